Source: an optimization exercise on an open RTL-to-GDS flow (aim: a short achievable clock period and few clock cycles). Production flows keep margins and buffers that such runs may drop. Only simulation tests tie the RTL to the original design; equivalence was not proved. Order is by start time. A run may have started before the one above it ended, and the first run may already hold edits. Some runs may be left out. An edit can pass the tests and still lose a function that they never use.

$ cat run.sh
#!/bin/bash
# synth_recipe.tcl (not shown) runs the flow's synth.tcl, then flattens the netlist and writes it again
# the make line also repeats each setting of config.mk as NAME=value (left out here)
make -C /OpenROAD-flow-scripts/flow DESIGN_CONFIG=/design/flow/config.mk WORK_HOME=/design/flow/orfs CLKGATE_MAP_FILE= SYNTH_SCRIPT=/design/flow/synth_recipe.tcl finish
$ cat config.mk
export PLATFORM = sky130hd
export DESIGN_NAME = procesador_multiciclo
export DESIGN_NICKNAME = procesador_multiciclo
export VERILOG_FILES = /design/flow/design.v
export SDC_FILE = /design/flow/constraint.sdc
export NUM_CORES = 4
export LEC_CHECK = 0
export ABC_CLOCK_PERIOD_IN_PS = 2500
export CAP_MARGIN = 20
export CORE_MARGIN = 2
export CORE_UTILIZATION = 40
export SETUP_SLACK_MARGIN = 3.5
export SLEW_MARGIN = 20
export TNS_END_PERCENT = 100
$ cat constraint.sdc
create_clock -name core_clock -period 6.5 [get_ports {clk}]
set_input_delay 1.3000 -clock core_clock [delete_from_list [all_inputs] [get_ports {clk}]]
set_output_delay 1.3000 -clock core_clock [all_outputs]
set_load 0.01 [all_outputs]
$ cat design.v
package procesador_multiciclo_pkg;
   localparam logic [5:0] OP_RTYPE = 6'h00;
   localparam logic [5:0] OP_ADDI  = 6'h08;
   localparam logic [5:0] OP_LW    = 6'h23;
   localparam logic [5:0] OP_SW    = 6'h2B;
   localparam logic [5:0] OP_BEQ   = 6'h04;
   localparam logic [5:0] OP_J     = 6'h02;
   localparam logic [5:0] FN_ADD = 6'h20;
   localparam logic [5:0] FN_SUB = 6'h22;
   localparam logic [5:0] FN_AND = 6'h24;
   localparam logic [5:0] FN_OR  = 6'h25;
   localparam logic [5:0] FN_SLT = 6'h2A;
endpackage
module banco_reg_param #(
   parameter int DW = 32
) (
   input  logic          clk,
   input  logic          rst_n,
   input  logic [4:0]    ra1,
   input  logic [4:0]    ra2,
   output logic [DW-1:0] rd1,
   output logic [DW-1:0] rd2,
   input  logic          we,
   input  logic [4:0]    wa,
   input  logic [DW-1:0] wd
);
   logic [31:0][DW-1:0] regs;
   always_ff @(posedge clk or negedge rst_n) begin
      if (!rst_n)                 regs     <= '0;
      else if (we && wa != 5'd0)  regs[wa] <= wd;
   end
   assign rd1 = (ra1 == 5'd0) ? '0 : regs[ra1];
   assign rd2 = (ra2 == 5'd0) ? '0 : regs[ra2];
endmodule
module procesador_multiciclo #(
   parameter int            DW       = 32,
   parameter int            AW       = 8,
   parameter logic [AW-1:0] RESET_PC = '0
) (
   input  logic          clk,
   input  logic          rst_n,
   output logic          mem_req,
   output logic          mem_we,
   output logic [AW-1:0] mem_addr,
   output logic [DW-1:0] mem_wdata,
   input  logic [DW-1:0] mem_rdata,
   input  logic          mem_ack,
   output logic          halted,
   output logic [AW-1:0] pc_dbg
);
   function automatic logic [6:0] predec(input logic [31:0] w, input logic [5:0] a);
      logic [5:0] t;
      logic       p;
      t = a + 6'd1 + w[5:0];
      p = 1'b0;
      if (w[31:26] == procesador_multiciclo_pkg::OP_J) begin
         p = 1'b1;
         t = w[5:0];
      end else if (w[31:26] == procesador_multiciclo_pkg::OP_BEQ) begin
         p = (w[25:21] == w[20:16]) || w[15];
      end
      predec = {p, t};
   endfunction
   logic [31:0] cm_data [0:63];
   logic [5:0]  cm_tgt  [0:63];
   logic [63:0] cm_pt;
   logic [63:0] cm_v;
   logic [5:0]  pc_f;
   logic        d_v;
   logic [31:0] d_ir;
   logic [5:0]  d_pc, d_tgt;
   logic        d_pt;
   logic        e_v;
   logic [31:0] e_a, e_b;
   logic [4:0]  e_dst;
   logic        e_wen;
   logic        e_add, e_sub, e_and, e_or, e_slt, e_lw, e_sw, e_beq, e_ill;
   logic [5:0]  e_maddr, e_pc, e_pc1, e_alt;
   logic        e_pt;
   logic        halting, halted_q;
   logic [AW-1:0] pc_dbg_q;
   logic        req_q, we_q;
   logic [5:0]  addr_q;
   logic [31:0] wdata_q;
   logic [5:0]  pf;           
   logic [5:0]  sq_a [0:3];
   logic [31:0] sq_d [0:3];
   logic [1:0]  sq_h, sq_t;
   logic [2:0]  sq_n;
   wire         fill_now = req_q && !we_q && mem_ack;
   wire [6:0]   fill_pd  = predec(mem_rdata, addr_q);
   logic [31:0] rv1, rv2, e_res;
   logic        rf_we;
   banco_reg_param #(.DW(32)) u_rf (
      .clk   (clk),
      .rst_n (rst_n),
      .ra1   (d_ir[25:21]),
      .ra2   (d_ir[20:16]),
      .rd1   (rv1),
      .rd2   (rv2),
      .we    (rf_we),
      .wa    (e_dst),
      .wd    (e_res)
   );
   wire        f_hit = cm_v[pc_f];
   wire        f_ok  = f_hit || (fill_now && addr_q == pc_f);
   wire [31:0] f_w   = f_hit ? cm_data[pc_f] : mem_rdata;
   wire        f_pt  = f_hit ? cm_pt[pc_f]  : fill_pd[6];
   wire [5:0]  f_tgt = f_hit ? cm_tgt[pc_f] : fill_pd[5:0];
   wire [5:0]  d_op  = d_ir[31:26];
   wire [5:0]  d_fn  = d_ir[5:0];
   wire [4:0]  d_rs  = d_ir[25:21];
   wire [4:0]  d_rt  = d_ir[20:16];
   wire [4:0]  d_rd  = d_ir[15:11];
   wire        d_r   = d_op == procesador_multiciclo_pkg::OP_RTYPE;
   wire        d_fadd = d_fn == procesador_multiciclo_pkg::FN_ADD;
   wire        d_fsub = d_fn == procesador_multiciclo_pkg::FN_SUB;
   wire        d_fand = d_fn == procesador_multiciclo_pkg::FN_AND;
   wire        d_for  = d_fn == procesador_multiciclo_pkg::FN_OR;
   wire        d_fslt = d_fn == procesador_multiciclo_pkg::FN_SLT;
   wire        d_rok  = d_r && (d_fadd || d_fsub || d_fand || d_for || d_fslt);
   wire        d_addi = d_op == procesador_multiciclo_pkg::OP_ADDI;
   wire        d_lw   = d_op == procesador_multiciclo_pkg::OP_LW;
   wire        d_sw   = d_op == procesador_multiciclo_pkg::OP_SW;
   wire        d_beq  = d_op == procesador_multiciclo_pkg::OP_BEQ;
   wire        d_j    = d_op == procesador_multiciclo_pkg::OP_J;
   wire        d_ill  = !(d_rok || d_addi || d_lw || d_sw || d_beq || d_j);
   wire [4:0]  d_dst  = d_r ? d_rd : d_rt;
   wire        d_wen  = (d_rok || d_addi || d_lw) && (d_dst != 5'd0);
   wire        fwd1   = e_v && e_wen && (e_dst == d_rs);
   wire        fwd2   = e_v && e_wen && (e_dst == d_rt);
   wire [31:0] d_a    = fwd1 ? e_res : rv1;
   wire [31:0] d_bv   = fwd2 ? e_res : rv2;
   wire [31:0] d_simm = {{16{d_ir[15]}}, d_ir[15:0]};
   wire [7:0]  d_ea   = rv1[7:0] + d_ir[7:0];
   wire [31:0] x_sum  = e_a + e_b;
   wire [31:0] x_dif  = e_a - e_b;
   wire        x_lt   = $signed(e_a) < $signed(e_b);
   wire        x_hit  = cm_v[e_maddr];
   wire [31:0] x_ld   = x_hit ? cm_data[e_maddr] : mem_rdata;
   wire        x_ldok = x_hit || (fill_now && addr_q == e_maddr);
   wire        x_eq   = e_a == e_b;
   always_comb begin
      e_res = ({32{e_add}} & x_sum) | ({32{e_sub}} & x_dif) |
              ({32{e_and}} & (e_a & e_b)) | ({32{e_or}} & (e_a | e_b)) |
              ({32{e_slt}} & {31'd0, x_lt}) | ({32{e_lw}} & x_ld);
   end
   wire sq_full   = sq_n[2];
   wire ex_stall  = e_v && ((e_lw && !x_ldok) || (e_sw && sq_full));
   wire ex_go     = e_v && !ex_stall;
   wire mispred   = e_v && e_beq && (x_eq != e_pt);
   wire halt_trig = e_v && e_ill;
   wire st_do     = ex_go && e_sw;
   wire br_do     = e_v && e_beq;
   wire        a_ok  = cm_v[e_alt];
   wire [31:0] a_w   = cm_data[e_alt];
   wire        a_pt  = cm_pt[e_alt];
   wire [5:0]  a_tgt = cm_tgt[e_alt];
   assign rf_we = ex_go && e_wen;
   wire id_haz  = d_v && (d_lw || d_sw) && fwd1;
   wire id_go   = d_v && !ex_stall && !id_haz && !mispred && !halt_trig && !halting;
   wire id_free = !d_v || id_go;
   wire if_go   = f_ok && id_free && !ex_stall && !mispred && !halt_trig && !halting;
   always_ff @(posedge clk or negedge rst_n) begin
      if (!rst_n) begin
         pc_f  <= RESET_PC[7:2];
         d_v   <= 1'b0;
         e_v   <= 1'b0;
         halting <= 1'b0;
         pc_dbg_q <= '0;
      end else begin
         if (mispred) begin
            d_v  <= a_ok;
            pc_f <= !a_ok ? e_alt : a_pt ? a_tgt : e_alt + 6'd1;
         end else if (halt_trig || halting) begin
            d_v  <= 1'b0;
         end else if (id_free && !ex_stall) begin
            d_v <= f_ok;
            if (f_ok) pc_f <= f_pt ? f_tgt : pc_f + 6'd1;
         end
         if (!ex_stall) e_v <= id_go;
         if (halt_trig) begin
            halting  <= 1'b1;
            pc_dbg_q <= {e_pc1, 2'b00};
         end
      end
   end
   always_ff @(posedge clk) begin
      if (mispred) begin
         d_ir  <= a_w;
         d_pc  <= e_alt;
         d_pt  <= a_pt;
         d_tgt <= a_tgt;
      end else if (if_go) begin
         d_ir  <= f_w;
         d_pc  <= pc_f;
         d_pt  <= f_pt;
         d_tgt <= f_tgt;
      end
      if (id_go) begin
         e_a     <= d_a;
         e_b     <= d_addi ? d_simm : d_bv;
         e_dst   <= d_dst;
         e_wen   <= d_wen;
         e_add   <= (d_r && d_fadd) || d_addi;
         e_sub   <= d_r && d_fsub;
         e_and   <= d_r && d_fand;
         e_or    <= d_r && d_for;
         e_slt   <= d_r && d_fslt;
         e_lw    <= d_lw;
         e_sw    <= d_sw;
         e_beq   <= d_beq;
         e_ill   <= d_ill;
         e_maddr <= d_ea[7:2];
         e_pc    <= d_pc;
         e_pc1   <= d_pc + 6'd1;
         e_alt   <= d_pt ? d_pc + 6'd1 : d_tgt;
         e_pt    <= d_pt;
      end
   end
   wire [6:0] st_pd = predec(e_b, e_maddr);
   always_ff @(posedge clk) begin
      for (int i = 0; i < 64; i++) begin
         if (st_do && e_maddr == 6'(i)) begin
            cm_data[i] <= e_b;
            cm_pt[i]   <= st_pd[6];
            cm_tgt[i]  <= st_pd[5:0];
         end else if (fill_now && addr_q == 6'(i) && !cm_v[i]) begin
            cm_data[i] <= mem_rdata;
            cm_pt[i]   <= fill_pd[6];
            cm_tgt[i]  <= fill_pd[5:0];
         end else if (br_do && e_pc == 6'(i)) begin
            cm_pt[i]   <= x_eq;
         end
      end
   end
   always_ff @(posedge clk or negedge rst_n) begin
      if (!rst_n) cm_v <= '0;
      else begin
         if (st_do)    cm_v[e_maddr] <= 1'b1;
         if (fill_now) cm_v[addr_q]  <= 1'b1;
      end
   end
   wire port_free = !req_q || mem_ack;
   wire stop_rd   = halting || halt_trig;
   wire rd_q      = req_q && !we_q;
   wire dneed     = e_v && e_lw && !x_hit && !(rd_q && addr_q == e_maddr);
   wire ineed     = !f_hit && !(rd_q && addr_q == pc_f);
   logic [3:0] pf_ok;
   always_comb begin
      for (int k = 0; k < 4; k++)
         pf_ok[k] = !cm_v[6'(pf + 6'(k))] && !(rd_q && addr_q == 6'(pf + 6'(k)));
   end
   wire sq_pop = port_free && !dneed && !(ineed && !stop_rd) && (sq_n != 3'd0);
   always_ff @(posedge clk or negedge rst_n) begin
      if (!rst_n) begin
         req_q    <= 1'b0;
         we_q     <= 1'b0;
         addr_q   <= '0;
         wdata_q  <= '0;
         pf       <= '0;
         halted_q <= 1'b0;
      end else begin
         if (port_free) begin
            req_q <= 1'b0;
            we_q  <= 1'b0;
            if (dneed) begin
               req_q  <= 1'b1;
               addr_q <= e_maddr;
            end else if (ineed && !stop_rd) begin
               req_q  <= 1'b1;
               addr_q <= pc_f;
               pf     <= pc_f + 6'd1;
            end else if (sq_n != 3'd0) begin
               req_q   <= 1'b1;
               we_q    <= 1'b1;
               addr_q  <= sq_a[sq_h];
               wdata_q <= sq_d[sq_h];
            end else if (!stop_rd) begin
               if (pf_ok[0]) begin
                  req_q  <= 1'b1;
                  addr_q <= pf;
                  pf     <= pf + 6'd1;
               end else if (pf_ok[1]) begin
                  req_q  <= 1'b1;
                  addr_q <= pf + 6'd1;
                  pf     <= pf + 6'd2;
               end else if (pf_ok[2]) begin
                  req_q  <= 1'b1;
                  addr_q <= pf + 6'd2;
                  pf     <= pf + 6'd3;
               end else if (pf_ok[3]) begin
                  req_q  <= 1'b1;
                  addr_q <= pf + 6'd3;
                  pf     <= pf + 6'd4;
               end else begin
                  pf     <= pf + 6'd4;
               end
            end
         end
         if (stop_rd && sq_n == 3'd0 && port_free) halted_q <= 1'b1;
      end
   end
   always_ff @(posedge clk or negedge rst_n) begin
      if (!rst_n) begin
         sq_h <= '0;
         sq_t <= '0;
         sq_n <= '0;
      end else begin
         if (st_do) sq_t <= sq_t + 2'd1;
         if (sq_pop) sq_h <= sq_h + 2'd1;
         sq_n <= sq_n + {2'd0, st_do} - {2'd0, sq_pop};
      end
   end
   always_ff @(posedge clk) begin
      if (st_do) begin
         sq_a[sq_t] <= e_maddr;
         sq_d[sq_t] <= e_b;
      end
   end
   assign mem_req   = req_q;
   assign mem_we    = we_q;
   assign mem_addr  = {addr_q, 2'b00};
   assign mem_wdata = wdata_q;
   assign halted    = halted_q;
   assign pc_dbg    = pc_dbg_q;
endmodule
==> run_summary.xml, run 1 <==
<?xml version="1.0" encoding="UTF-8"?>
<metrics>
  <group name="logic_synthesis">
    <metric name="syn_avg_cell_area" unit="sq um">9.98</metric>
    <metric name="main_combinational_cell_family_by_area_after_synthesis" unit="">compound AO/OA/AOI/OAI gates</metric>
    <metric name="synth-xor-area-share" unit="%">0.541</metric>
    <metric name="post-synth-top-area-fraction" unit="%">36.9</metric>
    <metric name="part_of_the_yosys_area_used_for_sequential_elements" unit="%">49.6</metric>
    <metric name="ys_warns" unit="">4</metric>
    <metric name="complex_gate_fraction_of_the_synthesized_area" unit="%">22.4</metric>
    <metric name="synth_ff_type" unit="">sky130_fd_sc_hd__edfxtp_1</metric>
    <metric name="synthDistinctLibCells" unit="">105</metric>
    <metric name="synth_async_sr_flop_share" unit="%">29.3</metric>
    <metric name="postSynthRegisterBits" unit="">3954</metric>
    <metric name="syn-instance-count" unit="">22799</metric>
    <metric name="post_synth_instance_area" unit="sq um">228000</metric>
    <metric name="yosys.area_share.simple" unit="%">13.2</metric>
    <metric name="yosys-top-cells-area" unit="">sky130_fd_sc_hd__edfxtp_1 (37%), sky130_fd_sc_hd__dfrtp_1 (13%), sky130_fd_sc_hd__a22oi_1 (10%), sky130_fd_sc_hd__mux4_2 (6.5%), sky130_fd_sc_hd__o21ai_0 (6.5%)</metric>
    <metric name="synth_top_cell_by_area" unit="">sky130_fd_sc_hd__edfxtp_1</metric>
    <metric name="synthMuxAreaShare" unit="%">8.72</metric>
    <metric name="post_synth_fa_ha_maj_area_fraction" unit="%">0.841</metric>
    <metric name="synth_edf_count" unit="">2797</metric>
  </group>
  <group name="global_route">
    <metric name="overflow" unit="">27367</metric>
    <metric name="first_global_vias" unit="">320517</metric>
    <metric name="pin_count_of_the_biggest_net_entering_global_routing" unit="">179</metric>
    <metric name="grt_util_all_layers" unit="%">98.1</metric>
    <metric name="grt_first_pass_wirelength" unit="um">3800000</metric>
  </group>
  <group name="clocking">
    <metric name="root_buffer" unit="">sky130_fd_sc_hd__clkbuf_16</metric>
    <metric name="htreeDepth" unit="">5</metric>
    <metric name="cts-buffers-inserted" unit="">458</metric>
    <metric name="max-clock-path-buffers" unit="">4</metric>
    <metric name="cts_hold_buffers" unit="">0</metric>
    <metric name="clock-sinks" unit="">3954</metric>
  </group>
  <group name="placed_design">
    <metric name="place.gp.congestion" unit="">1.18</metric>
    <metric name="port_buffers" unit="">81</metric>
    <metric name="hpwlAfterDp" unit="um">1370000</metric>
  </group>
  <group name="die">
    <metric name="ios" unit="">86</metric>
    <metric name="die_width" unit="um">758</metric>
    <metric name="starting_utilization_of_the_core_area" unit="%">40.1</metric>
    <metric name="placement_rows" unit="">277</metric>
    <metric name="die_h" unit="um">758</metric>
  </group>
  <group name="run_status">
    <metric name="error_line" unit="">[ERROR GRT-0116] Global routing finished with congestion. Check the congestion regions in the DRC Viewer.</metric>
    <metric name="status" unit="">stopped before the end</metric>
    <metric name="failed_stage" unit="">global routing</metric>
  </group>
</metrics>
-- cell usage after synthesis, types with 37 or more instances --
| cell | n |
|---|---|
| sky130_fd_sc_hd__nand2_1 | 3727 |
| sky130_fd_sc_hd__a22oi_1 | 3084 |
| sky130_fd_sc_hd__o21ai_0 | 2968 |
| sky130_fd_sc_hd__edfxtp_1 | 2797 |
| sky130_fd_sc_hd__clkbuf_1 | 1710 |
| sky130_fd_sc_hd__dfrtp_1 | 1157 |
| sky130_fd_sc_hd__nor2_1 | 1141 |
| sky130_fd_sc_hd__a21oi_1 | 933 |
| sky130_fd_sc_hd__mux4_2 | 661 |
| sky130_fd_sc_hd__buf_2 | 507 |
| sky130_fd_sc_hd__nand4_1 | 499 |
| sky130_fd_sc_hd__mux2i_1 | 391 |
| sky130_fd_sc_hd__nand3_1 | 298 |
| sky130_fd_sc_hd__nor3_1 | 279 |
| sky130_fd_sc_hd__buf_1 | 269 |
| sky130_fd_sc_hd__and3_1 | 176 |
| sky130_fd_sc_hd__ha_1 | 145 |
| sky130_fd_sc_hd__nor4_1 | 145 |
| sky130_fd_sc_hd__inv_1 | 144 |
| sky130_fd_sc_hd__a221oi_1 | 118 |
| sky130_fd_sc_hd__xnor2_1 | 95 |
| sky130_fd_sc_hd__mux2_2 | 92 |
| sky130_fd_sc_hd__a222oi_1 | 89 |
| sky130_fd_sc_hd__o21bai_1 | 87 |
| sky130_fd_sc_hd__a31oi_1 | 74 |
| sky130_fd_sc_hd__a211oi_1 | 69 |
| sky130_fd_sc_hd__a22o_1 | 63 |
| sky130_fd_sc_hd__a221o_1 | 61 |
| sky130_fd_sc_hd__and2_1 | 59 |
| sky130_fd_sc_hd__nand2b_1 | 59 |
| sky130_fd_sc_hd__nor2b_1 | 58 |
| sky130_fd_sc_hd__a2111oi_0 | 52 |
| sky130_fd_sc_hd__or2_1 | 47 |
| sky130_fd_sc_hd__or2_2 | 46 |
| sky130_fd_sc_hd__nor3_2 | 43 |
| sky130_fd_sc_hd__o22ai_1 | 43 |
| sky130_fd_sc_hd__xor2_1 | 43 |
| sky130_fd_sc_hd__or4_1 | 42 |
| sky130_fd_sc_hd__o21ai_1 | 41 |
| sky130_fd_sc_hd__o211ai_1 | 37 |
-- worst min-delay path by stage --
stage                    endpoint  depth (start not counted)
floorplan                    e_pt                          0
global placement    u_rf.regs[30]                          0
detailed placement  u_rf.regs[15]                          0
CTS                 u_rf.regs[10]                          1
-- kinds of logic after synthesis --
family / count (synthesis)
other: 1
DFF: 3954
buffers and inverters: 2678
AOI/OAI and AO/OA: 7970
xor gates and xnor gates: 139
adders and majority gates: 150
muxes: 1144
and+or+nand+nor: 6763
-- routing by layer --
metal / GRT usage, % / GRT overflow
met1: 96.2 / 3760
met2: 108 / 14372
met3: 92.3 / 3253
met4: 96.1 / 5654
met5: 77.3 / 328
-- repair_timing --
item	in CTS
pin swaps	906
setup endpoints to repair	6572
gates resized for setup	6073
gates cloned	725
setup buffers	2697
-- stage by stage --
step | instances | instance area [sq um] | TNS (ns) | setup WS, ns
after floorplan | 22802 | 238000 | 0 | 2.41
after detailed placement | 29421 | 252000 | 0 | 0.351
after CTS | 33700 | 339000 | 0 | 1.71
after global placement | 29399 | 251000 | -7.78 | -0.283
Testbench counts, summed over its fixed seeds: cycles 74,306.
==> run 2: changes to the inputs <==
==> design.v (replaced) <==
package procesador_multiciclo_pkg;
   localparam logic [5:0] OP_RTYPE = 6'h00;
   localparam logic [5:0] OP_ADDI  = 6'h08;
   localparam logic [5:0] OP_LW    = 6'h23;
   localparam logic [5:0] OP_SW    = 6'h2B;
   localparam logic [5:0] OP_BEQ   = 6'h04;
   localparam logic [5:0] OP_J     = 6'h02;
   localparam logic [5:0] FN_ADD = 6'h20;
   localparam logic [5:0] FN_SUB = 6'h22;
   localparam logic [5:0] FN_AND = 6'h24;
   localparam logic [5:0] FN_OR  = 6'h25;
   localparam logic [5:0] FN_SLT = 6'h2A;
endpackage
module banco_reg_param #(
   parameter int DW = 32
) (
   input  logic          clk,
   input  logic          rst_n,
   input  logic [31:0]   rs1,
   input  logic [31:0]   rs2,
   input  logic [31:0]   rs3,
   input  logic [31:0]   rs4,
   output logic [DW-1:0] rd1,
   output logic [DW-1:0] rd2,
   output logic [DW-1:0] rd3,
   output logic [DW-1:0] rd4,
   input  logic [31:0]   ws0,
   input  logic [DW-1:0] wd0,
   input  logic [31:0]   ws1,
   input  logic [DW-1:0] wd1
);
   logic [31:0][DW-1:0] regs;
   always_ff @(posedge clk or negedge rst_n) begin
      if (!rst_n) regs <= '0;
      else begin
         for (int i = 1; i < 32; i++) begin
            if (ws1[i])      regs[i] <= wd1;
            else if (ws0[i]) regs[i] <= wd0;
         end
      end
   end
   always_comb begin
      rd1 = '0;
      rd2 = '0;
      rd3 = '0;
      rd4 = '0;
      for (int i = 1; i < 32; i++) begin
         rd1 = rd1 | ({DW{rs1[i]}} & regs[i]);
         rd2 = rd2 | ({DW{rs2[i]}} & regs[i]);
         rd3 = rd3 | ({DW{rs3[i]}} & regs[i]);
         rd4 = rd4 | ({DW{rs4[i]}} & regs[i]);
      end
   end
endmodule
module procesador_multiciclo #(
   parameter int            DW       = 32,
   parameter int            AW       = 8,
   parameter logic [AW-1:0] RESET_PC = '0
) (
   input  logic          clk,
   input  logic          rst_n,
   output logic          mem_req,
   output logic          mem_we,
   output logic [AW-1:0] mem_addr,
   output logic [DW-1:0] mem_wdata,
   input  logic [DW-1:0] mem_rdata,
   input  logic          mem_ack,
   output logic          halted,
   output logic [AW-1:0] pc_dbg
);
   function automatic logic [6:0] predec(input logic [31:0] w, input logic [5:0] a);
      logic [5:0] t;
      logic       p;
      t = a + 6'd1 + w[5:0];
      p = 1'b0;
      if (w[31:26] == procesador_multiciclo_pkg::OP_J) begin
         p = 1'b1;
         t = w[5:0];
      end else if (w[31:26] == procesador_multiciclo_pkg::OP_BEQ) begin
         p = (w[25:21] == w[20:16]) || w[15];
      end
      predec = {p, t};
   endfunction
   function automatic logic [6:0] iclass(input logic [31:0] w);
      logic r, rok, addi, lw, sw, beq, j;
      r    = w[31:26] == procesador_multiciclo_pkg::OP_RTYPE;
      rok  = r && (w[5:0] == procesador_multiciclo_pkg::FN_ADD ||
                   w[5:0] == procesador_multiciclo_pkg::FN_SUB ||
                   w[5:0] == procesador_multiciclo_pkg::FN_AND ||
                   w[5:0] == procesador_multiciclo_pkg::FN_OR  ||
                   w[5:0] == procesador_multiciclo_pkg::FN_SLT);
      addi = w[31:26] == procesador_multiciclo_pkg::OP_ADDI;
      lw   = w[31:26] == procesador_multiciclo_pkg::OP_LW;
      sw   = w[31:26] == procesador_multiciclo_pkg::OP_SW;
      beq  = w[31:26] == procesador_multiciclo_pkg::OP_BEQ;
      j    = w[31:26] == procesador_multiciclo_pkg::OP_J;
      iclass = {!(rok || addi || lw || sw || beq || j), j, beq, sw, lw, addi, rok};
   endfunction
   function automatic logic pairf(input logic [31:0] w0, input logic [31:0] w1);
      logic [6:0] c0, c1;
      logic [4:0] dst0;
      logic       wr0, mem0, mem1, rdrs1, rdrt1;
      c0    = iclass(w0);
      c1    = iclass(w1);
      dst0  = c0[0] ? w0[15:11] : w0[20:16];
      wr0   = (c0[0] || c0[1] || c0[2]) && dst0 != 5'd0;
      mem0  = c0[2] || c0[3];
      mem1  = c1[2] || c1[3];
      rdrs1 = c1[0] || c1[1] || c1[2] || c1[3] || c1[4];
      rdrt1 = c1[0] || c1[3] || c1[4];
      pairf = !c0[6] && !c0[5] && !c1[6] &&
              !(mem0 && mem1) && !(c0[4] && (c1[4] || mem1)) &&
              !(wr0 && ((rdrs1 && w1[25:21] == dst0) || (rdrt1 && w1[20:16] == dst0)));
   endfunction
   function automatic logic [63:0] dec6(input logic [5:0] a);
      dec6 = 64'd1 << a;
   endfunction
   function automatic logic [31:0] dec5(input logic [4:0] a);
      dec5 = 32'd1 << a;
   endfunction
   function automatic logic [63:0] rot1(input logic [63:0] x);
      rot1 = {x[62:0], x[63]};
   endfunction
   logic [31:0] cm_data [0:63];
   logic [5:0]  cm_tgt  [0:63];
   logic [63:0] cm_pt;
   logic [63:0] cm_v;
   logic [63:0] cm_pair;
   logic [5:0]  pc_f;
   logic [63:0] pc_oh;
   logic        d_v, d_two;
   logic [31:0] d_ir0, d_ir1;
   logic [31:0] d_s0_oh, d_t0_oh, d_s1_oh, d_t1_oh;
   logic [5:0]  d_pc, d_tgt0, d_tgt1;
   logic        d_pt0, d_pt1;
   logic        e_v;
   logic [31:0] e_a0, e_b0, e_a1, e_b1, e_sdata;
   logic [4:0]  e_dst0, e_dst1;
   logic [31:0] e_dst0_oh, e_dst1_oh;
   logic        e_wen0, e_wen1, e_fw0, e_fw1, e_lh0, e_lh1;
   logic        e_add0, e_sub0, e_and0, e_or0, e_slt0, e_ld0;
   logic        e_add1, e_sub1, e_and1, e_or1, e_slt1, e_ld1;
   logic        e_lw, e_sw, e_beq, e_bslot, e_ill, e_pt;
   logic [5:0]  e_maddr, e_pc1, e_alt;
   logic [63:0] e_maddr_oh, e_alt_oh, e_bpc_oh;
   logic        w_we0, w_we1;
   logic [4:0]  w_dst0, w_dst1;
   logic [31:0] w_ws0, w_ws1;
   logic [31:0] w_res0, w_res1;
   logic        halting, halted_q;
   logic [AW-1:0] pc_dbg_q;
   logic        req_q, we_q;
   logic [5:0]  addr_q;
   logic [31:0] wdata_q;
   logic [5:0]  pf;           
   logic [5:0]  sq_a [0:3];
   logic [31:0] sq_d [0:3];
   logic [1:0]  sq_h, sq_t;
   logic [2:0]  sq_n;
   wire         fill_now = req_q && !we_q && mem_ack;
   wire         fill_ok  = fill_now && !cm_v[addr_q];
   wire [6:0]   fill_pd  = predec(mem_rdata, addr_q);
   logic [31:0] rv_s0, rv_t0, rv_s1, rv_t1, alu0, alu1, res0, res1;
   banco_reg_param #(.DW(32)) u_rf (
      .clk   (clk),
      .rst_n (rst_n),
      .rs1   (d_s0_oh),
      .rs2   (d_t0_oh),
      .rs3   (d_s1_oh),
      .rs4   (d_t1_oh),
      .rd1   (rv_s0),
      .rd2   (rv_t0),
      .rd3   (rv_s1),
      .rd4   (rv_t1),
      .ws0   (w_ws0),
      .wd0   (w_res0),
      .ws1   (w_ws1),
      .wd1   (w_res1)
   );
   wire [63:0] pc1_oh = rot1(pc_oh);
   wire        f_hit  = |(pc_oh & cm_v);
   wire        byp_f  = fill_ok && addr_q == pc_f;
   wire        f_ok   = f_hit || byp_f;
   logic [31:0] r_f0, r_f1, r_x;
   logic [5:0]  t_f0, t_f1;
   always_comb begin
      r_f0 = '0; r_f1 = '0; r_x = '0;
      t_f0 = '0; t_f1 = '0;
      for (int i = 0; i < 64; i++) begin
         r_f0 = r_f0 | ({32{pc_oh[i]}} & cm_data[i]);
         r_f1 = r_f1 | ({32{pc1_oh[i]}} & cm_data[i]);
         r_x  = r_x  | ({32{e_maddr_oh[i]}} & cm_data[i]);
         t_f0 = t_f0 | ({6{pc_oh[i]}} & cm_tgt[i]);
         t_f1 = t_f1 | ({6{pc1_oh[i]}} & cm_tgt[i]);
      end
   end
   wire [31:0] f_w0   = r_f0 | ({32{byp_f}} & mem_rdata);
   wire        f_pt0  = |(pc_oh & cm_pt) | (byp_f & fill_pd[6]);
   wire [5:0]  f_tgt0 = t_f0 | ({6{byp_f}} & fill_pd[5:0]);
   wire        f_two  = |(pc_oh & cm_pair & ~cm_pt);
   wire [31:0] f_w1   = r_f1;
   wire        f_pt1  = |(pc1_oh & cm_pt);
   wire [5:0]  f_tgt1 = t_f1;
   wire [5:0]  f_nxt  = f_two ? (f_pt1 ? f_tgt1 : pc_f + 6'd2) :
                                (f_pt0 ? f_tgt0 : pc_f + 6'd1);
   wire [63:0] f_nxt_oh = f_two ? (f_pt1 ? dec6(f_tgt1) : rot1(pc1_oh)) :
                                  (f_pt0 ? dec6(f_tgt0) : pc1_oh);
   wire [6:0]  c0 = iclass(d_ir0);
   wire [6:0]  c1 = iclass(d_ir1);
   wire        d_r0   = d_ir0[31:26] == procesador_multiciclo_pkg::OP_RTYPE;
   wire        d_r1   = d_ir1[31:26] == procesador_multiciclo_pkg::OP_RTYPE;
   wire [4:0]  d_dst0 = d_r0 ? d_ir0[15:11] : d_ir0[20:16];
   wire [4:0]  d_dst1 = d_r1 ? d_ir1[15:11] : d_ir1[20:16];
   wire        d_wen0 = (c0[0] || c0[1] || c0[2]) && d_dst0 != 5'd0;
   wire        d_wen1 = d_two && (c1[0] || c1[1] || c1[2]) && d_dst1 != 5'd0;
   wire        d_mem1 = d_two && (c1[2] || c1[3]);
   wire        d_beq1 = d_two && c1[4];
   function automatic logic [3:0] fsel(input logic [4:0] r, input logic ev,
                                       input logic ew0, input logic [4:0] ea0,
                                       input logic ew1, input logic [4:0] ea1,
                                       input logic ww0, input logic [4:0] wa0,
                                       input logic ww1, input logic [4:0] wa1);
      fsel = {ev && ew1 && ea1 == r, ev && ew0 && ea0 == r,
              ww1 && wa1 == r, ww0 && wa0 == r};
   endfunction
   wire [3:0] fs_s0 = fsel(d_ir0[25:21], e_v, e_fw0, e_dst0, e_fw1, e_dst1, w_we0, w_dst0, w_we1, w_dst1);
   wire [3:0] fs_t0 = fsel(d_ir0[20:16], e_v, e_fw0, e_dst0, e_fw1, e_dst1, w_we0, w_dst0, w_we1, w_dst1);
   wire [3:0] fs_s1 = fsel(d_ir1[25:21], e_v, e_fw0, e_dst0, e_fw1, e_dst1, w_we0, w_dst0, w_we1, w_dst1);
   wire [3:0] fs_t1 = fsel(d_ir1[20:16], e_v, e_fw0, e_dst0, e_fw1, e_dst1, w_we0, w_dst0, w_we1, w_dst1);
   function automatic logic [31:0] wsel(input logic [3:0] fs, input logic [31:0] rf,
                                        input logic [31:0] wr0, input logic [31:0] wr1);
      wsel = fs[1] ? wr1 : fs[0] ? wr0 : rf;
   endfunction
   wire [31:0] b_s0 = wsel(fs_s0, rv_s0, w_res0, w_res1);
   wire [31:0] b_t0 = wsel(fs_t0, rv_t0, w_res0, w_res1);
   wire [31:0] b_s1 = wsel(fs_s1, rv_s1, w_res0, w_res1);
   wire [31:0] b_t1 = wsel(fs_t1, rv_t1, w_res0, w_res1);
   function automatic logic [31:0] xsel(input logic s1, input logic s0, input logic [31:0] base,
                                        input logic [31:0] r1, input logic [31:0] r0);
      xsel = ({32{s1}} & r1) | ({32{s0 && !s1}} & r0) | ({32{!s1 && !s0}} & base);
   endfunction
   wire [31:0] d_imm0 = {{16{d_ir0[15]}}, d_ir0[15:0]};
   wire [31:0] d_imm1 = {{16{d_ir1[15]}}, d_ir1[15:0]};
   wire [31:0] d_s0 = xsel(fs_s0[3], fs_s0[2], b_s0, alu1, alu0);
   wire [31:0] d_s1 = xsel(fs_s1[3], fs_s1[2], b_s1, alu1, alu0);
   wire [31:0] d_b0 = xsel(fs_t0[3] && !c0[1], fs_t0[2] && !c0[1], c0[1] ? d_imm0 : b_t0, alu1, alu0);
   wire [31:0] d_b1 = xsel(fs_t1[3] && !c1[1], fs_t1[2] && !c1[1], c1[1] ? d_imm1 : b_t1, alu1, alu0);
   wire [31:0] d_sd = xsel(d_mem1 ? fs_t1[3] : fs_t0[3], d_mem1 ? fs_t1[2] : fs_t0[2],
                           d_mem1 ? b_t1 : b_t0, alu1, alu0);
   function automatic logic lmatch(input logic [4:0] r, input logic ev,
                                   input logic l0, input logic [4:0] a0,
                                   input logic l1, input logic [4:0] a1);
      lmatch = ev && ((l0 && a0 == r) || (l1 && a1 == r));
   endfunction
   wire d_lhz = (c0[0] || c0[1] || c0[2] || c0[3] || c0[4]) && lmatch(d_ir0[25:21], e_v, e_lh0, e_dst0, e_lh1, e_dst1) ||
                (c0[0] || c0[3] || c0[4]) && lmatch(d_ir0[20:16], e_v, e_lh0, e_dst0, e_lh1, e_dst1) ||
                d_two && (c1[0] || c1[1] || c1[2] || c1[3] || c1[4]) && lmatch(d_ir1[25:21], e_v, e_lh0, e_dst0, e_lh1, e_dst1) ||
                d_two && (c1[0] || c1[3] || c1[4]) && lmatch(d_ir1[20:16], e_v, e_lh0, e_dst0, e_lh1, e_dst1);
   wire [7:0]  d_ea0  = rv_s0[7:0] + d_ir0[7:0];
   wire [7:0]  d_ea1  = rv_s1[7:0] + d_ir1[7:0];
   wire        x_hit  = |(e_maddr_oh & cm_v);
   wire        byp_x  = fill_ok && addr_q == e_maddr;
   wire [31:0] x_ld   = r_x | ({32{byp_x}} & mem_rdata);
   wire        x_ldok = x_hit || byp_x;
   wire        x_lt0  = $signed(e_a0) < $signed(e_b0);
   wire        x_lt1  = $signed(e_a1) < $signed(e_b1);
   wire        x_eq   = e_bslot ? (e_a1 == e_b1) : (e_a0 == e_b0);
   always_comb begin
      alu0 = ({32{e_add0}} & (e_a0 + e_b0)) | ({32{e_sub0}} & (e_a0 - e_b0)) |
             ({32{e_and0}} & (e_a0 & e_b0)) | ({32{e_or0}}  & (e_a0 | e_b0)) |
             ({32{e_slt0}} & {31'd0, x_lt0});
      alu1 = ({32{e_add1}} & (e_a1 + e_b1)) | ({32{e_sub1}} & (e_a1 - e_b1)) |
             ({32{e_and1}} & (e_a1 & e_b1)) | ({32{e_or1}}  & (e_a1 | e_b1)) |
             ({32{e_slt1}} & {31'd0, x_lt1});
      res0 = e_ld0 ? x_ld : alu0;
      res1 = e_ld1 ? x_ld : alu1;
   end
   wire sq_full   = sq_n[2];
   wire ex_stall  = e_v && ((e_lw && !x_ldok) || (e_sw && sq_full));
   wire ex_go     = e_v && !ex_stall;
   wire mispred   = ex_go && e_beq && (x_eq != e_pt);
   wire kill1     = mispred && !e_bslot;
   wire halt_trig = e_v && e_ill;
   wire st_do     = e_v && e_sw && !sq_full;    
   wire br_do     = ex_go && e_beq;
   wire id_haz  = d_v && (d_lhz || ((c0[2] || c0[3]) ? (fs_s0 != 4'b0000) : (d_mem1 && fs_s1 != 4'b0000)));
   wire id_go   = d_v && !ex_stall && !id_haz && !mispred && !halt_trig && !halting;
   wire id_free = !d_v || id_go;
   always_ff @(posedge clk or negedge rst_n) begin
      if (!rst_n) begin
         pc_f  <= RESET_PC[7:2];
         pc_oh <= dec6(RESET_PC[7:2]);
         d_v   <= 1'b0;
         e_v   <= 1'b0;
         w_we0 <= 1'b0;
         w_we1 <= 1'b0;
         w_ws0 <= '0;
         w_ws1 <= '0;
         halting <= 1'b0;
         pc_dbg_q <= '0;
      end else begin
         if (mispred) begin
            d_v   <= 1'b0;
            pc_f  <= e_alt;
            pc_oh <= e_alt_oh;
         end else if (halt_trig || halting) begin
            d_v  <= 1'b0;
         end else if (id_free && !ex_stall) begin
            d_v <= f_ok;
            if (f_ok) begin
               pc_f  <= f_nxt;
               pc_oh <= f_nxt_oh;
            end
         end
         if (!ex_stall) e_v <= id_go;
         w_we0 <= ex_go && e_wen0;
         w_we1 <= ex_go && e_wen1 && !kill1;
         w_ws0 <= (ex_go && e_wen0) ? e_dst0_oh : 32'd0;
         w_ws1 <= (ex_go && e_wen1 && !kill1) ? e_dst1_oh : 32'd0;
         if (halt_trig) begin
            halting  <= 1'b1;
            pc_dbg_q <= {e_pc1, 2'b00};
         end
      end
   end
   always_ff @(posedge clk) begin
      if (!ex_stall && !id_haz) begin
         d_two   <= f_two;
         d_ir0   <= f_w0;
         d_ir1   <= f_w1;
         d_s0_oh <= dec5(f_w0[25:21]);
         d_t0_oh <= dec5(f_w0[20:16]);
         d_s1_oh <= dec5(f_w1[25:21]);
         d_t1_oh <= dec5(f_w1[20:16]);
         d_pc    <= pc_f;
         d_pt0   <= f_pt0;
         d_tgt0  <= f_tgt0;
         d_pt1   <= f_pt1;
         d_tgt1  <= f_tgt1;
      end
      if (!ex_stall) begin
         e_a0      <= d_s0;
         e_b0      <= d_b0;
         e_a1      <= d_s1;
         e_b1      <= d_b1;
         e_sdata   <= d_sd;
         e_dst0    <= d_dst0;
         e_dst1    <= d_dst1;
         e_dst0_oh <= dec5(d_dst0);
         e_dst1_oh <= dec5(d_dst1);
         e_wen0    <= d_wen0;
         e_fw0     <= d_wen0 && !c0[2];
         e_fw1     <= d_wen1 && !c1[2];
         e_lh0     <= d_wen0 && c0[2];
         e_lh1     <= d_wen1 && c1[2];
         e_wen1    <= d_wen1;
         e_add0    <= (c0[0] && d_ir0[5:0] == procesador_multiciclo_pkg::FN_ADD) || c0[1];
         e_sub0    <= c0[0] && d_ir0[5:0] == procesador_multiciclo_pkg::FN_SUB;
         e_and0    <= c0[0] && d_ir0[5:0] == procesador_multiciclo_pkg::FN_AND;
         e_or0     <= c0[0] && d_ir0[5:0] == procesador_multiciclo_pkg::FN_OR;
         e_slt0    <= c0[0] && d_ir0[5:0] == procesador_multiciclo_pkg::FN_SLT;
         e_ld0     <= c0[2];
         e_add1    <= (c1[0] && d_ir1[5:0] == procesador_multiciclo_pkg::FN_ADD) || c1[1];
         e_sub1    <= c1[0] && d_ir1[5:0] == procesador_multiciclo_pkg::FN_SUB;
         e_and1    <= c1[0] && d_ir1[5:0] == procesador_multiciclo_pkg::FN_AND;
         e_or1     <= c1[0] && d_ir1[5:0] == procesador_multiciclo_pkg::FN_OR;
         e_slt1    <= c1[0] && d_ir1[5:0] == procesador_multiciclo_pkg::FN_SLT;
         e_ld1     <= d_two && c1[2];
         e_lw      <= c0[2] || (d_two && c1[2]);
         e_sw      <= c0[3] || (d_two && c1[3]);
         e_beq     <= c0[4] || d_beq1;
         e_bslot   <= d_beq1;
         e_pt      <= d_beq1 ? d_pt1 : d_pt0;
         e_alt     <= d_beq1 ? (d_pt1 ? d_pc + 6'd2 : d_tgt1) : (d_pt0 ? d_pc + 6'd1 : d_tgt0);
         e_alt_oh  <= dec6(d_beq1 ? (d_pt1 ? d_pc + 6'd2 : d_tgt1) : (d_pt0 ? d_pc + 6'd1 : d_tgt0));
         e_bpc_oh  <= dec6(d_beq1 ? d_pc + 6'd1 : d_pc);
         e_ill     <= c0[6];
         e_maddr   <= d_mem1 ? d_ea1[7:2] : d_ea0[7:2];
         e_maddr_oh <= d_mem1 ? dec6(d_ea1[7:2]) : dec6(d_ea0[7:2]);
         e_pc1     <= d_pc + 6'd1;
      end
      w_dst0 <= e_dst0;
      w_dst1 <= e_dst1;
      w_res0 <= res0;
      w_res1 <= res1;
   end
   wire [6:0] st_pd = predec(e_sdata, e_maddr);
   logic [63:0] wr_now;
   always_comb begin
      for (int i = 0; i < 64; i++)
         wr_now[i] = (st_do && e_maddr_oh[i]) || (fill_now && addr_q == 6'(i));
   end
   always_ff @(posedge clk or negedge rst_n) begin
      if (!rst_n) begin
         for (int i = 0; i < 64; i++) begin
            cm_data[i] <= '0;
            cm_tgt[i]  <= '0;
         end
         cm_pt <= '0;
      end else for (int i = 0; i < 64; i++) begin
         if (st_do && e_maddr_oh[i]) begin
            cm_data[i] <= e_sdata;
            cm_pt[i]   <= st_pd[6];
            cm_tgt[i]  <= st_pd[5:0];
         end else if (fill_ok && addr_q == 6'(i)) begin
            cm_data[i] <= mem_rdata;
            cm_pt[i]   <= fill_pd[6];
            cm_tgt[i]  <= fill_pd[5:0];
         end else if (br_do && e_bpc_oh[i]) begin
            cm_pt[i]   <= x_eq;
         end
      end
   end
   always_ff @(posedge clk or negedge rst_n) begin
      if (!rst_n) begin
         cm_v    <= '0;
         cm_pair <= '0;
      end else begin
         for (int i = 0; i < 64; i++) begin
            if (wr_now[i]) cm_v[i] <= 1'b1;
            cm_pair[i] <= cm_v[i] && cm_v[(i + 1) % 64] && !wr_now[i] && !wr_now[(i + 1) % 64] &&
                          pairf(cm_data[i], cm_data[(i + 1) % 64]);
         end
      end
   end
   wire port_free = !req_q || mem_ack;
   wire stop_rd   = halting || halt_trig;
   wire rd_q      = req_q && !we_q;
   wire dneed     = e_v && e_lw && !x_hit && !(rd_q && addr_q == e_maddr);
   wire ineed     = !f_hit && !(rd_q && addr_q == pc_f);
   logic [3:0] pf_ok;
   always_comb begin
      for (int k = 0; k < 4; k++)
         pf_ok[k] = !cm_v[6'(pf + 6'(k))] && !(rd_q && addr_q == 6'(pf + 6'(k)));
   end
   wire sq_pop = port_free && !dneed && !(ineed && !stop_rd) && (sq_n != 3'd0);
   always_ff @(posedge clk or negedge rst_n) begin
      if (!rst_n) begin
         req_q    <= 1'b0;
         we_q     <= 1'b0;
         addr_q   <= '0;
         wdata_q  <= '0;
         pf       <= '0;
         halted_q <= 1'b0;
      end else begin
         if (port_free) begin
            req_q <= 1'b0;
            we_q  <= 1'b0;
            if (dneed) begin
               req_q  <= 1'b1;
               addr_q <= e_maddr;
            end else if (ineed && !stop_rd) begin
               req_q  <= 1'b1;
               addr_q <= pc_f;
               pf     <= pc_f + 6'd1;
            end else if (sq_n != 3'd0) begin
               req_q   <= 1'b1;
               we_q    <= 1'b1;
               addr_q  <= sq_a[sq_h];
               wdata_q <= sq_d[sq_h];
            end else if (!stop_rd) begin
               if (pf_ok[0]) begin
                  req_q  <= 1'b1;
                  addr_q <= pf;
                  pf     <= pf + 6'd1;
               end else if (pf_ok[1]) begin
                  req_q  <= 1'b1;
                  addr_q <= pf + 6'd1;
                  pf     <= pf + 6'd2;
               end else if (pf_ok[2]) begin
                  req_q  <= 1'b1;
                  addr_q <= pf + 6'd2;
                  pf     <= pf + 6'd3;
               end else if (pf_ok[3]) begin
                  req_q  <= 1'b1;
                  addr_q <= pf + 6'd3;
                  pf     <= pf + 6'd4;
               end else begin
                  pf     <= pf + 6'd4;
               end
            end
         end
         if (stop_rd && sq_n == 3'd0 && port_free) halted_q <= 1'b1;
      end
   end
   always_ff @(posedge clk or negedge rst_n) begin
      if (!rst_n) begin
         sq_h <= '0;
         sq_t <= '0;
         sq_n <= '0;
      end else begin
         if (st_do) sq_t <= sq_t + 2'd1;
         if (sq_pop) sq_h <= sq_h + 2'd1;
         sq_n <= sq_n + {2'd0, st_do} - {2'd0, sq_pop};
      end
   end
   always_ff @(posedge clk) begin
      if (st_do) begin
         sq_a[sq_t] <= e_maddr;
         sq_d[sq_t] <= e_sdata;
      end
   end
   assign mem_req   = req_q;
   assign mem_we    = we_q;
   assign mem_addr  = {addr_q, 2'b00};
   assign mem_wdata = wdata_q;
   assign halted    = halted_q;
   assign pc_dbg    = pc_dbg_q;
endmodule
==> config.mk (replaced) <==
export PLATFORM = sky130hd
export DESIGN_NAME = procesador_multiciclo
export DESIGN_NICKNAME = procesador_multiciclo
export VERILOG_FILES = /design/flow/design.v
export SDC_FILE = /design/flow/constraint.sdc
export NUM_CORES = 4
export LEC_CHECK = 0
export ABC_CLOCK_PERIOD_IN_PS = 3000
export CAP_MARGIN = 20
export CORE_MARGIN = 2
export CORE_UTILIZATION = 25
export SETUP_SLACK_MARGIN = 3.0
export SLEW_MARGIN = 20
==> run 2 against run 1 <==
Effect of this change:
- the run again fails in global routing
- synthesized cell count up 56%
- area after synthesis up 36%
==> run_summary.xml, run 2 <==
<?xml version="1.0" encoding="UTF-8"?>
<metrics>
  <group name="logic_synthesis">
    <metric name="syn-instance-count" unit="">35499</metric>
    <metric name="count_leader_synth" unit="">sky130_fd_sc_hd__nand2_1</metric>
    <metric name="synth_edf_count" unit="">827</metric>
    <metric name="post_synth_instance_area" unit="sq um">310000</metric>
    <metric name="syn_avg_cell_area" unit="sq um">8.72</metric>
    <metric name="post-synth-top-area-fraction" unit="%">30.8</metric>
    <metric name="part_of_the_yosys_area_used_for_sequential_elements" unit="%">39.3</metric>
    <metric name="synth_top_cell_by_area" unit="">sky130_fd_sc_hd__dfrtp_1</metric>
    <metric name="ys_warns" unit="">4</metric>
    <metric name="complex_gate_fraction_of_the_synthesized_area" unit="%">27.1</metric>
    <metric name="yosys.area_share.simple" unit="%">15.4</metric>
    <metric name="synth-xor-area-share" unit="%">2.44</metric>
    <metric name="synth_async_sr_flop_share" unit="%">80.9</metric>
    <metric name="synth_ff_type" unit="">sky130_fd_sc_hd__dfrtp_1</metric>
    <metric name="synthMuxAreaShare" unit="%">9.45</metric>
    <metric name="synthDistinctLibCells" unit="">109</metric>
    <metric name="postSynthRegisterBits" unit="">4714</metric>
    <metric name="main_combinational_cell_family_by_area_after_synthesis" unit="">compound AO/OA/AOI/OAI gates</metric>
    <metric name="post_synth_fa_ha_maj_area_fraction" unit="%">0.974</metric>
    <metric name="synth_common_cells" unit="">sky130_fd_sc_hd__nand2_1 (4264), sky130_fd_sc_hd__dfrtp_1 (3812), sky130_fd_sc_hd__clkbuf_1 (3233), sky130_fd_sc_hd__nor2_1 (3133), sky130_fd_sc_hd__mux2i_1 (2588)</metric>
    <metric name="yosys-top-cells-area" unit="">sky130_fd_sc_hd__dfrtp_1 (31%), sky130_fd_sc_hd__mux2i_1 (8.4%), sky130_fd_sc_hd__edfxtp_1 (8.0%), sky130_fd_sc_hd__a22oi_1 (5.2%), sky130_fd_sc_hd__nand2_1 (5.2%)</metric>
  </group>
  <group name="placed_design">
    <metric name="post-place-cells" unit="">51633</metric>
    <metric name="hpwlAfterDp" unit="um">3040000</metric>
    <metric name="place.gp.congestion" unit="">1.25</metric>
    <metric name="port_buffers" unit="">81</metric>
  </group>
  <group name="clocking">
    <metric name="clock-sinks" unit="">4714</metric>
    <metric name="root_buffer" unit="">sky130_fd_sc_hd__clkbuf_16</metric>
    <metric name="cts-buffers-inserted" unit="">639</metric>
    <metric name="max-clock-path-buffers" unit="">5</metric>
    <metric name="htreeDepth" unit="">6</metric>
  </group>
  <group name="global_route">
    <metric name="pin_count_of_the_biggest_net_entering_global_routing" unit="">146</metric>
    <metric name="grt_util_all_layers" unit="%">69.5</metric>
    <metric name="overflow" unit="">1</metric>
  </group>
  <group name="die">
    <metric name="starting_utilization_of_the_core_area" unit="%">25.1</metric>
    <metric name="die_width" unit="um">1120</metric>
    <metric name="ios" unit="">86</metric>
    <metric name="placement_rows" unit="">408</metric>
    <metric name="die_h" unit="um">1120</metric>
  </group>
  <group name="run_status">
    <metric name="error_line" unit="">[ERROR GRT-0232] Routing congestion too high. Check the congestion heatmap in the GUI.</metric>
    <metric name="failed_stage" unit="">global routing</metric>
    <metric name="status" unit="">stopped before the end</metric>
  </group>
</metrics>
-- run 2: cell count changes after synthesis, sizes merged, moves of 541 or more --
cell / previous run / this run
a21oi: 933 / 1839
a221oi: 127 / 1730
o21ai: 3010 / 1891
clkbuf: 1718 / 3241
dfrtp: 1157 / 3812
a22oi: 3084 / 2162
edfxtp: 2797 / 827
mux4: 661 / 120
mux2i: 391 / 2588
nor2: 1142 / 3159
a31oi: 75 / 1184
a22o: 63 / 1636
-- run 2: timing repair --
action                                  in CTS
hold buffers                                 0
setup buffers                             1731
pin swaps                                 1349
cloned                                     210
gates resized for setup                   4340
endpoints found under the setup margin    4026
-- run 2: worst max-delay path by stage --
stage,start,endpoint,slack (ns),cells past startpoint
after floorplan,mem_ack,e_a0[0],-3.00,7
after global placement,mem_ack,w_res0[13],-0.32,9
after detailed placement,mem_ack,d_s0_oh[20],0.53,12
after CTS,d_s1_oh[11],e_maddr_oh[28],2.33,13
-- run 2: routing by layer --
metal | track usage [%] | GRT overflow
met5 | 43.5 | 0
met1 | 68.9 | 0
met2 | 79.2 | 0
met4 | 68.6 | 0
met3 | 62.0 | 1
-- run 2: kinds of logic after synthesis --
| group | Yosys count |
|---|---|
| buffers and inverters | 4338 |
| flip-flops | 4714 |
| XOR/XNOR | 862 |
| AND/OR/NAND/NOR | 10647 |
| other | 1 |
| adder cells (fa/ha/maj) | 237 |
| multiplexers | 2766 |
| AO/OA/AOI/OAI | 11934 |
-- run 2: stage by stage --
stage | hold slack [ns] | util, % | area (sq um) | worst slack [ns]
2_1_floorplan | 0.423 | - | 310000 | -3.00
4_1_cts | 0.0734 | 33.9 | 418000 | 2.33
3_3_place_gp | 0.434 | 28.5 | 352000 | -0.321
3_5_place_dp | 0.432 | 28.6 | 353000 | 0.531
Testbench counts for the RTL of run 2, summed over its fixed seeds: cycles 50,841.
==> run 3: changes to the inputs <==
==> design.v (replaced) <==
package procesador_multiciclo_pkg;
   localparam logic [5:0] OP_RTYPE = 6'h00;
   localparam logic [5:0] OP_ADDI  = 6'h08;
   localparam logic [5:0] OP_LW    = 6'h23;
   localparam logic [5:0] OP_SW    = 6'h2B;
   localparam logic [5:0] OP_BEQ   = 6'h04;
   localparam logic [5:0] OP_J     = 6'h02;
   localparam logic [5:0] FN_ADD = 6'h20;
   localparam logic [5:0] FN_SUB = 6'h22;
   localparam logic [5:0] FN_AND = 6'h24;
   localparam logic [5:0] FN_OR  = 6'h25;
   localparam logic [5:0] FN_SLT = 6'h2A;
endpackage
module banco_reg_param #(
   parameter int DW = 32
) (
   input  logic          clk,
   input  logic          rst_n,
   input  logic [4:0]    ra1,
   input  logic [4:0]    ra2,
   output logic [DW-1:0] rd1,
   output logic [DW-1:0] rd2,
   input  logic          we,
   input  logic [4:0]    wa,
   input  logic [DW-1:0] wd
);
   logic [31:0][DW-1:0] regs;
   always_ff @(posedge clk or negedge rst_n) begin
      if (!rst_n)                 regs     <= '0;
      else if (we && wa != 5'd0)  regs[wa] <= wd;
   end
   assign rd1 = (ra1 == 5'd0) ? '0 : regs[ra1];
   assign rd2 = (ra2 == 5'd0) ? '0 : regs[ra2];
endmodule
module procesador_multiciclo #(
   parameter int            DW       = 32,
   parameter int            AW       = 8,
   parameter logic [AW-1:0] RESET_PC = '0
) (
   input  logic          clk,
   input  logic          rst_n,
   output logic          mem_req,
   output logic          mem_we,
   output logic [AW-1:0] mem_addr,
   output logic [DW-1:0] mem_wdata,
   input  logic [DW-1:0] mem_rdata,
   input  logic          mem_ack,
   output logic          halted,
   output logic [AW-1:0] pc_dbg
);
   logic        req_q, we_q, dat_q;      
   logic [5:0]  addr_q;
   logic [31:0] wdata_q;
   logic [5:0]  pc_n;                    
   logic        d_v, d_pt;
   logic [31:0] d_ir;
   logic [5:0]  d_pc, d_alt;
   logic        e_v;
   logic [31:0] e_a, e_b;
   logic [4:0]  e_dst;
   logic        e_wen, e_add, e_sub, e_and, e_or, e_slt, e_lw, e_beq, e_ill, e_pt;
   logic [5:0]  e_alt, e_pc1;
   logic        halted_q;
   logic [AW-1:0] pc_dbg_q;
   wire adv = !req_q || mem_ack;
   wire        f_arr = req_q && !dat_q;             
   wire [31:0] f_w   = mem_rdata;
   wire [5:0]  f_pc  = addr_q;
   wire        f_j   = f_w[31:26] == procesador_multiciclo_pkg::OP_J;
   wire        f_beq = f_w[31:26] == procesador_multiciclo_pkg::OP_BEQ;
   wire [5:0]  f_pc1 = f_pc + 6'd1;
   wire [5:0]  f_bt  = f_pc1 + f_w[5:0];
   wire        f_pt  = f_j || (f_beq && (f_w[15] || f_w[25:21] == f_w[20:16]));
   wire [5:0]  f_tgt = f_j ? f_w[5:0] : f_bt;
   wire [5:0]  f_nxt = f_pt ? f_tgt : f_pc1;
   logic [31:0] rv1, rv2, e_res;
   logic        rf_we;
   banco_reg_param #(.DW(32)) u_rf (
      .clk   (clk),
      .rst_n (rst_n),
      .ra1   (d_ir[25:21]),
      .ra2   (d_ir[20:16]),
      .rd1   (rv1),
      .rd2   (rv2),
      .we    (rf_we),
      .wa    (e_dst),
      .wd    (e_res)
   );
   wire [5:0]  d_op   = d_ir[31:26];
   wire [5:0]  d_fn   = d_ir[5:0];
   wire [4:0]  d_rs   = d_ir[25:21];
   wire [4:0]  d_rt   = d_ir[20:16];
   wire        d_r    = d_op == procesador_multiciclo_pkg::OP_RTYPE;
   wire        d_fadd = d_fn == procesador_multiciclo_pkg::FN_ADD;
   wire        d_fsub = d_fn == procesador_multiciclo_pkg::FN_SUB;
   wire        d_fand = d_fn == procesador_multiciclo_pkg::FN_AND;
   wire        d_for  = d_fn == procesador_multiciclo_pkg::FN_OR;
   wire        d_fslt = d_fn == procesador_multiciclo_pkg::FN_SLT;
   wire        d_rok  = d_r && (d_fadd || d_fsub || d_fand || d_for || d_fslt);
   wire        d_addi = d_op == procesador_multiciclo_pkg::OP_ADDI;
   wire        d_lw   = d_op == procesador_multiciclo_pkg::OP_LW;
   wire        d_sw   = d_op == procesador_multiciclo_pkg::OP_SW;
   wire        d_beq  = d_op == procesador_multiciclo_pkg::OP_BEQ;
   wire        d_j    = d_op == procesador_multiciclo_pkg::OP_J;
   wire        d_ill  = !(d_rok || d_addi || d_lw || d_sw || d_beq || d_j);
   wire [4:0]  d_dst  = d_r ? d_ir[15:11] : d_rt;
   wire        d_wen  = (d_rok || d_addi || d_lw) && d_dst != 5'd0;
   wire        fw1    = e_v && e_wen && e_dst == d_rs;
   wire        fw2    = e_v && e_wen && e_dst == d_rt;
   wire [31:0] d_a    = fw1 ? e_res : rv1;
   wire [31:0] d_b    = fw2 ? e_res : rv2;
   wire [31:0] d_simm = {{16{d_ir[15]}}, d_ir[15:0]};
   wire [31:0] d_base = (fw1 && e_lw) ? mem_rdata : rv1;
   wire [7:0]  d_ea   = d_base[7:0] + d_ir[7:0];
   wire        d_mem  = d_v && (d_lw || d_sw);
   wire        d_rply = d_mem && fw1 && !e_lw;
   always_comb begin
      e_res = ({32{e_add}} & (e_a + e_b)) | ({32{e_sub}} & (e_a - e_b)) |
              ({32{e_and}} & (e_a & e_b)) | ({32{e_or}} & (e_a | e_b)) |
              ({32{e_slt}} & {31'd0, $signed(e_a) < $signed(e_b)}) |
              ({32{e_lw}} & mem_rdata);
   end
   wire x_mis  = e_v && e_beq && ((e_a == e_b) != e_pt);
   wire x_halt = e_v && e_ill;
   assign rf_we = adv && e_v && e_wen;
   always_ff @(posedge clk or negedge rst_n) begin
      if (!rst_n) begin
         req_q    <= 1'b0;
         we_q     <= 1'b0;
         dat_q    <= 1'b0;
         addr_q   <= RESET_PC[7:2];
         wdata_q  <= '0;
         pc_n     <= RESET_PC[7:2];
         d_v      <= 1'b0;
         e_v      <= 1'b0;
         halted_q <= 1'b0;
         pc_dbg_q <= '0;
      end else if (adv && !halted_q) begin
         e_v <= d_v && !x_mis && !x_halt && !d_rply;
         d_v <= f_arr && !x_mis && !x_halt && !d_rply;
         req_q <= 1'b1;
         we_q  <= 1'b0;
         dat_q <= 1'b0;
         if (x_halt) begin
            req_q    <= 1'b0;
            halted_q <= 1'b1;
            pc_dbg_q <= {e_pc1, 2'b00};
         end else if (x_mis) begin
            addr_q <= e_alt;
         end else if (d_rply) begin
            addr_q <= d_pc;
         end else if (d_mem) begin
            dat_q   <= 1'b1;
            we_q    <= d_sw;
            addr_q  <= d_ea[7:2];
            wdata_q <= d_b;
            pc_n    <= f_arr ? f_nxt : pc_n;
         end else begin
            addr_q <= f_arr ? f_nxt : pc_n;
         end
      end
   end
   always_ff @(posedge clk) begin
      if (adv) begin
         if (f_arr) begin
            d_ir  <= f_w;
            d_pc  <= f_pc;
            d_pt  <= f_pt;
            d_alt <= f_pt ? f_pc1 : f_bt;
         end
         e_a   <= d_a;
         e_b   <= d_addi ? d_simm : d_b;
         e_dst <= d_dst;
         e_wen <= d_wen;
         e_add <= (d_r && d_fadd) || d_addi;
         e_sub <= d_r && d_fsub;
         e_and <= d_r && d_fand;
         e_or  <= d_r && d_for;
         e_slt <= d_r && d_fslt;
         e_lw  <= d_lw;
         e_beq <= d_beq;
         e_ill <= d_ill;
         e_pt  <= d_pt;
         e_alt <= d_alt;
         e_pc1 <= d_pc + 6'd1;
      end
   end
   assign mem_req   = req_q;
   assign mem_we    = we_q;
   assign mem_addr  = {addr_q, 2'b00};
   assign mem_wdata = wdata_q;
   assign halted    = halted_q;
   assign pc_dbg    = pc_dbg_q;
endmodule
--- a/config.mk
+++ b/config.mk
@@ -8,6 +8,6 @@
 export ABC_CLOCK_PERIOD_IN_PS = 3000
 export CAP_MARGIN = 20
 export CORE_MARGIN = 2
-export CORE_UTILIZATION = 25
+export CORE_UTILIZATION = 35
 export SETUP_SLACK_MARGIN = 3.0
 export SLEW_MARGIN = 20
==> run 3 against run 2 <==
Effect of this change:
- now clean on timing, DRC and antenna
- area after synthesis fell by 79%
- synthesized cell count fell by 83%
==> run_summary.xml, run 3 <==
<?xml version="1.0" encoding="UTF-8"?>
<metrics>
  <group name="sta">
    <metric name="achievable-frequency" unit="GHz">0.252</metric>
    <metric name="timing.final.ws_setup" unit="ns">2.53</metric>
    <metric name="max-slew-margin-rel" unit="%">25.3</metric>
    <metric name="timing_worst_slew_pin_value" unit="ns">1.11</metric>
    <metric name="rsz_0062_raised_after_global_routing" unit="">yes</metric>
    <metric name="layout_worst_path_cycle_share" unit="%">61.1</metric>
    <metric name="finalHoldViolCount" unit="">0</metric>
    <metric name="finalSetupTns" unit="ns">0</metric>
    <metric name="finalWorstPathRequiredPeriod" unit="ns">3.97</metric>
    <metric name="report.final.slew_viol_count" unit="">0</metric>
    <metric name="clock-skew-final" unit="ns">0.0389</metric>
    <metric name="finalSetupViolCount" unit="">0</metric>
  </group>
  <group name="clocking">
    <metric name="clock-sinks" unit="">1216</metric>
    <metric name="max-clock-path-buffers" unit="">3</metric>
    <metric name="htreeDepth" unit="">4</metric>
    <metric name="cts_tree" unit="">built</metric>
    <metric name="cts_hold_buffers" unit="">0</metric>
    <metric name="clkSlewWorstSetupHoldPaths" unit="ns">0.06</metric>
    <metric name="clock_insertion_delay_worst_skew" unit="ns">0.81</metric>
    <metric name="cts-buffers-inserted" unit="">134</metric>
    <metric name="root_buffer" unit="">sky130_fd_sc_hd__clkbuf_16</metric>
  </group>
  <group name="logic_synthesis">
    <metric name="synthDistinctLibCells" unit="">98</metric>
    <metric name="part_of_the_yosys_area_used_for_sequential_elements" unit="%">46.9</metric>
    <metric name="synth_edf_count" unit="">136</metric>
    <metric name="synth_common_cells" unit="">sky130_fd_sc_hd__dfrtp_1 (1080), sky130_fd_sc_hd__nor2_1 (691), sky130_fd_sc_hd__nand2_1 (620), sky130_fd_sc_hd__a21oi_1 (617), sky130_fd_sc_hd__o21ai_0 (601)</metric>
    <metric name="ys_warns" unit="">2</metric>
    <metric name="syn-instance-count" unit="">6157</metric>
    <metric name="synthMuxAreaShare" unit="%">20.7</metric>
    <metric name="synth-xor-area-share" unit="%">0.739</metric>
    <metric name="complex_gate_fraction_of_the_synthesized_area" unit="%">15.5</metric>
    <metric name="postSynthRegisterBits" unit="">1216</metric>
    <metric name="main_combinational_cell_family_by_area_after_synthesis" unit="">multiplexers</metric>
    <metric name="yosys.area_share.simple" unit="%">9.66</metric>
    <metric name="synth_ff_type" unit="">sky130_fd_sc_hd__dfrtp_1</metric>
    <metric name="yosys-top-cells-area" unit="">sky130_fd_sc_hd__dfrtp_1 (41%), sky130_fd_sc_hd__mux4_2 (16%), sky130_fd_sc_hd__edfxtp_1 (6.2%), sky130_fd_sc_hd__a21oi_1 (4.7%), sky130_fd_sc_hd__o21ai_0 (4.5%)</metric>
    <metric name="post-synth-top-area-fraction" unit="%">40.7</metric>
    <metric name="count_leader_synth" unit="">sky130_fd_sc_hd__dfrtp_1</metric>
    <metric name="synth_async_sr_flop_share" unit="%">88.8</metric>
    <metric name="syn_avg_cell_area" unit="sq um">10.8</metric>
    <metric name="post_synth_fa_ha_maj_area_fraction" unit="%">2.18</metric>
    <metric name="post_synth_instance_area" unit="sq um">66300</metric>
    <metric name="synth_top_cell_by_area" unit="">sky130_fd_sc_hd__dfrtp_1</metric>
  </group>
  <group name="routing">
    <metric name="route.detailed.wl_per_inst" unit="um">29.4</metric>
    <metric name="drt-vias-per-instance" unit="">6.22</metric>
    <metric name="finalWirelength" unit="um">259000</metric>
    <metric name="antenna_left" unit="">0</metric>
    <metric name="vias" unit="">54865</metric>
    <metric name="drt_first_iter_violations" unit="">7588</metric>
    <metric name="drt_drc_violations_left" unit="">0</metric>
    <metric name="drt_first_pass_iters" unit="">8</metric>
  </group>
  <group name="global_route">
    <metric name="grt_antenna_before_repair" unit="">9</metric>
    <metric name="grt_first_pass_wirelength" unit="um">359000</metric>
    <metric name="grt_util_all_layers" unit="%">25.0</metric>
    <metric name="pin_count_of_the_biggest_net_entering_global_routing" unit="">179</metric>
    <metric name="overflow" unit="">0</metric>
    <metric name="first_global_vias" unit="">52104</metric>
  </group>
  <group name="critical_path">
    <metric name="criticalPathCategory" unit="">reg2reg</metric>
    <metric name="endpoint_kind" unit="">flip-flop</metric>
    <metric name="cp.required" unit="ns">7.15</metric>
    <metric name="slowest_stage" unit="">sky130_fd_sc_hd__mux4_2</metric>
    <metric name="timing.critical_path.slowest_cell_delay" unit="ns">0.55</metric>
    <metric name="crit_start" unit="">d_ir[21]</metric>
    <metric name="r2r_setup_slack" unit="ns">2.53</metric>
    <metric name="worst_reg2reg_path_length_in_cells" unit="">15</metric>
    <metric name="timing.critical_path.from_type" unit="">flip-flop</metric>
    <metric name="crit_fanout" unit="">6</metric>
    <metric name="worstReg2RegStart" unit="">d_ir[21]</metric>
    <metric name="critPathCapture" unit="">addr_q[5]</metric>
    <metric name="path_cells" unit="">buf_12, buf_12, buf_16, mux4_2, mux4_2, mux2i_4, nor2_1, mux2_2, ha_4, and2_1, o21ai_2, o21ai_4, o41ai_4, nand3b_1, nand3_1</metric>
    <metric name="destination_of_the_worst_register_to_register_timing_path" unit="">addr_q[5]</metric>
    <metric name="worst_ep_arrival_time" unit="ns">4.62</metric>
  </group>
  <group name="die">
    <metric name="ios" unit="">86</metric>
    <metric name="floorplan.die_area" unit="sq um">193000</metric>
    <metric name="starting_utilization_of_the_core_area" unit="%">35.3</metric>
    <metric name="core_area" unit="sq um">188000</metric>
    <metric name="die_width" unit="um">439</metric>
    <metric name="die_h" unit="um">439</metric>
    <metric name="placement_rows" unit="">159</metric>
  </group>
  <group name="finish">
    <metric name="final_layout_size_suffix_gt1_share" unit="%">26.9</metric>
    <metric name="final_common_cell" unit="">sky130_fd_sc_hd__dfrtp_1</metric>
    <metric name="most-common-layout-cells" unit="">sky130_fd_sc_hd__dfrtp_1 (1080), sky130_fd_sc_hd__nor2_1 (671), sky130_fd_sc_hd__nand2_1 (602)</metric>
    <metric name="nets" unit="">6369</metric>
    <metric name="fin_util" unit="%">43.3</metric>
    <metric name="antenna_diode_count" unit="">0</metric>
    <metric name="largest_register_ff_count" unit="">1024</metric>
    <metric name="final_cell_area" unit="sq um">81300</metric>
    <metric name="synthToLayoutAreaGrowth" unit="%">22.6</metric>
  </group>
  <group name="min_path">
    <metric name="timing.hold.worst_path_depth" unit="">0</metric>
    <metric name="worst_hold_path_type" unit="">reg2reg</metric>
  </group>
  <group name="placed_design">
    <metric name="port_buffers" unit="">81</metric>
    <metric name="placement.cell_area" unit="sq um">69600</metric>
    <metric name="hpwlAfterDp" unit="um">134000</metric>
    <metric name="dp_worst_setup_slack" unit="ns">1.77</metric>
    <metric name="place.gp.congestion" unit="">0.930</metric>
  </group>
  <group name="run">
    <metric name="total_of_max_cap_violations" unit="">0</metric>
  </group>
  <group name="run_status">
    <metric name="status" unit="">complete, no violations</metric>
  </group>
</metrics>
==> run 3: cell types whose count changed after synthesis, sizes merged, moves of 1635 or more <==
cell    previous run  this run
nand2           4265       620
a22o            1636         1
nor2            3159       693
a22oi           2162        72
clkbuf          3241       448
dfrtp           3812      1080
mux2i           2588       270
==> run 3: repair_timing <==
item                                    4_1_cts  5_1_grt
gates resized for setup                     373      541
endpoints found under the setup margin      978      808
cloned                                       44       36
setup buffers                               146       87
pin swaps                                    79      190
endpoints found under the hold margin         0        0
==> run 3: how the worst min path moves through the flow <==
stage	startpoint	to	slack [ns]
2_1_floorplan	d_alt[0]	e_alt[0]	0.40
3_3_place_gp	u_rf.regs[0]	u_rf.regs[0]	0.37
3_5_place_dp	u_rf.regs[0]	u_rf.regs[0]	0.37
4_1_cts	u_rf.regs[0]	u_rf.regs[0]	0.39
5_1_grt	u_rf.regs[26]	u_rf.regs[26]	0.41
6_report	u_rf.regs[0]	u_rf.regs[0]	0.39
==> run 3: cell families after synthesis <==
group,after synthesis
other,1
AO/OA/AOI/OAI,1733
buffers and inverters,700
multiplexers,785
adder cells (fa/ha/maj),114
AND/OR/NAND/NOR,1552
flip-flops,1216
XOR/XNOR,56
==> run 3: layout make-up <==
cell class / instances / area (sq um)
tap: 2495 / 3120
sequential: 1216 / 31100
clock buffer: 200 / 3920
inverter: 106 / 412
multi-input combinational: 4279 / 36200
fill: 17062 / 107000
timing repair buffer: 482 / 6110
clock inverter: 40 / 483
timing repair inverter: 1 / 5.00
==> run 3: stage by stage <==
step	hold slack, ns	cells
after global placement	0.374	8264
after detailed placement	0.371	8266
final	0.387	8819
after global routing	0.409	8819
after CTS	0.386	8696
after floorplan	0.400	6160
==> run 3: worst max-delay path: cells and delay by family, from the launching register on <==
family,cells,cell delay (ns)
compound gates,3,0.60
fa+ha+maj,1,0.25
buf+inv,3,0.43
flops,1,0.38
mux,4,1.62
simple gates,4,0.52
==> run 3: per-layer routing <==
metal	GRT usage, %	vias to the layer above	routed length (um)
met5	0	-	124
met4	11.4	12	13100
met3	6.99	678	33900
met2	37.6	3532	114000
met1	33.6	27868	98400
li1	-	22775	-
Testbench counts for the RTL of run 3, summed over its fixed seeds: cycles 87,047.
Power of run 3 is not shown: the default activity estimate is doubtful for this run.
==> run 4: changes to the inputs <==
--- a/design.v
+++ b/design.v
@@ -16,21 +16,29 @@
 ) (
    input  logic          clk,
    input  logic          rst_n,
-   input  logic [4:0]    ra1,
-   input  logic [4:0]    ra2,
+   input  logic [31:0]   rs1,
+   input  logic [31:0]   rs2,
    output logic [DW-1:0] rd1,
    output logic [DW-1:0] rd2,
-   input  logic          we,
-   input  logic [4:0]    wa,
+   input  logic [31:0]   ws,
    input  logic [DW-1:0] wd
 );
    logic [31:0][DW-1:0] regs;
    always_ff @(posedge clk or negedge rst_n) begin
-      if (!rst_n)                 regs     <= '0;
-      else if (we && wa != 5'd0)  regs[wa] <= wd;
-   end
-   assign rd1 = (ra1 == 5'd0) ? '0 : regs[ra1];
-   assign rd2 = (ra2 == 5'd0) ? '0 : regs[ra2];
+      if (!rst_n) regs <= '0;
+      else begin
+         for (int i = 1; i < 32; i++)
+            if (ws[i]) regs[i] <= wd;
+      end
+   end
+   always_comb begin
+      rd1 = '0;
+      rd2 = '0;
+      for (int i = 1; i < 32; i++) begin
+         rd1 = rd1 | ({DW{rs1[i]}} & regs[i]);
+         rd2 = rd2 | ({DW{rs2[i]}} & regs[i]);
+      end
+   end
 endmodule
 module procesador_multiciclo #(
    parameter int            DW       = 32,
@@ -54,37 +62,49 @@
    logic [5:0]  pc_n;                    
    logic        d_v, d_pt;
    logic [31:0] d_ir;
+   logic [31:0] d_rs_oh, d_rt_oh;        
    logic [5:0]  d_pc, d_alt;
    logic        e_v;
    logic [31:0] e_a, e_b;
    logic [4:0]  e_dst;
+   logic [31:0] e_dst_oh;
+   logic        w_we;
+   logic [4:0]  w_dst;
+   logic [31:0] w_ws, w_res;
    logic        e_wen, e_add, e_sub, e_and, e_or, e_slt, e_lw, e_beq, e_ill, e_pt;
    logic [5:0]  e_alt, e_pc1;
+   logic [63:0] bh_v, bh_t;              
+   logic [5:0]  e_pc;
    logic        halted_q;
    logic [AW-1:0] pc_dbg_q;
    wire adv = !req_q || mem_ack;
-   wire        f_arr = req_q && !dat_q;             
-   wire [31:0] f_w   = mem_rdata;
-   wire [5:0]  f_pc  = addr_q;
+   logic [31:0] ib_d [0:31];             
+   logic [31:0] ib_t, ib_v;              
+   wire        m_arr = req_q && !dat_q;             
+   wire        i_hit = ib_v[pc_n[4:0]] && ib_t[pc_n[4:0]] == pc_n[5];
+   wire        i_arr = req_q && dat_q && i_hit;     
+   wire        f_arr = m_arr || i_arr;
+   wire [31:0] f_w   = m_arr ? mem_rdata : ib_d[pc_n[4:0]];
+   wire [5:0]  f_pc  = m_arr ? addr_q : pc_n;
    wire        f_j   = f_w[31:26] == procesador_multiciclo_pkg::OP_J;
    wire        f_beq = f_w[31:26] == procesador_multiciclo_pkg::OP_BEQ;
    wire [5:0]  f_pc1 = f_pc + 6'd1;
    wire [5:0]  f_bt  = f_pc1 + f_w[5:0];
-   wire        f_pt  = f_j || (f_beq && (f_w[15] || f_w[25:21] == f_w[20:16]));
+   wire        f_hv  = bh_v[f_pc];
+   wire        f_ht  = bh_t[f_pc];
+   wire        f_pt  = f_j || (f_beq && (f_hv ? f_ht : (f_w[15] || f_w[25:21] == f_w[20:16])));
    wire [5:0]  f_tgt = f_j ? f_w[5:0] : f_bt;
    wire [5:0]  f_nxt = f_pt ? f_tgt : f_pc1;
    logic [31:0] rv1, rv2, e_res;
-   logic        rf_we;
    banco_reg_param #(.DW(32)) u_rf (
       .clk   (clk),
       .rst_n (rst_n),
-      .ra1   (d_ir[25:21]),
-      .ra2   (d_ir[20:16]),
+      .rs1   (d_rs_oh),
+      .rs2   (d_rt_oh),
       .rd1   (rv1),
       .rd2   (rv2),
-      .we    (rf_we),
-      .wa    (e_dst),
-      .wd    (e_res)
+      .ws    (w_ws),
+      .wd    (w_res)
    );
    wire [5:0]  d_op   = d_ir[31:26];
    wire [5:0]  d_fn   = d_ir[5:0];
@@ -107,22 +127,30 @@
    wire        d_wen  = (d_rok || d_addi || d_lw) && d_dst != 5'd0;
    wire        fw1    = e_v && e_wen && e_dst == d_rs;
    wire        fw2    = e_v && e_wen && e_dst == d_rt;
-   wire [31:0] d_a    = fw1 ? e_res : rv1;
-   wire [31:0] d_b    = fw2 ? e_res : rv2;
    wire [31:0] d_simm = {{16{d_ir[15]}}, d_ir[15:0]};
-   wire [31:0] d_base = (fw1 && e_lw) ? mem_rdata : rv1;
-   wire [7:0]  d_ea   = d_base[7:0] + d_ir[7:0];
+   function automatic logic [31:0] fwd(input logic f, input logic [31:0] base);
+      fwd = ({32{f && e_add}} & x_sum) | ({32{f && e_sub}} & x_dif) | ({32{f}} & x_log) |
+            ({32{!f}} & base);
+   endfunction
+   wire [31:0] b1     = (w_we && w_dst == d_rs) ? w_res : rv1;
+   wire [31:0] b2     = (w_we && w_dst == d_rt) ? w_res : rv2;
+   wire [31:0] d_a    = fwd(fw1, b1);
+   wire [31:0] d_b    = fwd(fw2, b2);
+   wire [31:0] d_bop  = fwd(fw2 && !d_addi, d_addi ? d_simm : b2);
+   wire [7:0]  d_ea   = b1[7:0] + d_ir[7:0];
    wire        d_mem  = d_v && (d_lw || d_sw);
-   wire        d_rply = d_mem && fw1 && !e_lw;
+   wire        d_rply = d_mem && fw1;
+   wire [31:0] x_sum = e_a + e_b;
+   wire [31:0] x_dif = e_a - e_b;
+   wire [31:0] x_log = ({32{e_and}} & (e_a & e_b)) | ({32{e_or}} & (e_a | e_b)) |
+                       ({32{e_slt}} & {31'd0, $signed(e_a) < $signed(e_b)}) |
+                       ({32{e_lw}} & mem_rdata);
    always_comb begin
-      e_res = ({32{e_add}} & (e_a + e_b)) | ({32{e_sub}} & (e_a - e_b)) |
-              ({32{e_and}} & (e_a & e_b)) | ({32{e_or}} & (e_a | e_b)) |
-              ({32{e_slt}} & {31'd0, $signed(e_a) < $signed(e_b)}) |
-              ({32{e_lw}} & mem_rdata);
-   end
-   wire x_mis  = e_v && e_beq && ((e_a == e_b) != e_pt);
+      e_res = ({32{e_add}} & x_sum) | ({32{e_sub}} & x_dif) | x_log;
+   end
+   wire x_eq   = e_a == e_b;
+   wire x_mis  = e_v && e_beq && (x_eq != e_pt);
    wire x_halt = e_v && e_ill;
-   assign rf_we = adv && e_v && e_wen;
    always_ff @(posedge clk or negedge rst_n) begin
       if (!rst_n) begin
          req_q    <= 1'b0;
@@ -133,9 +161,24 @@
          pc_n     <= RESET_PC[7:2];
          d_v      <= 1'b0;
          e_v      <= 1'b0;
+         w_we     <= 1'b0;
+         w_ws     <= '0;
          halted_q <= 1'b0;
          pc_dbg_q <= '0;
+         bh_v     <= '0;
+         bh_t     <= '0;
+         ib_v     <= '0;
       end else if (adv && !halted_q) begin
+         if (m_arr) begin
+            ib_v[addr_q[4:0]] <= 1'b1;
+            ib_t[addr_q[4:0]] <= addr_q[5];
+         end
+         if (e_v && e_beq) begin
+            bh_v[e_pc] <= 1'b1;
+            bh_t[e_pc] <= x_eq;
+         end
+         w_we <= e_v && e_wen;
+         w_ws <= (e_v && e_wen) ? e_dst_oh : 32'd0;
          e_v <= d_v && !x_mis && !x_halt && !d_rply;
          d_v <= f_arr && !x_mis && !x_halt && !d_rply;
          req_q <= 1'b1;
@@ -161,16 +204,22 @@
       end
    end
    always_ff @(posedge clk) begin
+      if (adv && m_arr) ib_d[addr_q[4:0]] <= mem_rdata;
       if (adv) begin
          if (f_arr) begin
             d_ir  <= f_w;
+            d_rs_oh <= 32'd1 << f_w[25:21];
+            d_rt_oh <= 32'd1 << f_w[20:16];
             d_pc  <= f_pc;
             d_pt  <= f_pt;
             d_alt <= f_pt ? f_pc1 : f_bt;
          end
          e_a   <= d_a;
-         e_b   <= d_addi ? d_simm : d_b;
+         e_b   <= d_bop;
+         w_dst <= e_dst;
+         w_res <= e_res;
          e_dst <= d_dst;
+         e_dst_oh <= 32'd1 << d_dst;
          e_wen <= d_wen;
          e_add <= (d_r && d_fadd) || d_addi;
          e_sub <= d_r && d_fsub;
@@ -182,6 +231,7 @@
          e_ill <= d_ill;
          e_pt  <= d_pt;
          e_alt <= d_alt;
+         e_pc  <= d_pc;
          e_pc1 <= d_pc + 6'd1;
       end
    end
--- a/config.mk
+++ b/config.mk
@@ -9,5 +9,5 @@
 export CAP_MARGIN = 20
 export CORE_MARGIN = 2
 export CORE_UTILIZATION = 35
-export SETUP_SLACK_MARGIN = 3.0
+export SETUP_SLACK_MARGIN = 3.5
 export SLEW_MARGIN = 20
==> run 4 against run 3 <==
Effect of this change:
- clock skew is 0.012 ns higher
- final cell count increased by 51%
- fmax shrank 7.3%
- die area is 74% higher
- worst setup slack lost 0.31 ns
- sequential share of layout area up 12 points
- highest routed layer unchanged
==> run_summary.xml, run 4 <==
<?xml version="1.0" encoding="UTF-8"?>
<metrics>
  <group name="routing">
    <metric name="drt-vias-per-instance" unit="">6.59</metric>
    <metric name="route.detailed.wl_per_inst" unit="um">36.8</metric>
    <metric name="drt_drc_violations_left" unit="">0</metric>
    <metric name="finalWirelength" unit="um">490000</metric>
    <metric name="vias" unit="">87710</metric>
    <metric name="antenna_left" unit="">0</metric>
    <metric name="drt_first_iter_violations" unit="">16127</metric>
    <metric name="drt_first_pass_iters" unit="">13</metric>
  </group>
  <group name="logic_synthesis">
    <metric name="ys_warns" unit="">2</metric>
    <metric name="synth_edf_count" unit="">1328</metric>
    <metric name="postSynthRegisterBits" unit="">2568</metric>
    <metric name="syn_avg_cell_area" unit="sq um">14.1</metric>
    <metric name="synth_top_cell_by_area" unit="">sky130_fd_sc_hd__edfxtp_1</metric>
    <metric name="synth_ff_type" unit="">sky130_fd_sc_hd__edfxtp_1</metric>
    <metric name="synth_async_sr_flop_share" unit="%">48.3</metric>
    <metric name="synthDistinctLibCells" unit="">90</metric>
    <metric name="synth_common_cells" unit="">sky130_fd_sc_hd__edfxtp_1 (1328), sky130_fd_sc_hd__dfrtp_1 (1240), sky130_fd_sc_hd__mux2_2 (1058), sky130_fd_sc_hd__clkbuf_1 (537), sky130_fd_sc_hd__nand2_1 (514)</metric>
    <metric name="post-synth-top-area-fraction" unit="%">34.3</metric>
    <metric name="count_leader_synth" unit="">sky130_fd_sc_hd__edfxtp_1</metric>
    <metric name="yosys-top-cells-area" unit="">sky130_fd_sc_hd__edfxtp_1 (34%), sky130_fd_sc_hd__dfrtp_1 (27%), sky130_fd_sc_hd__mux2_2 (10%), sky130_fd_sc_hd__mux4_2 (5.9%), sky130_fd_sc_hd__a22o_1 (2.4%)</metric>
    <metric name="post_synth_instance_area" unit="sq um">116000</metric>
    <metric name="part_of_the_yosys_area_used_for_sequential_elements" unit="%">61.0</metric>
    <metric name="syn-instance-count" unit="">8248</metric>
  </group>
  <group name="sta">
    <metric name="finalWorstPathRequiredPeriod" unit="ns">4.28</metric>
    <metric name="finalHoldViolCount" unit="">0</metric>
    <metric name="timing_worst_slew_pin_value" unit="ns">1.23</metric>
    <metric name="finalSetupTns" unit="ns">0</metric>
    <metric name="timing.final.ws_setup" unit="ns">2.22</metric>
    <metric name="achievable-frequency" unit="GHz">0.233</metric>
    <metric name="layout_worst_path_cycle_share" unit="%">65.9</metric>
    <metric name="max-slew-margin-rel" unit="%">17.9</metric>
    <metric name="rsz_0062_raised_after_global_routing" unit="">yes</metric>
    <metric name="finalSetupViolCount" unit="">0</metric>
    <metric name="report.final.slew_viol_count" unit="">0</metric>
    <metric name="clock-skew-final" unit="ns">0.0506</metric>
  </group>
  <group name="finish">
    <metric name="final_layout_size_suffix_gt1_share" unit="%">36.0</metric>
    <metric name="fill_cells" unit="">29320</metric>
    <metric name="final_common_cell" unit="">sky130_fd_sc_hd__edfxtp_1</metric>
    <metric name="most-common-layout-cells" unit="">sky130_fd_sc_hd__edfxtp_1 (1328), sky130_fd_sc_hd__dfrtp_1 (1177), sky130_fd_sc_hd__mux2_2 (1022)</metric>
    <metric name="largest_register_ff_count" unit="">1024</metric>
    <metric name="nets" unit="">8889</metric>
    <metric name="synthToLayoutAreaGrowth" unit="%">21.3</metric>
  </group>
  <group name="clocking">
    <metric name="clkSlewWorstSetupHoldPaths" unit="ns">0.07</metric>
    <metric name="cts_hold_buffers" unit="">0</metric>
    <metric name="root_buffer" unit="">sky130_fd_sc_hd__clkbuf_16</metric>
    <metric name="htreeDepth" unit="">5</metric>
    <metric name="clock_insertion_delay_worst_skew" unit="ns">0.88</metric>
    <metric name="clock-sinks" unit="">2568</metric>
    <metric name="cts-buffers-inserted" unit="">272</metric>
    <metric name="max-clock-path-buffers" unit="">4</metric>
    <metric name="cts_tree" unit="">built</metric>
  </group>
  <group name="critical_path">
    <metric name="endpoint_kind" unit="">flip-flop</metric>
    <metric name="crit_fanout" unit="">26</metric>
    <metric name="cp.required" unit="ns">7.28</metric>
    <metric name="criticalPathCategory" unit="">reg2reg</metric>
    <metric name="worst_ep_arrival_time" unit="ns">5.06</metric>
    <metric name="timing.critical_path.from_type" unit="">flip-flop</metric>
  </group>
  <group name="global_route">
    <metric name="overflow" unit="">0</metric>
    <metric name="grt_antenna_before_repair" unit="">29</metric>
    <metric name="grt_first_pass_wirelength" unit="um">671000</metric>
    <metric name="first_global_vias" unit="">84786</metric>
    <metric name="pin_count_of_the_biggest_net_entering_global_routing" unit="">159</metric>
    <metric name="grt_util_all_layers" unit="%">27.9</metric>
  </group>
  <group name="placed_design">
    <metric name="dp_worst_setup_slack" unit="ns">1.43</metric>
    <metric name="place.gp.congestion" unit="">0.952</metric>
    <metric name="hpwlAfterDp" unit="um">270000</metric>
    <metric name="port_buffers" unit="">81</metric>
  </group>
  <group name="die">
    <metric name="die_width" unit="um">580</metric>
    <metric name="starting_utilization_of_the_core_area" unit="%">35.2</metric>
    <metric name="core_area" unit="sq um">330000</metric>
    <metric name="floorplan.die_area" unit="sq um">337000</metric>
    <metric name="die_h" unit="um">580</metric>
    <metric name="ios" unit="">86</metric>
    <metric name="placement_rows" unit="">211</metric>
  </group>
  <group name="min_path">
    <metric name="worst_hold_path_type" unit="">in2async</metric>
  </group>
  <group name="run_status">
    <metric name="status" unit="">complete, no violations</metric>
  </group>
  <group name="run">
    <metric name="total_of_max_cap_violations" unit="">0</metric>
  </group>
</metrics>
[run 4: timing repair]
action,in CTS,in global routing
pin swaps,192,154
resized for setup,711,336
endpoints found under the setup margin,1479,469
gates cloned,40,15
setup buffers,291,111
[run 4: logic make-up after synthesis]
| kind of cell | Yosys count | synth area share [%] |
|---|---|---|
| DFF | 2568 | 61.0 |
| AOI/OAI and AO/OA | 1819 | 11.8 |
| buffers and inverters | 808 | 2.75 |
| and+or+nand+nor | 1412 | 5.60 |
| other | 1 | 0.00323 |
| adders and majority gates | 123 | 1.34 |
| xor gates and xnor gates | 57 | 0.430 |
| muxes | 1460 | 17.0 |
[run 4: final timing paths]
path / depth (start not counted) / endpoint / start / slack, ns
min reg2reg: 0 / e_alt[2] / d_alt[2] / 0.42
max: 10 / addr_q[5] / d_rs_oh[31] / 2.22
min: 1 / u_rf.regs[163] / rst_n / 0.35
max in group asynchronous: 3 / wdata_q[10] / rst_n / 4.16
min in group core_clock: 0 / e_alt[2] / d_alt[2] / 0.42
max reg2reg: 10 / addr_q[5] / d_rs_oh[31] / 2.22
[run 4: final cells by class]
class / count / area [sq um] / area share [%]
Tap cell: 4366 / 5460 / 3.88
Sequential cell: 2568 / 71000 / 50.4
Clock buffer: 367 / 7650 / 5.43
Antenna cell: 12 / 30.0 / 0.0213
Timing Repair Buffer: 844 / 9020 / 6.40
Multi-Input combinational cell: 4888 / 46100 / 32.7
Inverter: 157 / 607 / 0.431
Clock inverter: 100 / 1050 / 0.742
[run 4: layer usage]
metal  global-route usage, %  share of wire, %  vias up
li1                        -                 -    33228
met1                    35.7                36    44919
met2                    40.7                42     7410
met3                    10.4                14     2117
met4                    15.4               7.3       36
met5                   0.227             0.062        -
[run 4: critical path, stage by stage, from the launching register on]
cell	delay, ns
sky130_fd_sc_hd__edfxtp_1	0.93
sky130_fd_sc_hd__buf_4	0.79
sky130_fd_sc_hd__a221oi_1	0.18
sky130_fd_sc_hd__nand4_1	0.19
sky130_fd_sc_hd__nor3_1	0.10
sky130_fd_sc_hd__a21oi_1	0.60
sky130_fd_sc_hd__xnor2_1	0.29
sky130_fd_sc_hd__or3b_2	0.49
sky130_fd_sc_hd__a41oi_1	0.25
sky130_fd_sc_hd__o21ai_0	0.14
sky130_fd_sc_hd__o21a_1	0.21
[run 4: per-stage QoR]
stage	hold slack (ns)	area [sq um]	std cells	utilization [%]
after global routing	0.364	141000	13293	42.7
after global placement	0.407	123000	12358	37.4
final	0.355	141000	13302	42.7
after detailed placement	0.405	123000	12359	37.4
after CTS	0.345	138000	13157	41.8
after floorplan	0.400	117000	8251	-
Testbench counts for the RTL of run 4, summed over its fixed seeds: cycles 76,225.
Power of run 4 is not shown: the default activity estimate is doubtful for this run.
==> run 5: changes to the inputs <==
--- a/design.v
+++ b/design.v
@@ -80,6 +80,8 @@
    wire adv = !req_q || mem_ack;
    logic [31:0] ib_d [0:31];             
    logic [31:0] ib_t, ib_v;              
+   logic [5:0]  ib_g [0:31];             
+   logic [31:0] ib_j, ib_b, ib_s;        
    wire        m_arr = req_q && !dat_q;             
    wire        i_hit = ib_v[pc_n[4:0]] && ib_t[pc_n[4:0]] == pc_n[5];
    wire        i_arr = req_q && dat_q && i_hit;     
@@ -94,7 +96,9 @@
    wire        f_ht  = bh_t[f_pc];
    wire        f_pt  = f_j || (f_beq && (f_hv ? f_ht : (f_w[15] || f_w[25:21] == f_w[20:16])));
    wire [5:0]  f_tgt = f_j ? f_w[5:0] : f_bt;
-   wire [5:0]  f_nxt = f_pt ? f_tgt : f_pc1;
+   wire [4:0]  n_i   = pc_n[4:0];
+   wire        n_pt  = ib_j[n_i] || (ib_b[n_i] && (bh_v[pc_n] ? bh_t[pc_n] : ib_s[n_i]));
+   wire [5:0]  f_nxt = m_arr ? (f_pt ? f_tgt : f_pc1) : (n_pt ? ib_g[n_i] : pc_n + 6'd1);
    logic [31:0] rv1, rv2, e_res;
    banco_reg_param #(.DW(32)) u_rf (
       .clk   (clk),
@@ -151,6 +155,7 @@
    wire x_eq   = e_a == e_b;
    wire x_mis  = e_v && e_beq && (x_eq != e_pt);
    wire x_halt = e_v && e_ill;
+   wire sel_d  = d_mem && !fw1 && !x_mis && !x_halt;
    always_ff @(posedge clk or negedge rst_n) begin
       if (!rst_n) begin
          req_q    <= 1'b0;
@@ -172,6 +177,9 @@
          if (m_arr) begin
             ib_v[addr_q[4:0]] <= 1'b1;
             ib_t[addr_q[4:0]] <= addr_q[5];
+            ib_j[addr_q[4:0]] <= f_j;
+            ib_b[addr_q[4:0]] <= f_beq;
+            ib_s[addr_q[4:0]] <= f_w[15] || f_w[25:21] == f_w[20:16];
          end
          if (e_v && e_beq) begin
             bh_v[e_pc] <= 1'b1;
@@ -184,27 +192,24 @@
          req_q <= 1'b1;
          we_q  <= 1'b0;
          dat_q <= 1'b0;
+         addr_q <= sel_d ? d_ea[7:2] : x_mis ? e_alt : d_rply ? d_pc : (f_arr ? f_nxt : pc_n);
          if (x_halt) begin
             req_q    <= 1'b0;
             halted_q <= 1'b1;
             pc_dbg_q <= {e_pc1, 2'b00};
-         end else if (x_mis) begin
-            addr_q <= e_alt;
-         end else if (d_rply) begin
-            addr_q <= d_pc;
-         end else if (d_mem) begin
+         end else if (sel_d) begin
             dat_q   <= 1'b1;
             we_q    <= d_sw;
-            addr_q  <= d_ea[7:2];
             wdata_q <= d_b;
             pc_n    <= f_arr ? f_nxt : pc_n;
-         end else begin
-            addr_q <= f_arr ? f_nxt : pc_n;
          end
       end
    end
    always_ff @(posedge clk) begin
-      if (adv && m_arr) ib_d[addr_q[4:0]] <= mem_rdata;
+      if (adv && m_arr) begin
+         ib_d[addr_q[4:0]] <= mem_rdata;
+         ib_g[addr_q[4:0]] <= f_tgt;
+      end
       if (adv) begin
          if (f_arr) begin
             d_ir  <= f_w;
==> run 5 against run 4 <==
Effect of this change:
- sequential cell count rose by 288
- count of clock-buffer cells in the layout up 53
- synthesized cell count is 8.9% higher
- still clean on timing, DRC and antenna
- via count up 9.9%
- critical path depth grew 3
==> run_summary.xml, run 5 <==
<?xml version="1.0" encoding="UTF-8"?>
<metrics>
  <group name="logic_synthesis">
    <metric name="yosys-top-cells-area" unit="">sky130_fd_sc_hd__edfxtp_1 (37%), sky130_fd_sc_hd__dfrtp_1 (24%), sky130_fd_sc_hd__mux2_2 (9.3%), sky130_fd_sc_hd__mux4_2 (6.9%), sky130_fd_sc_hd__a22oi_1 (2.1%)</metric>
    <metric name="synth_async_sr_flop_share" unit="%">43.4</metric>
    <metric name="post-synth-top-area-fraction" unit="%">37.5</metric>
    <metric name="ys_warns" unit="">2</metric>
    <metric name="synth_edf_count" unit="">1616</metric>
    <metric name="postSynthRegisterBits" unit="">2856</metric>
    <metric name="synth_common_cells" unit="">sky130_fd_sc_hd__edfxtp_1 (1616), sky130_fd_sc_hd__dfrtp_1 (1240), sky130_fd_sc_hd__mux2_2 (1064), sky130_fd_sc_hd__clkbuf_1 (545), sky130_fd_sc_hd__nand2_1 (467)</metric>
    <metric name="synth_top_cell_by_area" unit="">sky130_fd_sc_hd__edfxtp_1</metric>
    <metric name="post_synth_instance_area" unit="sq um">129000</metric>
    <metric name="syn-instance-count" unit="">8986</metric>
    <metric name="part_of_the_yosys_area_used_for_sequential_elements" unit="%">61.4</metric>
    <metric name="count_leader_synth" unit="">sky130_fd_sc_hd__edfxtp_1</metric>
    <metric name="synthDistinctLibCells" unit="">95</metric>
    <metric name="synth_ff_type" unit="">sky130_fd_sc_hd__edfxtp_1</metric>
    <metric name="syn_avg_cell_area" unit="sq um">14.4</metric>
  </group>
  <group name="run_status">
    <metric name="status" unit="">complete, no violations</metric>
  </group>
  <group name="clocking">
    <metric name="clkSlewWorstSetupHoldPaths" unit="ns">0.06</metric>
    <metric name="clock_insertion_delay_worst_skew" unit="ns">0.94</metric>
    <metric name="cts_hold_buffers" unit="">0</metric>
    <metric name="cts-buffers-inserted" unit="">311</metric>
    <metric name="root_buffer" unit="">sky130_fd_sc_hd__clkbuf_16</metric>
    <metric name="clock-sinks" unit="">2856</metric>
    <metric name="htreeDepth" unit="">5</metric>
    <metric name="max-clock-path-buffers" unit="">4</metric>
    <metric name="cts_tree" unit="">built</metric>
  </group>
  <group name="sta">
    <metric name="achievable-frequency" unit="GHz">0.236</metric>
    <metric name="max-slew-margin-rel" unit="%">18.9</metric>
    <metric name="finalSetupViolCount" unit="">0</metric>
    <metric name="rsz_0062_raised_after_global_routing" unit="">yes</metric>
    <metric name="clock-skew-final" unit="ns">0.0440</metric>
    <metric name="finalSetupTns" unit="ns">0</metric>
    <metric name="holdWs" unit="ns">0.244</metric>
    <metric name="report.final.slew_viol_count" unit="">0</metric>
    <metric name="layout_worst_path_cycle_share" unit="%">65.1</metric>
    <metric name="timing_worst_slew_pin_value" unit="ns">1.22</metric>
    <metric name="finalHoldViolCount" unit="">0</metric>
    <metric name="finalWorstPathRequiredPeriod" unit="ns">4.23</metric>
  </group>
  <group name="global_route">
    <metric name="grt_util_all_layers" unit="%">27.4</metric>
    <metric name="overflow" unit="">0</metric>
    <metric name="pin_count_of_the_biggest_net_entering_global_routing" unit="">182</metric>
    <metric name="first_global_vias" unit="">93250</metric>
    <metric name="grt_antenna_before_repair" unit="">19</metric>
    <metric name="grt_first_pass_wirelength" unit="um">733000</metric>
  </group>
  <group name="critical_path">
    <metric name="worstReg2RegStart" unit="">d_rs_oh[6]</metric>
    <metric name="endpoint_kind" unit="">flip-flop</metric>
    <metric name="worst_reg2reg_path_length_in_cells" unit="">13</metric>
    <metric name="timing.critical_path.from_type" unit="">flip-flop</metric>
    <metric name="r2r_setup_slack" unit="ns">2.27</metric>
    <metric name="combined_buffer_and_inverter_count_along_the_critical_path" unit="">2</metric>
    <metric name="slowest_stage" unit="">sky130_fd_sc_hd__buf_4</metric>
    <metric name="criticalPathCategory" unit="">reg2reg</metric>
    <metric name="path_cells" unit="">buf_4, buf_4, a221oi_1, nand4_1, nor3_2, a21oi_1, ha_1, a21oi_1, nand2_1, o211ai_1, nand4_1, a21oi_1, o22ai_2</metric>
    <metric name="worst_path_most_repeated_cell" unit="">sky130_fd_sc_hd__a21oi_1</metric>
    <metric name="crit_fanout" unit="">18</metric>
    <metric name="worst_ep_arrival_time" unit="ns">5.02</metric>
    <metric name="critical-path-top-delay-family" unit="">compound AO/OA/AOI/OAI gates</metric>
    <metric name="cp.required" unit="ns">7.28</metric>
    <metric name="destination_of_the_worst_register_to_register_timing_path" unit="">addr_q[5]</metric>
    <metric name="timing.critical_path.slowest_cell_delay" unit="ns">0.62</metric>
  </group>
  <group name="routing">
    <metric name="antenna_left" unit="">0</metric>
    <metric name="drt_drc_violations_left" unit="">0</metric>
    <metric name="vias" unit="">96353</metric>
    <metric name="finalWirelength" unit="um">532000</metric>
    <metric name="drt-vias-per-instance" unit="">6.51</metric>
    <metric name="route.detailed.wl_per_inst" unit="um">35.9</metric>
    <metric name="drt_first_iter_violations" unit="">16060</metric>
    <metric name="drt_first_pass_iters" unit="">22</metric>
  </group>
  <group name="min_path">
    <metric name="worst_hold_path_type" unit="">in2async</metric>
  </group>
  <group name="die">
    <metric name="die_width" unit="um">612</metric>
    <metric name="starting_utilization_of_the_core_area" unit="%">35.1</metric>
    <metric name="floorplan.die_area" unit="sq um">375000</metric>
    <metric name="placement_rows" unit="">223</metric>
    <metric name="die_h" unit="um">612</metric>
    <metric name="ios" unit="">86</metric>
    <metric name="core_area" unit="sq um">369000</metric>
  </group>
  <group name="run">
    <metric name="total_of_max_cap_violations" unit="">0</metric>
  </group>
  <group name="placed_design">
    <metric name="place.gp.congestion" unit="">0.965</metric>
    <metric name="hpwlAfterDp" unit="um">296000</metric>
    <metric name="port_buffers" unit="">81</metric>
    <metric name="post-place-cells" unit="">13663</metric>
  </group>
  <group name="finish">
    <metric name="nets" unit="">9756</metric>
    <metric name="final_layout_size_suffix_gt1_share" unit="%">37.1</metric>
    <metric name="most-common-layout-cells" unit="">sky130_fd_sc_hd__edfxtp_1 (1616), sky130_fd_sc_hd__dfrtp_1 (1186), sky130_fd_sc_hd__mux2_2 (1044)</metric>
    <metric name="largest_register_ff_count" unit="">1024</metric>
    <metric name="final_common_cell" unit="">sky130_fd_sc_hd__edfxtp_1</metric>
    <metric name="instances_no_fill" unit="">14810</metric>
    <metric name="synthToLayoutAreaGrowth" unit="%">22.9</metric>
  </group>
</metrics>
-- run 5: cell types whose count changed after synthesis, sizes merged, moves of 17 or more --
cell    change
mux4       +96
nand3      +40
a32o       +25
edfxtp    +288
o21bai     +33
a22o       -17
nand2b     -37
xnor2      +36
inv        +23
o22ai      +17
o21ai     +126
buf        +44
nor3       +20
nand2      -46
-- run 5: area by class of cell --
cell class	count	area, sq um
Timing Repair Buffer	985	11200
Antenna cell	11	27.5
Timing Repair inverter	2	10.0
Clock buffer	420	8750
Inverter	182	754
Tap cell	4950	6190
Fill cell	32525	209000
Multi-Input combinational cell	5259	51000
Sequential cell	2856	79600
Clock inverter	145	1600
-- run 5: stage by stage --
step	setup WS (ns)	utilization [%]	cell area, sq um
finish	2.27	43.2	159000
global placement	0.836	37.2	137000
floorplan	1.35	-	130000
detailed placement	0.780	37.2	137000
global route	2.19	43.2	159000
CTS	2.31	42.4	156000
-- run 5: worst max-delay path by stage --
stage	depth (start not counted)	endpoint	slack, ns	from
5_1_grt	18	pc_n[5]	2.19	pc_n[0]
6_report	13	addr_q[5]	2.27	d_rs_oh[6]
3_5_place_dp	13	pc_n[5]	0.78	pc_n[0]
4_1_cts	14	ib_g[31][5]	2.31	pc_n[3]
3_3_place_gp	13	pc_n[5]	0.84	pc_n[0]
2_1_floorplan	7	bh_t[0]	1.35	mem_ack
-- run 5: kinds of logic after synthesis --
group / synth area share, %
xor gates and xnor gates: 0.676
DFF: 61.4
and+or+nand+nor: 5.03
adders and majority gates: 1.22
buffers and inverters: 2.91
other: 0.00290
muxes: 17.0
AOI/OAI and AO/OA: 11.7
-- run 5: timing repair --
item                                     CTS  global route
gates cloned                              54             8
pin swaps                                254           191
setup buffers                            394           101
resized for setup                       1265           383
endpoints found under the setup margin  2022          1431
-- run 5: metal layers --
layer | track usage, % | vias to the layer above | wire, um
li1 | - | 36770 | -
met3 | 8.57 | 2094 | 68800
met1 | 35.1 | 49546 | 193000
met2 | 40.7 | 7923 | 231000
met4 | 16.6 | 20 | 38900
met5 | 0.581 | - | 473
-- run 5: worst register-to-register path: stages, from the launching register on --
cell                       delay [ns]
sky130_fd_sc_hd__edfxtp_1        0.57
sky130_fd_sc_hd__buf_4           0.39
sky130_fd_sc_hd__buf_4           0.62
sky130_fd_sc_hd__a221oi_1        0.21
sky130_fd_sc_hd__nand4_1         0.14
sky130_fd_sc_hd__nor3_2          0.08
sky130_fd_sc_hd__a21oi_1         0.59
sky130_fd_sc_hd__ha_1            0.42
sky130_fd_sc_hd__a21oi_1         0.15
sky130_fd_sc_hd__nand2_1         0.07
sky130_fd_sc_hd__o211ai_1        0.14
sky130_fd_sc_hd__nand4_1         0.12
sky130_fd_sc_hd__a21oi_1         0.47
sky130_fd_sc_hd__o22ai_2         0.13
Testbench counts for the RTL of run 5, summed over its fixed seeds: cycles 76,225.
Power of run 5 is not shown: the default activity estimate is doubtful for this run.
==> run 6: changes to the inputs <==
--- a/design.v
+++ b/design.v
@@ -18,8 +18,10 @@
    input  logic          rst_n,
    input  logic [31:0]   rs1,
    input  logic [31:0]   rs2,
+   input  logic [31:0]   rs3,
    output logic [DW-1:0] rd1,
    output logic [DW-1:0] rd2,
+   output logic [7:0]    rd3,
    input  logic [31:0]   ws,
    input  logic [DW-1:0] wd
 );
@@ -34,9 +36,11 @@
    always_comb begin
       rd1 = '0;
       rd2 = '0;
+      rd3 = '0;
       for (int i = 1; i < 32; i++) begin
          rd1 = rd1 | ({DW{rs1[i]}} & regs[i]);
          rd2 = rd2 | ({DW{rs2[i]}} & regs[i]);
+         rd3 = rd3 | ({8{rs3[i]}} & regs[i][7:0]);
       end
    end
 endmodule
@@ -63,6 +67,7 @@
    logic        d_v, d_pt;
    logic [31:0] d_ir;
    logic [31:0] d_rs_oh, d_rt_oh;        
+   logic [31:0] d_ra_oh;                 
    logic [5:0]  d_pc, d_alt;
    logic        e_v;
    logic [31:0] e_a, e_b;
@@ -100,10 +105,13 @@
    wire        n_pt  = ib_j[n_i] || (ib_b[n_i] && (bh_v[pc_n] ? bh_t[pc_n] : ib_s[n_i]));
    wire [5:0]  f_nxt = m_arr ? (f_pt ? f_tgt : f_pc1) : (n_pt ? ib_g[n_i] : pc_n + 6'd1);
    logic [31:0] rv1, rv2, e_res;
+   logic [7:0]  rva;
    banco_reg_param #(.DW(32)) u_rf (
       .clk   (clk),
       .rst_n (rst_n),
       .rs1   (d_rs_oh),
+      .rs3   (d_ra_oh),
+      .rd3   (rva),
       .rs2   (d_rt_oh),
       .rd1   (rv1),
       .rd2   (rv2),
@@ -141,7 +149,7 @@
    wire [31:0] d_a    = fwd(fw1, b1);
    wire [31:0] d_b    = fwd(fw2, b2);
    wire [31:0] d_bop  = fwd(fw2 && !d_addi, d_addi ? d_simm : b2);
-   wire [7:0]  d_ea   = b1[7:0] + d_ir[7:0];
+   wire [7:0]  d_ea   = ((w_we && w_dst == d_rs) ? w_res[7:0] : rva) + d_ir[7:0];
    wire        d_mem  = d_v && (d_lw || d_sw);
    wire        d_rply = d_mem && fw1;
    wire [31:0] x_sum = e_a + e_b;
@@ -214,6 +222,8 @@
          if (f_arr) begin
             d_ir  <= f_w;
             d_rs_oh <= 32'd1 << f_w[25:21];
+            d_ra_oh <= (f_w[31:26] == procesador_multiciclo_pkg::OP_LW ||
+                        f_w[31:26] == procesador_multiciclo_pkg::OP_SW) ? 32'd1 << f_w[25:21] : 32'd0;
             d_rt_oh <= 32'd1 << f_w[20:16];
             d_pc  <= f_pc;
             d_pt  <= f_pt;
==> run 6 against run 5 <==
Effect of this change:
- core utilization is 0.15 points higher
- die area is 1.5% higher
- register-to-register slack worse by 0.29 ns
- non-clock buffer count is 89 higher
- sequential share of layout area is 0.42 points lower
- area after synthesis is 1.5% higher
- final cell count is 1.5% higher
- cell area is 2.0% higher
- critical path type unchanged
- largest cell class unchanged
==> run_summary.xml, run 6 <==
<?xml version="1.0" encoding="UTF-8"?>
<metrics>
  <group name="sta">
    <metric name="rsz_0062_raised_after_global_routing" unit="">yes</metric>
    <metric name="layout_worst_path_cycle_share" unit="%">69.6</metric>
    <metric name="achievable-frequency" unit="GHz">0.221</metric>
    <metric name="finalSetupViolCount" unit="">0</metric>
    <metric name="report.final.slew_viol_count" unit="">0</metric>
    <metric name="timing_worst_slew_pin_value" unit="ns">1.31</metric>
    <metric name="finalWorstPathRequiredPeriod" unit="ns">4.52</metric>
    <metric name="finalSetupTns" unit="ns">0</metric>
    <metric name="clock-skew-final" unit="ns">0.0532</metric>
    <metric name="max-slew-margin-rel" unit="%">12.9</metric>
    <metric name="finalHoldViolCount" unit="">0</metric>
  </group>
  <group name="placed_design">
    <metric name="hpwlAfterDp" unit="um">305000</metric>
    <metric name="place.gp.congestion" unit="">0.965</metric>
    <metric name="port_buffers" unit="">81</metric>
  </group>
  <group name="critical_path">
    <metric name="criticalPathCategory" unit="">reg2reg</metric>
    <metric name="combined_buffer_and_inverter_count_along_the_critical_path" unit="">6</metric>
    <metric name="timing.critical_path.slowest_cell_delay" unit="ns">0.49</metric>
    <metric name="crit_fanout" unit="">8</metric>
    <metric name="r2r_setup_slack" unit="ns">1.98</metric>
    <metric name="path_cells" unit="">buf_12, mux4_2, mux4_2, mux2i_1, nor2_1, a21oi_2, buf_6, inv_4, ha_4, a21o_1, a21oi_2, o21bai_2, a21oi_2, xnor2_2, buf_4, nor2_4, buf_12, xnor2_4, buf_12</metric>
    <metric name="destination_of_the_worst_register_to_register_timing_path" unit="">ib_g[7][5]</metric>
    <metric name="crit_cells" unit="">19</metric>
    <metric name="slowest_stage" unit="">sky130_fd_sc_hd__mux4_2</metric>
    <metric name="timing.critical_path.from_type" unit="">flip-flop</metric>
    <metric name="worst_ep_arrival_time" unit="ns">5.18</metric>
    <metric name="cp.required" unit="ns">7.16</metric>
    <metric name="worst_reg2reg_path_length_in_cells" unit="">19</metric>
    <metric name="endpoint_kind" unit="">flip-flop</metric>
    <metric name="worstReg2RegStart" unit="">pc_n[0]</metric>
    <metric name="critical-path-top-delay-family" unit="">multiplexers</metric>
  </group>
  <group name="global_route">
    <metric name="first_global_vias" unit="">95652</metric>
    <metric name="overflow" unit="">0</metric>
    <metric name="pin_count_of_the_biggest_net_entering_global_routing" unit="">166</metric>
    <metric name="grt_antenna_before_repair" unit="">37</metric>
    <metric name="grt_util_all_layers" unit="%">28.5</metric>
    <metric name="grt_first_pass_wirelength" unit="um">768000</metric>
  </group>
  <group name="logic_synthesis">
    <metric name="synth_async_sr_flop_share" unit="%">43.0</metric>
    <metric name="synth_edf_count" unit="">1647</metric>
    <metric name="part_of_the_yosys_area_used_for_sequential_elements" unit="%">61.3</metric>
    <metric name="post_synth_instance_area" unit="sq um">131000</metric>
    <metric name="count_leader_synth" unit="">sky130_fd_sc_hd__edfxtp_1</metric>
    <metric name="post-synth-top-area-fraction" unit="%">37.6</metric>
    <metric name="syn_avg_cell_area" unit="sq um">14.5</metric>
    <metric name="syn-instance-count" unit="">9086</metric>
    <metric name="synth_common_cells" unit="">sky130_fd_sc_hd__edfxtp_1 (1647), sky130_fd_sc_hd__dfrtp_1 (1240), sky130_fd_sc_hd__mux2_2 (1079), sky130_fd_sc_hd__clkbuf_1 (585), sky130_fd_sc_hd__nand2_1 (508)</metric>
    <metric name="synthDistinctLibCells" unit="">92</metric>
    <metric name="synth_top_cell_by_area" unit="">sky130_fd_sc_hd__edfxtp_1</metric>
    <metric name="yosys-top-cells-area" unit="">sky130_fd_sc_hd__edfxtp_1 (38%), sky130_fd_sc_hd__dfrtp_1 (24%), sky130_fd_sc_hd__mux2_2 (9.2%), sky130_fd_sc_hd__mux4_2 (7.5%), sky130_fd_sc_hd__a22o_1 (2.5%)</metric>
    <metric name="synth_ff_type" unit="">sky130_fd_sc_hd__edfxtp_1</metric>
    <metric name="ys_warns" unit="">2</metric>
    <metric name="postSynthRegisterBits" unit="">2887</metric>
  </group>
  <group name="routing">
    <metric name="drt_drc_violations_left" unit="">0</metric>
    <metric name="route.detailed.wl_per_inst" unit="um">37.6</metric>
    <metric name="drt_first_pass_iters" unit="">11</metric>
    <metric name="finalWirelength" unit="um">565000</metric>
    <metric name="drt-vias-per-instance" unit="">6.56</metric>
    <metric name="vias" unit="">98615</metric>
    <metric name="drt_first_iter_violations" unit="">18121</metric>
    <metric name="antenna_left" unit="">0</metric>
  </group>
  <group name="die">
    <metric name="core_area" unit="sq um">375000</metric>
    <metric name="die_h" unit="um">617</metric>
    <metric name="floorplan.die_area" unit="sq um">380000</metric>
    <metric name="ios" unit="">86</metric>
    <metric name="die_width" unit="um">617</metric>
    <metric name="starting_utilization_of_the_core_area" unit="%">35.1</metric>
    <metric name="placement_rows" unit="">225</metric>
  </group>
  <group name="finish">
    <metric name="synthToLayoutAreaGrowth" unit="%">23.6</metric>
    <metric name="final_common_cell" unit="">sky130_fd_sc_hd__edfxtp_1</metric>
    <metric name="largest_register_ff_count" unit="">1024</metric>
    <metric name="final_layout_size_suffix_gt1_share" unit="%">37.4</metric>
    <metric name="nets" unit="">9914</metric>
    <metric name="most-common-layout-cells" unit="">sky130_fd_sc_hd__edfxtp_1 (1647), sky130_fd_sc_hd__dfrtp_1 (1185), sky130_fd_sc_hd__mux2_2 (1054)</metric>
  </group>
  <group name="clocking">
    <metric name="max-clock-path-buffers" unit="">4</metric>
    <metric name="clkSlewWorstSetupHoldPaths" unit="ns">0.07</metric>
    <metric name="root_buffer" unit="">sky130_fd_sc_hd__clkbuf_16</metric>
    <metric name="cts-buffers-inserted" unit="">313</metric>
    <metric name="cts_hold_buffers" unit="">0</metric>
    <metric name="htreeDepth" unit="">5</metric>
    <metric name="cts_tree" unit="">built</metric>
    <metric name="clock_insertion_delay_worst_skew" unit="ns">0.95</metric>
    <metric name="clock-sinks" unit="">2887</metric>
  </group>
  <group name="run">
    <metric name="total_of_max_cap_violations" unit="">0</metric>
  </group>
  <group name="run_status">
    <metric name="status" unit="">complete, no violations</metric>
  </group>
  <group name="min_path">
    <metric name="worst_hold_path_type" unit="">in2async</metric>
  </group>
</metrics>
==> run 6: cell count changes in the layout (fill, tap and decap cells not counted), moves of 43 or more <==
cell | previous run | this run
sky130_fd_sc_hd__a22o_1 | 305 | 380
sky130_fd_sc_hd__a22oi_1 | 352 | 415
sky130_fd_sc_hd__buf_4 | 508 | 567
sky130_fd_sc_hd__nand2_1 | 396 | 442
sky130_fd_sc_hd__o21ai_0 | 155 | 103
sky130_fd_sc_hd__o21bai_1 | 87 | 44
==> run 6: logic make-up after synthesis <==
kind of cell	Yosys count	synth area share [%]
XOR/XNOR	98	0.653
multiplexers	1607	17.4
flip-flops	2887	61.3
AO/OA/AOI/OAI	1989	11.5
AND/OR/NAND/NOR	1467	5.14
adder cells (fa/ha/maj)	123	1.19
buffers and inverters	914	2.80
other	1	0.00285
==> run 6: layout make-up <==
type | count | area (sq um)
clock buffers | 427 | 8760
diodes | 25 | 62.6
well taps | 4994 | 6250
repair buffers | 1074 | 12500
flip-flops and latches | 2887 | 80600
clock inverters | 142 | 1460
multi-input cells | 5301 | 52000
fillers | 32764 | 212000
inverters | 179 | 703
==> run 6: per-layer routing <==
| layer | track usage, % | share of wire [%] | up-vias |
|---|---|---|---|
| met1 | 35.8 | 36 | 50755 |
| li1 | - | - | 37375 |
| met3 | 10.8 | 14 | 2335 |
| met4 | 17.0 | 7.6 | 46 |
| met2 | 41.8 | 43 | 8104 |
| met5 | 0.871 | 0.13 | - |
==> run 6: what timing repair did <==
action | 4_1_cts | 5_1_grt
endpoints found under the setup margin | 2136 | 1613
pin swaps | 247 | 228
setup buffers | 444 | 117
resized for setup | 1081 | 455
gates cloned | 63 | 11
==> run 6: how the worst max path moves through the flow <==
stage	startpoint	endpoint	slack, ns
CTS	pc_n[0]	ib_g[10][5]	2.28
finish	pc_n[0]	ib_g[7][5]	1.98
global route	pc_n[0]	addr_q[5]	1.97
global placement	pc_n[0]	addr_q[0]	0.58
detailed placement	pc_n[0]	ib_g[10][5]	0.51
floorplan	pc_n[0]	d_alt[0]	1.12
==> run 6: stage by stage <==
stage	util [%]	hold WS (ns)	worst slack [ns]	cell area [sq um]	instances
3_5_place_dp	37.3	0.408	0.505	140000	13793
3_3_place_gp	37.2	0.403	0.585	140000	13788
5_1_grt	43.3	0.428	1.97	162000	15008
6_report	43.3	0.398	1.98	162000	15029
4_1_cts	42.5	0.421	2.28	159000	14869
2_1_floorplan	-	0.400	1.12	132000	9089
Testbench counts for the RTL of run 6, summed over its fixed seeds: cycles 76,225.
Power of run 6 is not shown: the default activity estimate is doubtful for this run.
==> run 7: changes to the inputs <==
--- a/config.mk
+++ b/config.mk
@@ -8,6 +8,6 @@
 export ABC_CLOCK_PERIOD_IN_PS = 3000
 export CAP_MARGIN = 20
 export CORE_MARGIN = 2
-export CORE_UTILIZATION = 35
-export SETUP_SLACK_MARGIN = 3.5
+export CORE_UTILIZATION = 50
+export SETUP_SLACK_MARGIN = 4.0
 export SLEW_MARGIN = 20
==> run 7 against run 6 <==
Effect of this change:
- core utilization is 20 points higher
- register-to-register slack hardly changed
- still clean
- area after synthesis stayed put
- via count is 2.8% higher
- cell area is 1.8% higher
- largest cell class unchanged
- wire length is 2.4% higher
- non-clock buffer count is 267 higher
- first-iteration DRC count is 1.9% higher
- final cell count is 8.1% lower
==> run_summary.xml, run 7 <==
<?xml version="1.0" encoding="UTF-8"?>
<metrics>
  <group name="critical_path">
    <metric name="destination_of_the_worst_register_to_register_timing_path" unit="">addr_q[5]</metric>
    <metric name="cp.required" unit="ns">7.30</metric>
    <metric name="criticalPathCategory" unit="">reg2reg</metric>
    <metric name="worst_ep_arrival_time" unit="ns">5.33</metric>
    <metric name="crit_start" unit="">pc_n[0]</metric>
    <metric name="endpoint_kind" unit="">flip-flop</metric>
    <metric name="timing.critical_path.slowest_cell_delay" unit="ns">0.51</metric>
    <metric name="slowest_stage" unit="">sky130_fd_sc_hd__dfrtp_4</metric>
    <metric name="critPathCapture" unit="">addr_q[5]</metric>
    <metric name="worstReg2RegStart" unit="">pc_n[0]</metric>
    <metric name="crit_fanout" unit="">5</metric>
    <metric name="r2r_setup_slack" unit="ns">1.97</metric>
    <metric name="timing.critical_path.from_type" unit="">flip-flop</metric>
    <metric name="path_cells" unit="">buf_12, buf_12, mux4_2, mux4_2, mux2i_1, nor2_2, a21oi_4, inv_2, ha_4, a21o_1, a21oi_4, o21bai_1, a21oi_2, xnor2_2, o21bai_1, and3_4, mux2i_2, a311o_1, o21ai_1</metric>
    <metric name="worst_reg2reg_path_length_in_cells" unit="">19</metric>
  </group>
  <group name="logic_synthesis">
    <metric name="post_synth_fa_ha_maj_area_fraction" unit="%">1.19</metric>
    <metric name="synth_top_cell_by_area" unit="">sky130_fd_sc_hd__edfxtp_1</metric>
    <metric name="synth_common_cells" unit="">sky130_fd_sc_hd__edfxtp_1 (1647), sky130_fd_sc_hd__dfrtp_1 (1240), sky130_fd_sc_hd__mux2_2 (1079), sky130_fd_sc_hd__clkbuf_1 (585), sky130_fd_sc_hd__nand2_1 (508)</metric>
    <metric name="synthMuxAreaShare" unit="%">17.4</metric>
    <metric name="synth_async_sr_flop_share" unit="%">43.0</metric>
    <metric name="part_of_the_yosys_area_used_for_sequential_elements" unit="%">61.3</metric>
    <metric name="complex_gate_fraction_of_the_synthesized_area" unit="%">11.5</metric>
    <metric name="yosys.area_share.simple" unit="%">5.14</metric>
    <metric name="synth_edf_count" unit="">1647</metric>
    <metric name="syn_avg_cell_area" unit="sq um">14.5</metric>
    <metric name="syn-instance-count" unit="">9086</metric>
    <metric name="postSynthRegisterBits" unit="">2887</metric>
    <metric name="post-synth-top-area-fraction" unit="%">37.6</metric>
    <metric name="synth_ff_type" unit="">sky130_fd_sc_hd__edfxtp_1</metric>
    <metric name="yosys-top-cells-area" unit="">sky130_fd_sc_hd__edfxtp_1 (38%), sky130_fd_sc_hd__dfrtp_1 (24%), sky130_fd_sc_hd__mux2_2 (9.2%), sky130_fd_sc_hd__mux4_2 (7.5%), sky130_fd_sc_hd__a22o_1 (2.5%)</metric>
    <metric name="synth-xor-area-share" unit="%">0.653</metric>
    <metric name="ys_warns" unit="">2</metric>
    <metric name="count_leader_synth" unit="">sky130_fd_sc_hd__edfxtp_1</metric>
    <metric name="synthDistinctLibCells" unit="">92</metric>
    <metric name="main_combinational_cell_family_by_area_after_synthesis" unit="">multiplexers</metric>
    <metric name="post_synth_instance_area" unit="sq um">131000</metric>
  </group>
  <group name="sta">
    <metric name="finalSetupTns" unit="ns">0</metric>
    <metric name="timing_worst_slew_pin_value" unit="ns">1.29</metric>
    <metric name="report.final.slew_viol_count" unit="">0</metric>
    <metric name="clock-skew-final" unit="ns">0.0570</metric>
    <metric name="rsz_0062_raised_after_global_routing" unit="">yes</metric>
    <metric name="finalHoldViolCount" unit="">0</metric>
    <metric name="max-slew-margin-rel" unit="%">13.7</metric>
    <metric name="timing.final.ws_setup" unit="ns">1.97</metric>
    <metric name="achievable-frequency" unit="GHz">0.221</metric>
    <metric name="layout_worst_path_cycle_share" unit="%">69.7</metric>
    <metric name="finalWorstPathRequiredPeriod" unit="ns">4.53</metric>
    <metric name="finalSetupViolCount" unit="">0</metric>
  </group>
  <group name="clocking">
    <metric name="root_buffer" unit="">sky130_fd_sc_hd__clkbuf_16</metric>
    <metric name="clkSlewWorstSetupHoldPaths" unit="ns">0.07</metric>
    <metric name="htreeDepth" unit="">5</metric>
    <metric name="cts_hold_buffers" unit="">0</metric>
    <metric name="clock-sinks" unit="">2887</metric>
    <metric name="cts-buffers-inserted" unit="">315</metric>
    <metric name="cts_tree" unit="">built</metric>
    <metric name="clock_insertion_delay_worst_skew" unit="ns">0.91</metric>
    <metric name="max-clock-path-buffers" unit="">4</metric>
  </group>
  <group name="finish">
    <metric name="nets" unit="">10186</metric>
    <metric name="ff_latch_area" unit="sq um">80600</metric>
    <metric name="most-common-layout-cells" unit="">sky130_fd_sc_hd__edfxtp_1 (1647), sky130_fd_sc_hd__dfrtp_1 (1192), sky130_fd_sc_hd__mux2_2 (1040)</metric>
    <metric name="largest_register_ff_count" unit="">1024</metric>
    <metric name="final_common_cell" unit="">sky130_fd_sc_hd__edfxtp_1</metric>
    <metric name="multi_input_area" unit="sq um">53100</metric>
    <metric name="fill_cells" unit="">18707</metric>
    <metric name="final_layout_size_suffix_gt1_share" unit="%">40.7</metric>
    <metric name="fin_util" unit="%">63.1</metric>
    <metric name="synthToLayoutAreaGrowth" unit="%">25.8</metric>
    <metric name="instances_no_fill" unit="">13815</metric>
  </group>
  <group name="die">
    <metric name="ios" unit="">86</metric>
    <metric name="placement_rows" unit="">188</metric>
    <metric name="core_area" unit="sq um">262000</metric>
    <metric name="die_h" unit="um">517</metric>
    <metric name="die_width" unit="um">517</metric>
    <metric name="starting_utilization_of_the_core_area" unit="%">50.2</metric>
    <metric name="floorplan.die_area" unit="sq um">267000</metric>
  </group>
  <group name="global_route">
    <metric name="grt_first_pass_wirelength" unit="um">769000</metric>
    <metric name="grt_util_all_layers" unit="%">41.4</metric>
    <metric name="grt_antenna_before_repair" unit="">35</metric>
    <metric name="pin_count_of_the_biggest_net_entering_global_routing" unit="">171</metric>
    <metric name="first_global_vias" unit="">96417</metric>
    <metric name="overflow" unit="">0</metric>
  </group>
  <group name="placed_design">
    <metric name="post-place-cells" unit="">12316</metric>
    <metric name="dp_worst_setup_slack" unit="ns">0.991</metric>
    <metric name="hpwlAfterDp" unit="um">303000</metric>
    <metric name="port_buffers" unit="">81</metric>
    <metric name="place.gp.congestion" unit="">0.989</metric>
  </group>
  <group name="routing">
    <metric name="drt_first_iter_violations" unit="">18467</metric>
    <metric name="drt-vias-per-instance" unit="">7.34</metric>
    <metric name="finalWirelength" unit="um">578000</metric>
    <metric name="drt_drc_violations_left" unit="">0</metric>
    <metric name="route.detailed.wl_per_inst" unit="um">41.9</metric>
    <metric name="vias" unit="">101384</metric>
    <metric name="antenna_left" unit="">0</metric>
    <metric name="drt_first_pass_iters" unit="">15</metric>
  </group>
  <group name="run_status">
    <metric name="status" unit="">complete, no violations</metric>
  </group>
  <group name="min_path">
    <metric name="worst_hold_path_type" unit="">in2async</metric>
  </group>
  <group name="run">
    <metric name="total_of_max_cap_violations" unit="">0</metric>
  </group>
</metrics>
## run 7: cell types whose count changed in the layout (fill, tap and decap cells not counted), sizes merged, moves of 3 or more
cell,change
clkinvlp,+9
bufbuf,+3
dlygate4sd2,-25
clkinv,+3
bufinv,-9
clkbuf,+28
a21o,+3
buf,+264
nand2,-4
clkdlybuf4s15,-4
clkdlybuf4s50,+3
inv,-10
## run 7: worst min path at each step
stage	startpoint	to	slack, ns	cells past startpoint
floorplan	d_alt[0]	e_alt[0]	0.40	0
global placement	d_pt	e_pt	0.41	0
detailed placement	d_pt	e_pt	0.41	0
CTS	rst_n	bh_t[61]	0.31	1
global route	rst_n	bh_t[60]	0.34	1
finish	rst_n	bh_t[61]	0.31	1
## run 7: layout make-up
type,count,share of cell area (%)
sequential,2887,48.7
timing repair inverter,1,0.00454
clock inverter,134,0.709
antenna,26,0.0394
timing repair buffer,1341,9.92
clock buffer,429,5.33
tap,3515,2.66
multi-input combinational,5303,32.1
inverter,179,0.451
## run 7: metrics by stage
| stage | cell area (sq um) | hold slack [ns] |
|---|---|---|
| after floorplan | 132000 | 0.400 |
| after global placement | 138000 | 0.408 |
| after detailed placement | 138000 | 0.408 |
| after CTS | 159000 | 0.315 |
| after global routing | 165000 | 0.336 |
| final | 165000 | 0.307 |
## run 7: what timing repair did
item,4_1_cts,5_1_grt
endpoints found under the hold margin,0,0
gates cloned,85,52
pin swaps,230,326
setup endpoints to repair,2519,1448
resized for setup,1416,757
setup buffers,510,253
## run 7: per-layer routing
metal	global-route usage [%]	vias up	part of all wire [%]
met5	0.559	-	0.067
met4	28.7	28	9.7
met3	14.5	2909	14
met2	60.6	9020	43
met1	51.4	51514	34
li1	-	37913	-
## run 7: critical path, delay by kind of cell (launching register included)
family | cells | cell delay, ns
adder cells (fa/ha/maj) | 1 | 0.24
buffers and inverters | 3 | 0.40
AND/OR/NAND/NOR | 2 | 0.29
flip-flops | 1 | 0.51
AO/OA/AOI/OAI | 8 | 1.62
multiplexers | 4 | 1.21
XOR/XNOR | 1 | 0.12
## run 7: cells by family after synthesis
| logic type | count (synthesis) |
|---|---|
| DFF | 2887 |
| AOI/OAI and AO/OA | 1989 |
| muxes | 1607 |
| and+or+nand+nor | 1467 |
| buffers and inverters | 914 |
| adders and majority gates | 123 |
| xor gates and xnor gates | 98 |
| other | 1 |
Power of run 7 is not shown: the default activity estimate is doubtful for this run.

static timing again, ports no longer ideal:
Ports are ideal in the flow. The routed layouts listed here were re-timed in OpenROAD. Step 1 assumes that a clkbuf_16 drives the clock port and a buf_2 every other input. Step 2 adds t to the input delays and takes it off the output delays; t is the mean of the earliest and latest rising clock arrival at the registers after step 1. Input paths then give back, and output paths get back, about the clock's delay inside the block. Slacks: ideal / step 1 / step 2; pairs: ideal / step 1.
| run | t (ns) | setup slack, ns | worst register clock-pin slew, ns |
|---|---|---|---|
| run 3 | 0.867 | 2.527 / 2.527 / 2.172 | 0.07 / 0.07 |
| run 4 | 0.966 | 2.216 / 2.216 / 1.988 | 0.07 / 0.07 |
| run 5 | 1.018 | 2.265 / 2.265 / 1.756 | 0.07 / 0.07 |
| run 6 | 1.038 | 1.976 / 1.976 / 1.844 | 0.07 / 0.07 |
| run 7 | 0.990 | 1.969 / 1.969 / 1.654 | 0.07 / 0.07 |
After both steps every run listed still meets setup and hold. The setup slack of run 5, which loses most, moves by 0.000 ns with the drivers and by -0.509 ns with both steps.
